Background: an optimization exercise with open tools, aiming at a short achievable clock period and few clock cycles. Do not read the settings as production practice. Only simulation tests tie the RTL to the original design; equivalence was not proved. The runs stand in the order in which they began. Some may have run side by side, so a run need not build on the results above it, and the first need not be the original design. Some runs may be left out. An edit can pass the tests and still lose a function that they never use. Power is estimated from default activity; no workload was simulated.

**constraint.sdc**
```tcl
create_clock -name core_clock -period 8.5 [get_ports {clk_cpu}]
set_input_delay 1.7000 -clock core_clock [delete_from_list [all_inputs] [get_ports {clk_cpu}]]
set_output_delay 1.7000 -clock core_clock [all_outputs]
set_load 0.01 [all_outputs]
```
**run.sh**
```bash
#!/bin/bash
# synth_recipe.tcl (not shown) runs the flow's synth.tcl, then flattens the netlist and writes it again
# the make line also repeats each setting of config.mk as NAME=value (left out here)
make -C /OpenROAD-flow-scripts/flow DESIGN_CONFIG=/design/flow/config.mk WORK_HOME=/design/flow/orfs CLKGATE_MAP_FILE= SYNTH_SCRIPT=/design/flow/synth_recipe.tcl finish
```
**config.mk**
```make
export PLATFORM = sky130hd
export DESIGN_NAME = rv_core
export DESIGN_NICKNAME = rv_core
export VERILOG_FILES = /design/flow/design.v
export SDC_FILE = /design/flow/constraint.sdc
export NUM_CORES = 4
export LEC_CHECK = 0
export CAP_MARGIN = 20
export CORE_MARGIN = 2
export CORE_UTILIZATION = 40
export SLEW_MARGIN = 20
```
**design.v**
```verilog
`timescale 1ns/100ps
package rv_core_pkg;
    parameter int xlen = 32;
    typedef logic [xlen-1:0] xword_t;
    typedef logic [4:0]      reg_idx_t;
    typedef union packed {
        struct packed {
            logic [6:0] funct7;
            logic [4:0] rs2;
            logic [4:0] rs1;
            logic [2:0] funct3;
            logic [4:0] rd;
            logic [6:0] opcode;
        } r_fmt;
        struct packed {
            logic [11:0] imm;
            logic [4:0]  rs1;
            logic [2:0]  funct3;
            logic [4:0]  rd;
            logic [6:0]  opcode;
        } i_fmt;
        struct packed {
            logic [6:0] imm_hi;
            logic [4:0] rs2;
            logic [4:0] rs1;
            logic [2:0] funct3;
            logic [4:0] imm_lo;
            logic [6:0] opcode;
        } s_fmt;
        struct packed {
            logic [19:0] imm;
            logic [4:0]  rd;
            logic [6:0]  opcode;
        } u_fmt;
    } instr_u;
    typedef enum logic [3:0] {
        grp_lui, grp_auipc, grp_jal, grp_jalr, grp_branch,
        grp_load, grp_store, grp_alu_imm, grp_alu_reg, grp_nop
    } op_group_e;
    typedef enum logic [3:0] {
        alu_add, alu_sub, alu_sll, alu_slt, alu_sltu,
        alu_xor, alu_srl, alu_sra, alu_or, alu_and
    } alu_op_e;
    typedef enum logic [1:0] {
        read_32, write_8, write_16, write_32
    } bus_len_e;
    typedef enum logic [1:0] {
        size_byte, size_half, size_word
    } mem_size_e;
endpackage
`timescale 1ns/100ps
module rv_core #(
    parameter logic [31:0] reset_pc = 32'h0
) (
    input  logic        clk_cpu,
    input  logic        rst_n,
    input  logic        bus_ready,
    input  logic [31:0] bus_rdata,
    output logic        bus_req,
    output logic [31:0] bus_addr,
    output logic [31:0] bus_wdata,
    output logic [1:0]  bus_len
);
    localparam logic [6:0] opc_lui     = 7'b0110111;
    localparam logic [6:0] opc_auipc   = 7'b0010111;
    localparam logic [6:0] opc_jal     = 7'b1101111;
    localparam logic [6:0] opc_jalr    = 7'b1100111;
    localparam logic [6:0] opc_branch  = 7'b1100011;
    localparam logic [6:0] opc_load    = 7'b0000011;
    localparam logic [6:0] opc_store   = 7'b0100011;
    localparam logic [6:0] opc_alu_imm = 7'b0010011;
    localparam logic [6:0] opc_alu_reg = 7'b0110011;
    logic [31:0] fa_q;
    logic        fetch_ok_q;
    logic        dr_valid_q;
    logic [31:0] dr_addr_q;
    logic [31:0] dr_wdata_q;
    logic [1:0]  dr_len_q;
    logic        dr_load_q;
    logic [4:0]  dr_rd_q;
    logic [1:0]  dr_size_q;
    logic        dr_sign_q;
    logic        out_q;
    logic        out_fetch_q;
    logic        out_discard_q;
    logic [31:0] out_pc_q;
    logic        out_pred_q;
    logic [1:0]  out_bidx_q;
    logic        out_load_q;
    logic [4:0]  out_rd_q;
    logic [1:0]  out_size_q;
    logic        out_sign_q;
    logic [1:0]  out_off_q;
    logic [1:0]  q_cnt_q;
    logic [31:0] q0_instr_q, q1_instr_q;
    logic [31:0] q0_pc_q, q1_pc_q;
    logic        q0_pred_q, q1_pred_q;
    logic [1:0]  q0_bidx_q, q1_bidx_q;
    logic        d_valid_q;
    logic [31:0] d_instr_q;
    logic [31:0] d_pc_q;
    logic        d_pred_q;
    logic [1:0]  d_bidx_q;
    logic [31:0] d_rs1v_q;
    logic [31:0] d_rs2v_q;
    logic [31:0] d_imm_q;
    logic        d_lui_q, d_auipc_q, d_jal_q, d_jalr_q, d_br_q, d_load_q, d_store_q;
    logic        d_alu_q;      
    logic        d_bimm_q;     
    logic        d_sub_q;
    logic        d_sra_q;
    logic [2:0]  d_f3_q;
    logic [4:0]  d_rs1_q, d_rs2_q, d_rd_q;
    logic        d_use1_q, d_use2_q;
    logic        d_wr_q;       
    logic        d_ldw_q;      
    logic [3:0]  btb_v_q;
    logic [29:0] btb_tag_q [0:3];
    logic [29:0] btb_tgt_q [0:3];
    logic [1:0]  btb_rr_q;
    logic [31:0] rf [1:31];
    logic bus_free, issue_data, issue_fetch;
    assign bus_free    = !out_q || bus_ready;
    assign issue_data  = dr_valid_q && bus_free;
    assign issue_fetch = !dr_valid_q && fetch_ok_q && bus_free;
    assign bus_req     = (dr_valid_q || fetch_ok_q) && bus_free;
    assign bus_addr    = dr_valid_q ? dr_addr_q : fa_q;
    assign bus_len     = dr_valid_q ? dr_len_q : 2'd0;
    assign bus_wdata   = dr_wdata_q;
    logic        resp, arr, ld_we;
    logic [31:0] ld_data;
    logic [7:0]  lane_b;
    logic [15:0] lane_h;
    assign resp  = out_q && bus_ready;
    assign arr   = resp && out_fetch_q && !out_discard_q;
    assign ld_we = resp && out_load_q && (out_rd_q != 5'd0);
    always_comb begin
        case (out_off_q)
            2'd0: lane_b = bus_rdata[7:0];
            2'd1: lane_b = bus_rdata[15:8];
            2'd2: lane_b = bus_rdata[23:16];
            default: lane_b = bus_rdata[31:24];
        endcase
        lane_h = out_off_q[1] ? bus_rdata[31:16] : bus_rdata[15:0];
        case (out_size_q)
            2'd0:    ld_data = {{24{out_sign_q & lane_b[7]}}, lane_b};
            2'd1:    ld_data = {{16{out_sign_q & lane_h[15]}}, lane_h};
            default: ld_data = bus_rdata;
        endcase
    end
    logic [3:0]  btb_hit;
    logic        pred_taken;
    logic [1:0]  pred_bidx;
    logic [29:0] pred_tgt;
    logic [31:0] pred_next;
    always_comb begin
        for (int i = 0; i < 4; i++) begin
            btb_hit[i] = btb_v_q[i] && (btb_tag_q[i] == fa_q[31:2]);
        end
        pred_taken = |btb_hit;
        pred_bidx  = {btb_hit[3] | btb_hit[2], btb_hit[3] | btb_hit[1]};
        pred_tgt   = '0;
        for (int i = 0; i < 4; i++) begin
            pred_tgt = pred_tgt | ({30{btb_hit[i]}} & btb_tgt_q[i]);
        end
        pred_next = pred_taken ? {pred_tgt, fa_q[1:0]} : fa_q + 32'd4;
    end
    logic        hazard, fire, ex_mem, dr_free;
    logic [31:0] sra_res, op_b, sum, diff, addsub, tgt, link, alu_res, result;
    logic        eq, lt, ltu, taken;
    logic        redirect;
    logic [31:0] redirect_pc;
    logic        ex_we;
    always_comb begin
        hazard = 1'b0;
        if (dr_valid_q && dr_load_q && dr_rd_q != 5'd0) begin
            if ((d_use1_q && d_rs1_q == dr_rd_q) || (d_use2_q && d_rs2_q == dr_rd_q) ||
                ((d_wr_q || d_ldw_q) && d_rd_q == dr_rd_q)) hazard = 1'b1;
        end
        if (out_q && out_load_q && out_rd_q != 5'd0) begin
            if ((d_use1_q && d_rs1_q == out_rd_q) || (d_use2_q && d_rs2_q == out_rd_q) ||
                ((d_wr_q || d_ldw_q) && d_rd_q == out_rd_q)) hazard = 1'b1;
        end
    end
    assign ex_mem  = d_load_q || d_store_q;
    assign dr_free = !dr_valid_q || bus_free;
    assign fire    = d_valid_q && !hazard && (!ex_mem || dr_free);
    assign op_b   = d_bimm_q ? d_imm_q : d_rs2v_q;
    assign sum    = d_rs1v_q + op_b;
    assign diff   = d_rs1v_q - op_b;
    assign addsub = d_sub_q ? diff : sum;
    assign eq     = d_rs1v_q == op_b;
    assign lt     = $signed(d_rs1v_q) < $signed(op_b);
    assign ltu    = d_rs1v_q < op_b;
    assign tgt    = d_pc_q + d_imm_q;
    assign link   = d_pc_q + 32'd4;
    assign sra_res = $signed(d_rs1v_q) >>> op_b[4:0];
    always_comb begin
        case (d_f3_q)
            3'b000:  alu_res = addsub;
            3'b001:  alu_res = d_rs1v_q << op_b[4:0];
            3'b010:  alu_res = {31'd0, lt};
            3'b011:  alu_res = {31'd0, ltu};
            3'b100:  alu_res = d_rs1v_q ^ op_b;
            3'b101:  alu_res = d_sra_q ? sra_res : d_rs1v_q >> op_b[4:0];
            3'b110:  alu_res = d_rs1v_q | op_b;
            default: alu_res = d_rs1v_q & op_b;
        endcase
        if (d_lui_q)                 result = d_imm_q;
        else if (d_auipc_q)          result = tgt;
        else if (d_jal_q || d_jalr_q) result = link;
        else                         result = alu_res;
    end
    always_comb begin
        case (d_f3_q)
            3'b000:  taken = eq;
            3'b001:  taken = !eq;
            3'b100:  taken = lt;
            3'b101:  taken = !lt;
            3'b110:  taken = ltu;
            3'b111:  taken = !ltu;
            default: taken = 1'b0;
        endcase
    end
    always_comb begin
        redirect    = 1'b0;
        redirect_pc = link;
        if (d_jalr_q) begin
            redirect    = 1'b1;
            redirect_pc = {sum[31:1], 1'b0};
        end else if (d_br_q) begin
            redirect    = taken != d_pred_q;
            redirect_pc = taken ? tgt : link;
        end else if (d_jal_q) begin
            redirect    = !d_pred_q;
            redirect_pc = tgt;
        end else begin
            redirect    = d_pred_q;
            redirect_pc = link;
        end
        redirect = redirect && fire;
    end
    assign ex_we = fire && d_wr_q;
    logic        d_free, hold, pop, push, d_valid_n, fetch_in_n;
    logic [1:0]  q_cnt_n;
    logic [31:0] n_instr, n_pc;
    logic        n_pred;
    logic [1:0]  n_bidx;
    assign d_free    = !d_valid_q || fire;
    assign hold      = d_valid_q && !fire;
    assign pop       = d_free && (q_cnt_q != 2'd0);
    assign push      = arr && !(d_free && q_cnt_q == 2'd0);
    assign d_valid_n = !redirect && (hold || q_cnt_q != 2'd0 || arr);
    assign q_cnt_n   = redirect ? 2'd0 : q_cnt_q - {1'b0, pop} + {1'b0, push};
    assign fetch_in_n = !redirect && (issue_fetch || (out_q && out_fetch_q && !out_discard_q && !bus_ready));
    assign n_instr = (q_cnt_q != 2'd0) ? q0_instr_q : bus_rdata;
    assign n_pc    = (q_cnt_q != 2'd0) ? q0_pc_q    : out_pc_q;
    assign n_pred  = (q_cnt_q != 2'd0) ? q0_pred_q  : out_pred_q;
    assign n_bidx  = (q_cnt_q != 2'd0) ? q0_bidx_q  : out_bidx_q;
    logic [6:0]  n_opc;
    logic        n_lui, n_auipc, n_jal, n_jalr, n_br, n_load, n_store, n_opi, n_op;
    logic [31:0] n_imm;
    logic [4:0]  n_rd;
    assign n_opc   = n_instr[6:0];
    assign n_lui   = n_opc == opc_lui;
    assign n_auipc = n_opc == opc_auipc;
    assign n_jal   = n_opc == opc_jal;
    assign n_jalr  = n_opc == opc_jalr;
    assign n_br    = n_opc == opc_branch;
    assign n_load  = n_opc == opc_load;
    assign n_store = n_opc == opc_store;
    assign n_opi   = n_opc == opc_alu_imm;
    assign n_op    = n_opc == opc_alu_reg;
    assign n_rd    = n_instr[11:7];
    always_comb begin
        if (n_store)
            n_imm = {{20{n_instr[31]}}, n_instr[31:25], n_instr[11:7]};
        else if (n_br)
            n_imm = {{19{n_instr[31]}}, n_instr[31], n_instr[7], n_instr[30:25], n_instr[11:8], 1'b0};
        else if (n_lui || n_auipc)
            n_imm = {n_instr[31:12], 12'b0};
        else if (n_jal)
            n_imm = {{11{n_instr[31]}}, n_instr[31], n_instr[19:12], n_instr[20], n_instr[30:21], 1'b0};
        else
            n_imm = {{20{n_instr[31]}}, n_instr[31:20]};
    end
    logic [31:0] rd_bus1, rd_bus2, rd_q1, rd_q2, rd_d1, rd_d2;
    function automatic [31:0] rf_read(input [4:0] idx, input [31:0] rfv, input exw,
                                      input [4:0] exrd, input [31:0] exv, input ldw,
                                      input [4:0] ldrd, input [31:0] ldv);
        begin
            if (idx == 5'd0)             rf_read = 32'd0;
            else if (exw && exrd == idx) rf_read = exv;
            else if (ldw && ldrd == idx) rf_read = ldv;
            else                         rf_read = rfv;
        end
    endfunction
    logic [31:0] rfr [0:31];
    always_comb begin
        rfr[0] = 32'd0;
        for (int i = 1; i < 32; i++) rfr[i] = rf[i];
    end
    logic [31:0] rf_bus1, rf_bus2, rf_q1, rf_q2, rf_d1, rf_d2;
    assign rf_bus1 = rfr[bus_rdata[19:15]];
    assign rf_bus2 = rfr[bus_rdata[24:20]];
    assign rf_q1   = rfr[q0_instr_q[19:15]];
    assign rf_q2   = rfr[q0_instr_q[24:20]];
    assign rf_d1   = rfr[d_rs1_q];
    assign rf_d2   = rfr[d_rs2_q];
    assign rd_bus1 = rf_read(bus_rdata[19:15], rf_bus1, ex_we, d_rd_q, result, ld_we, out_rd_q, ld_data);
    assign rd_bus2 = rf_read(bus_rdata[24:20], rf_bus2, ex_we, d_rd_q, result, ld_we, out_rd_q, ld_data);
    assign rd_q1   = rf_read(q0_instr_q[19:15], rf_q1, ex_we, d_rd_q, result, ld_we, out_rd_q, ld_data);
    assign rd_q2   = rf_read(q0_instr_q[24:20], rf_q2, ex_we, d_rd_q, result, ld_we, out_rd_q, ld_data);
    assign rd_d1   = rf_read(d_rs1_q, rf_d1, 1'b0, d_rd_q, result, ld_we, out_rd_q, ld_data);
    assign rd_d2   = rf_read(d_rs2_q, rf_d2, 1'b0, d_rd_q, result, ld_we, out_rd_q, ld_data);
    always_ff @(posedge clk_cpu) begin
        if (!rst_n) begin
            fa_q          <= reset_pc;
            fetch_ok_q    <= 1'b1;
            dr_valid_q    <= 1'b0;
            out_q         <= 1'b0;
            out_fetch_q   <= 1'b0;
            out_discard_q <= 1'b0;
            out_load_q    <= 1'b0;
            q_cnt_q       <= 2'd0;
            d_valid_q     <= 1'b0;
            btb_v_q       <= 4'd0;
            btb_rr_q      <= 2'd0;
        end else begin
            if (redirect)         fa_q <= redirect_pc;
            else if (issue_fetch) fa_q <= pred_next;
            fetch_ok_q <= ({2'b0, d_valid_n} + {1'b0, q_cnt_n} + {2'b0, fetch_in_n}) <= 3'd2;
            if (fire && ex_mem)  dr_valid_q <= 1'b1;
            else if (issue_data) dr_valid_q <= 1'b0;
            if (issue_data) begin
                out_q         <= 1'b1;
                out_fetch_q   <= 1'b0;
                out_discard_q <= 1'b0;
                out_load_q    <= dr_load_q;
            end else if (issue_fetch) begin
                out_q         <= 1'b1;
                out_fetch_q   <= 1'b1;
                out_discard_q <= redirect;
                out_load_q    <= 1'b0;
            end else begin
                if (bus_ready) out_q <= 1'b0;
                if (redirect)  out_discard_q <= 1'b1;
            end
            q_cnt_q   <= q_cnt_n;
            d_valid_q <= d_valid_n;
            if (fire && (d_br_q || d_jal_q) && !d_pred_q && (d_jal_q || taken)) begin
                for (int i = 0; i < 4; i++) begin
                    if (btb_rr_q == i) btb_v_q[i] <= 1'b1;
                end
                btb_rr_q <= btb_rr_q + 2'd1;
            end else if (fire && d_br_q && d_pred_q && !taken) begin
                for (int i = 0; i < 4; i++) begin
                    if (d_bidx_q == i) btb_v_q[i] <= 1'b0;
                end
            end
        end
    end
    always_ff @(posedge clk_cpu) begin
        if (fire && (d_br_q || d_jal_q) && !d_pred_q && (d_jal_q || taken)) begin
            for (int i = 0; i < 4; i++) begin
                if (btb_rr_q == i) begin
                    btb_tag_q[i] <= d_pc_q[31:2];
                    btb_tgt_q[i] <= tgt[31:2];
                end
            end
        end
        if (fire && ex_mem) begin
            dr_addr_q <= sum;
            dr_load_q <= d_load_q;
            dr_rd_q   <= d_load_q ? d_rd_q : 5'd0;
            dr_size_q <= d_f3_q[1:0];
            dr_sign_q <= !d_f3_q[2];
            case (d_f3_q[1:0])
                2'b00:   dr_wdata_q <= {4{d_rs2v_q[7:0]}};
                2'b01:   dr_wdata_q <= {2{d_rs2v_q[15:0]}};
                default: dr_wdata_q <= d_rs2v_q;
            endcase
            if (d_load_q)                 dr_len_q <= 2'd0;
            else if (d_f3_q[1:0] == 2'b00) dr_len_q <= 2'd1;
            else if (d_f3_q[1:0] == 2'b01) dr_len_q <= 2'd2;
            else                          dr_len_q <= 2'd3;
        end
        if (issue_data) begin
            out_rd_q   <= dr_rd_q;
            out_size_q <= dr_size_q;
            out_sign_q <= dr_sign_q;
            out_off_q  <= dr_addr_q[1:0];
        end else if (issue_fetch) begin
            out_rd_q   <= 5'd0;
            out_pc_q   <= fa_q;
            out_pred_q <= pred_taken;
            out_bidx_q <= pred_bidx;
        end
        if (pop) begin
            q0_instr_q <= (q_cnt_q == 2'd2) ? q1_instr_q : bus_rdata;
            q0_pc_q    <= (q_cnt_q == 2'd2) ? q1_pc_q    : out_pc_q;
            q0_pred_q  <= (q_cnt_q == 2'd2) ? q1_pred_q  : out_pred_q;
            q0_bidx_q  <= (q_cnt_q == 2'd2) ? q1_bidx_q  : out_bidx_q;
            q1_instr_q <= bus_rdata;
            q1_pc_q    <= out_pc_q;
            q1_pred_q  <= out_pred_q;
            q1_bidx_q  <= out_bidx_q;
        end else if (push) begin
            if (q_cnt_q == 2'd0) begin
                q0_instr_q <= bus_rdata;
                q0_pc_q    <= out_pc_q;
                q0_pred_q  <= out_pred_q;
                q0_bidx_q  <= out_bidx_q;
            end else begin
                q1_instr_q <= bus_rdata;
                q1_pc_q    <= out_pc_q;
                q1_pred_q  <= out_pred_q;
                q1_bidx_q  <= out_bidx_q;
            end
        end
        if (hold) begin
            d_rs1v_q <= rd_d1;
            d_rs2v_q <= rd_d2;
        end else begin
            d_rs1v_q <= (q_cnt_q != 2'd0) ? rd_q1 : rd_bus1;
            d_rs2v_q <= (q_cnt_q != 2'd0) ? rd_q2 : rd_bus2;
            d_instr_q <= n_instr;
            d_pc_q    <= n_pc;
            d_pred_q  <= n_pred;
            d_bidx_q  <= n_bidx;
            d_imm_q   <= n_imm;
            d_lui_q   <= n_lui;
            d_auipc_q <= n_auipc;
            d_jal_q   <= n_jal;
            d_jalr_q  <= n_jalr;
            d_br_q    <= n_br;
            d_load_q  <= n_load;
            d_store_q <= n_store;
            d_alu_q   <= n_op || n_opi;
            d_bimm_q  <= n_opi || n_load || n_store || n_jalr;
            d_sub_q   <= n_op && n_instr[30];
            d_sra_q   <= n_instr[30];
            d_f3_q    <= (n_op || n_opi || n_br || n_load || n_store) ? n_instr[14:12] : 3'b000;
            d_rs1_q   <= n_instr[19:15];
            d_rs2_q   <= n_instr[24:20];
            d_rd_q    <= n_rd;
            d_use1_q  <= n_jalr || n_br || n_load || n_store || n_opi || n_op;
            d_use2_q  <= n_br || n_store || n_op;
            d_wr_q    <= (n_lui || n_auipc || n_jal || n_jalr || n_opi || n_op) && (n_rd != 5'd0);
            d_ldw_q   <= n_load && (n_rd != 5'd0);
        end
    end
    always_ff @(posedge clk_cpu) begin
        if (!rst_n) begin
            for (int i = 1; i < 32; i++) begin
                rf[i] <= '0;
            end
        end else begin
            for (int i = 1; i < 32; i++) begin
                if (ex_we && d_rd_q == i)      rf[i] <= result;
                else if (ld_we && out_rd_q == i) rf[i] <= ld_data;
            end
        end
    end
endmodule
```
==> impl_metrics.py, run 1 <==
metrics = {
    "yosys": {
        "ys_ff_latch": 1696,
        "ys_types": 101,
        "syn_nets": 15400,
        "syn-cell-area_mm2": 0.122,
        "avgSynthCellArea_um2": 8.02,
        "synthDominantCellAreaShare_pct": 18.0,
        "synth_ff_type": "dfxtp_1",
        "yosys.area.top_type": "dfxtp_1",
        "ys_top_cells_by_area": "dfxtp_1 18%, a22oi_1 15%, edfxtp_1 15%",
        "synthArstFlopShare_pct": 0,
        "yosys.cell_count.top_type": "a22oi_1",
        "netlist_instances": 15300,
        "ys_seq_area_share_pct": 32.6,
        "synth_edf_count": 593,
        "ys_warn_count": 5,
        "yosys-top-cells-count": "2466 x a22oi_1, 1637 x nand2_1, 1356 x clkbuf_1",
    },
    "floorplan": {
        "die_x_um": 557,
        "fp.dieH_um": 557,
        "rows": 203,
        "ios": 102,
        "start_util_pct": 40.1,
    },
    "placement": {
        "place_area_mm2": 0.133,
        "hpwl_mm": 892,
        "io_buffer_count": 101,
        "place_ws_ps": 1450,
        "place.gp.congestion": 1.31,
    },
    "clock_tree": {
        "ctsResizeCount": 0,
        "cts_buffers": 205,
        "root_buffer": "clkbuf_16",
        "cts_setup_buffers": 0,
        "h-tree-depth": 4,
        "cts_hold_buf": 0,
        "clkSinkCount": 1696,
        "clock_path_buffers": 4,
    },
    "grt": {
        "grt_pass1_wl_mm": 1980,
        "grt_pass1_vias": 182000,
        "grt.overflow.total": 2808,
        "grtUsageTotal_pct": 92.1,
        "grt_start_max_net_pins": 170,
    },
    "run_status": {
        "run_status": "stopped before the end",
        "error": "[ERROR GRT-0116] Global routing finished with congestion. Check the congestion regions in the DRC Viewer.",
        "haltStage": "global routing (5_1_grt)",
    },
}
## stage by stage
step                      utilization [%]  hold WS [ps]  std cells
after floorplan                         -           400      15300
after global placement               43.6           400      18800
after CTS                            46.0           415      19200
after detailed placement             43.7           417      18800
## power by group through the flow
stage | Combinational [mW] | Sequential [mW] | Clock (mW)
2_1_floorplan | 11.0 | 10.7 | 0
3_3_place_gp | 23.9 | 11.9 | 0
3_5_place_dp | 23.9 | 11.9 | 0
4_1_cts | 23.9 | 11.8 | 9.55
## routing by layer
| metal | track usage (%) | overflow |
|---|---|---|
| met1 | 93.8 | 491 |
| met2 | 97.1 | 929 |
| met3 | 87.4 | 589 |
| met4 | 88.6 | 714 |
| met5 | 75.1 | 85 |
## worst min path at each step
stage | cells after the start | end | startpoint | slack [ps]
4_1_cts | 0 | out_sign_q$_DFFE_PP_ | dr_sign_q$_DFFE_PP_ | 420
3_5_place_dp | 0 | out_size_q[1]$_DFFE_PP_ | dr_size_q[1]$_DFFE_PP_ | 420
2_1_floorplan | 0 | out_sign_q$_DFFE_PP_ | dr_sign_q$_DFFE_PP_ | 400
3_3_place_gp | 0 | out_size_q[0]$_DFFE_PP_ | dr_size_q[0]$_DFFE_PP_ | 400
## logic make-up after synthesis
logic type | share of synthesized area (%)
XOR/XNOR | 2.13
buffers and inverters | 5.73
AO/OA/AOI/OAI | 37.3
flip-flops | 32.6
AND/OR/NAND/NOR | 17.0
adder cells (fa/ha/maj) | 1.48
multiplexers | 3.75
Testbench counts, summed over its fixed seeds: cycles 22,672.
==> run 2, diff against run 1 <==
==> design.v (replaced) <==
`timescale 1ns/100ps
package rv_core_pkg;
    parameter int xlen = 32;
    typedef logic [xlen-1:0] xword_t;
    typedef logic [4:0]      reg_idx_t;
    typedef union packed {
        struct packed {
            logic [6:0] funct7;
            logic [4:0] rs2;
            logic [4:0] rs1;
            logic [2:0] funct3;
            logic [4:0] rd;
            logic [6:0] opcode;
        } r_fmt;
        struct packed {
            logic [11:0] imm;
            logic [4:0]  rs1;
            logic [2:0]  funct3;
            logic [4:0]  rd;
            logic [6:0]  opcode;
        } i_fmt;
        struct packed {
            logic [6:0] imm_hi;
            logic [4:0] rs2;
            logic [4:0] rs1;
            logic [2:0] funct3;
            logic [4:0] imm_lo;
            logic [6:0] opcode;
        } s_fmt;
        struct packed {
            logic [19:0] imm;
            logic [4:0]  rd;
            logic [6:0]  opcode;
        } u_fmt;
    } instr_u;
    typedef enum logic [3:0] {
        grp_lui, grp_auipc, grp_jal, grp_jalr, grp_branch,
        grp_load, grp_store, grp_alu_imm, grp_alu_reg, grp_nop
    } op_group_e;
    typedef enum logic [3:0] {
        alu_add, alu_sub, alu_sll, alu_slt, alu_sltu,
        alu_xor, alu_srl, alu_sra, alu_or, alu_and
    } alu_op_e;
    typedef enum logic [1:0] {
        read_32, write_8, write_16, write_32
    } bus_len_e;
    typedef enum logic [1:0] {
        size_byte, size_half, size_word
    } mem_size_e;
endpackage
`timescale 1ns/100ps
module rv_core #(
    parameter logic [31:0] reset_pc = 32'h0
) (
    input  logic        clk_cpu,
    input  logic        rst_n,
    input  logic        bus_ready,
    input  logic [31:0] bus_rdata,
    output logic        bus_req,
    output logic [31:0] bus_addr,
    output logic [31:0] bus_wdata,
    output logic [1:0]  bus_len
);
    localparam logic [6:0] opc_lui     = 7'b0110111;
    localparam logic [6:0] opc_auipc   = 7'b0010111;
    localparam logic [6:0] opc_jal     = 7'b1101111;
    localparam logic [6:0] opc_jalr    = 7'b1100111;
    localparam logic [6:0] opc_branch  = 7'b1100011;
    localparam logic [6:0] opc_load    = 7'b0000011;
    localparam logic [6:0] opc_store   = 7'b0100011;
    localparam logic [6:0] opc_alu_imm = 7'b0010011;
    localparam logic [6:0] opc_alu_reg = 7'b0110011;
    localparam logic [29:0] win = 30'd20;
    logic [31:0] bf_q;
    logic        fq_v_q;
    logic        rq_q;
    logic [31:0] ba_q;
    logic [1:0]  bl_q;
    logic        dq0_v_q, dq1_v_q;
    logic [31:0] dq0_addr_q, dq1_addr_q;
    logic [31:0] dq0_wdata_q, dq1_wdata_q;
    logic [1:0]  dq0_len_q, dq1_len_q;
    logic        dq0_load_q, dq1_load_q;
    logic [4:0]  dq0_rd_q, dq1_rd_q;
    logic [1:0]  dq0_size_q, dq1_size_q;
    logic        dq0_sign_q, dq1_sign_q;
    logic        out_q;
    logic        out_fetch_q;
    logic        out_load_q;
    logic [31:0] out_addr_q;
    logic [4:0]  out_rd_q;
    logic [1:0]  out_size_q;
    logic        out_sign_q;
    logic [31:0] ic_v_q;
    logic [24:0] ic_tag_q [0:31];
    logic [31:0] ic_data_q [0:31];
    logic [31:0] ic_pt_q;
    logic [29:0] ic_ptgt_q [0:31];
    logic [31:0] fa_q;
    logic        ir_v_q;
    logic [31:0] ir_q;
    logic [31:0] ir_pc_q;
    logic        ir_pred_q;      
    logic        ir_bhit_q;      
    logic [2:0]  ir_bidx_q;
    logic        use_alt_q;
    logic [31:0] air_q, air_pc_q;
    logic        air_pred_q;
    logic        e_v_q;
    logic [31:0] e_a_q, e_b_q, e_rs2_q;
    logic [31:0] e_tgt_q, e_link_q;
    logic        e_sub_q, e_sra_q;
    logic [2:0]  e_f3_q;
    logic [4:0]  e_rd_q;
    logic        e_wr_q;         
    logic        e_load_q, e_store_q, e_br_q, e_jalr_q;
    logic        e_pred_q, e_bhit_q;
    logic [2:0]  e_bidx_q;
    logic [31:0] e_alt_q;        
    logic        s_add_q, s_sll_q, s_slt_q, s_sltu_q, s_xor_q, s_sr_q, s_or_q, s_and_q, s_link_q, s_tgt_q;
    logic [31:0] rf [1:31];
    logic bus_free, issue_data, issue_fetch;
    assign bus_free    = !out_q || bus_ready;
    assign issue_data  = dq0_v_q && bus_free;
    assign issue_fetch = !dq0_v_q && fq_v_q && bus_free;
    assign bus_req     = rq_q && bus_free;
    assign bus_addr    = ba_q;
    assign bus_len     = bl_q;
    assign bus_wdata   = dq0_wdata_q;
    logic        resp, f_resp, ld_we;
    logic [31:0] ld_data;
    logic [7:0]  lane_b;
    logic [15:0] lane_h;
    assign resp   = out_q && bus_ready;
    assign f_resp = resp && out_fetch_q;
    assign ld_we  = resp && out_load_q && (out_rd_q != 5'd0);
    always_comb begin
        case (out_addr_q[1:0])
            2'd0:    lane_b = bus_rdata[7:0];
            2'd1:    lane_b = bus_rdata[15:8];
            2'd2:    lane_b = bus_rdata[23:16];
            default: lane_b = bus_rdata[31:24];
        endcase
        lane_h = out_addr_q[1] ? bus_rdata[31:16] : bus_rdata[15:0];
        case (out_size_q)
            2'd0:    ld_data = {{24{out_sign_q & lane_b[7]}}, lane_b};
            2'd1:    ld_data = {{16{out_sign_q & lane_h[15]}}, lane_h};
            default: ld_data = bus_rdata;
        endcase
    end
    logic        pd_take;
    logic [31:0] pd_imm, pd_tgt;
    assign pd_take = (bus_rdata[6:0] == opc_jal) || (bus_rdata[6:0] == opc_branch && bus_rdata[31]);
    assign pd_imm  = bus_rdata[2] ?
                     {{11{bus_rdata[31]}}, bus_rdata[31], bus_rdata[19:12], bus_rdata[20], bus_rdata[30:21], 1'b0} :
                     {{19{bus_rdata[31]}}, bus_rdata[31], bus_rdata[7], bus_rdata[30:25], bus_rdata[11:8], 1'b0};
    assign pd_tgt  = out_addr_q + pd_imm;
    logic        chit, byp, favail;
    logic [31:0] cdata, fword;
    logic [7:0]  bhit;
    logic        bpred;
    logic [2:0]  bidx;
    logic [29:0] btgt;
    logic [31:0] cmatch;
    always_comb begin
        for (int i = 0; i < 32; i++) begin
            cmatch[i] = ic_v_q[i] && (fa_q[6:2] == i) && (ic_tag_q[i] == fa_q[31:7]);
        end
    end
    assign chit   = |cmatch;
    assign cdata  = ic_data_q[fa_q[6:2]];
    assign byp    = f_resp && (out_addr_q[31:2] == fa_q[31:2]);
    assign favail = chit || byp;
    assign fword  = byp ? bus_rdata : cdata;
    assign bpred = |(cmatch & ic_pt_q);
    assign btgt  = ic_ptgt_q[fa_q[6:2]];
    assign bhit  = 8'd0;
    assign bidx  = 3'd0;
    logic [31:0] amatch;
    logic        ahit, apred;
    logic [31:0] aword;
    logic [29:0] aptgt;
    always_comb begin
        for (int i = 0; i < 32; i++) begin
            amatch[i] = ic_v_q[i] && (e_alt_q[6:2] == i) && (ic_tag_q[i] == e_alt_q[31:7]);
        end
    end
    assign ahit  = |amatch;
    assign apred = |(amatch & ic_pt_q);
    assign aword = ic_data_q[e_alt_q[6:2]];
    assign aptgt = ic_ptgt_q[e_alt_q[6:2]];
    logic [31:0] di, di_pc;
    logic        di_pred, di_v;
    assign di      = use_alt_q ? air_q : ir_q;
    assign di_pc   = use_alt_q ? air_pc_q : ir_pc_q;
    assign di_pred = use_alt_q ? air_pred_q : ir_pred_q;
    assign di_v    = use_alt_q || ir_v_q;
    logic [6:0]  opc;
    logic        d_lui, d_auipc, d_jal, d_jalr, d_br, d_load, d_store, d_opi, d_op;
    logic [31:0] d_imm, d_tgt, d_link;
    logic [4:0]  d_rs1, d_rs2, d_rd;
    logic        d_use1, d_use2, d_wrany;
    assign opc     = di[6:0];
    assign d_lui   = opc == opc_lui;
    assign d_auipc = opc == opc_auipc;
    assign d_jal   = opc == opc_jal;
    assign d_jalr  = opc == opc_jalr;
    assign d_br    = opc == opc_branch;
    assign d_load  = opc == opc_load;
    assign d_store = opc == opc_store;
    assign d_opi   = opc == opc_alu_imm;
    assign d_op    = opc == opc_alu_reg;
    assign d_rs1   = di[19:15];
    assign d_rs2   = di[24:20];
    assign d_rd    = di[11:7];
    assign d_use1  = d_jalr || d_br || d_load || d_store || d_opi || d_op;
    assign d_use2  = d_br || d_store || d_op;
    assign d_wrany = (d_lui || d_auipc || d_jal || d_jalr || d_load || d_opi || d_op) && (d_rd != 5'd0);
    always_comb begin
        if (d_store)
            d_imm = {{20{di[31]}}, di[31:25], di[11:7]};
        else if (d_br)
            d_imm = {{19{di[31]}}, di[31], di[7], di[30:25], di[11:8], 1'b0};
        else if (d_lui || d_auipc)
            d_imm = {di[31:12], 12'b0};
        else if (d_jal)
            d_imm = {{11{di[31]}}, di[31], di[19:12], di[20], di[30:21], 1'b0};
        else
            d_imm = {{20{di[31]}}, di[31:20]};
    end
    assign d_tgt  = di_pc + d_imm;
    assign d_link = di_pc + 32'd4;
    logic p_e, p_d0, p_d1, p_o, hazard;
    function automatic logic dep(input logic [4:0] x, input logic u1, input logic [4:0] r1,
                                 input logic u2, input logic [4:0] r2, input logic w,
                                 input logic [4:0] rd);
        begin
            dep = (u1 && r1 == x) || (u2 && r2 == x) || (w && rd == x);
        end
    endfunction
    assign p_e  = e_v_q && e_load_q && (e_rd_q != 5'd0);
    assign p_d0 = dq0_v_q && dq0_load_q && (dq0_rd_q != 5'd0);
    assign p_d1 = dq1_v_q && dq1_load_q && (dq1_rd_q != 5'd0);
    assign p_o  = out_q && out_load_q && (out_rd_q != 5'd0) && !bus_ready;
    assign hazard = (p_e  && dep(e_rd_q,   d_use1, d_rs1, d_use2, d_rs2, d_wrany, d_rd)) ||
                    (p_d0 && dep(dq0_rd_q, d_use1, d_rs1, d_use2, d_rs2, d_wrany, d_rd)) ||
                    (p_d1 && dep(dq1_rd_q, d_use1, d_rs1, d_use2, d_rs2, d_wrany, d_rd)) ||
                    (p_o  && dep(out_rd_q, d_use1, d_rs1, d_use2, d_rs2, d_wrany, d_rd));
    logic        e_mem, e_stall, e_fire, ew;
    logic [31:0] sum, diff, sll_r, srl_r, sra_r, sr_r, result, e_target;
    logic        lt, ltu, beq, blt, bltu, taken, redirect;
    assign e_mem   = e_load_q || e_store_q;
    assign e_stall = 1'b0;
    assign e_fire  = e_v_q;
    assign ew      = e_v_q && e_wr_q;        
    assign sum   = e_a_q + e_b_q;
    assign diff  = e_a_q - e_b_q;
    assign lt    = $signed(e_a_q) < $signed(e_b_q);
    assign ltu   = e_a_q < e_b_q;
    assign sll_r = e_a_q << e_b_q[4:0];
    assign srl_r = e_a_q >> e_b_q[4:0];
    assign sra_r = $signed(e_a_q) >>> e_b_q[4:0];
    assign sr_r  = e_sra_q ? sra_r : srl_r;
    assign result = ({32{s_add_q}}  & sum) |
                    ({32{e_sub_q}}  & diff) |
                    ({32{s_sll_q}}  & sll_r) |
                    ({32{s_sr_q}}   & sr_r) |
                    ({32{s_slt_q}}  & {31'd0, lt}) |
                    ({32{s_sltu_q}} & {31'd0, ltu}) |
                    ({32{s_xor_q}}  & (e_a_q ^ e_b_q)) |
                    ({32{s_or_q}}   & (e_a_q | e_b_q)) |
                    ({32{s_and_q}}  & (e_a_q & e_b_q)) |
                    ({32{s_link_q}} & e_link_q) |
                    ({32{s_tgt_q}}  & e_tgt_q);
    assign beq  = e_a_q == e_rs2_q;
    assign blt  = $signed(e_a_q) < $signed(e_rs2_q);
    assign bltu = e_a_q < e_rs2_q;
    always_comb begin
        case (e_f3_q)
            3'b000:  taken = beq;
            3'b001:  taken = !beq;
            3'b100:  taken = blt;
            3'b101:  taken = !blt;
            3'b110:  taken = bltu;
            3'b111:  taken = !bltu;
            default: taken = 1'b0;
        endcase
    end
    assign redirect = e_v_q && (e_jalr_q || (e_br_q && (taken != e_pred_q)));
    assign e_target = e_jalr_q ? {sum[31:1], 1'b0} : (taken ? e_tgt_q : e_link_q);
    logic s_take, d_move, f_take, ir_load;
    assign s_take = di_v && !di_pred && (d_jal || (d_br && di[31])) && !redirect;
    logic d_memblock;
    assign d_memblock = (d_load || d_store) &&
                        ((dq0_v_q && dq1_v_q) || (e_v_q && e_mem && (dq0_v_q || dq1_v_q)));
    assign d_move = di_v && !hazard && !d_memblock && !redirect;
    assign ir_load = !di_v || (!hazard && !d_memblock);
    assign f_take  = favail && ir_load && !redirect && !s_take;
    logic [31:0] rfr [0:31];
    always_comb begin
        rfr[0] = 32'd0;
        for (int i = 1; i < 32; i++) rfr[i] = rf[i];
    end
    logic [31:0] rs1v, rs2v;
    always_comb begin
        if (d_rs1 == 5'd0)                     rs1v = 32'd0;
        else if (ew && e_rd_q == d_rs1)        rs1v = result;
        else if (ld_we && out_rd_q == d_rs1)   rs1v = ld_data;
        else                                   rs1v = rfr[d_rs1];
        if (d_rs2 == 5'd0)                     rs2v = 32'd0;
        else if (ew && e_rd_q == d_rs2)        rs2v = result;
        else if (ld_we && out_rd_q == d_rs2)   rs2v = ld_data;
        else                                   rs2v = rfr[d_rs2];
    end
    logic [29:0] fdist, k_link, k_tgt;
    logic        out_fa, uncovered, keep_e;
    assign fdist      = bf_q[31:2] - fa_q[31:2];
    assign k_link    = bf_q[31:2] - e_link_q[31:2];
    assign k_tgt     = bf_q[31:2] - e_tgt_q[31:2];
    assign keep_e    = !e_jalr_q && (taken ? (k_tgt <= win) : (k_link <= win));
    assign out_fa    = out_q && out_fetch_q && (out_addr_q[31:2] == fa_q[31:2]);
    assign uncovered = !favail && !out_fa && (bf_q[31:2] != fa_q[31:2]);
    always_ff @(posedge clk_cpu) begin
        if (!rst_n) begin
            bf_q      <= reset_pc;
            fq_v_q    <= 1'b1;
            rq_q      <= 1'b1;
            ba_q      <= reset_pc;
            bl_q      <= 2'd0;
            dq0_v_q   <= 1'b0;
            dq1_v_q   <= 1'b0;
            out_q     <= 1'b0;
            out_fetch_q <= 1'b0;
            out_load_q  <= 1'b0;
            ic_v_q    <= 32'd0;
            fa_q      <= reset_pc;
            ir_v_q    <= 1'b0;
            use_alt_q <= 1'b0;
            e_v_q     <= 1'b0;
        end else begin
            bf_q    <= bf_n;
            fq_v_q  <= fq_v_n;
            dq0_v_q <= dq0_v_n;
            dq1_v_q <= dq1_v_n;
            rq_q    <= dq0_v_n || fq_v_n;
            ba_q    <= dq0_v_n ? dq0_addr_n : bf_n;
            bl_q    <= dq0_v_n ? dq0_len_n : 2'd0;
            if (issue_data) begin
                out_q       <= 1'b1;
                out_fetch_q <= 1'b0;
                out_load_q  <= dq0_load_q;
            end else if (issue_fetch) begin
                out_q       <= 1'b1;
                out_fetch_q <= 1'b1;
                out_load_q  <= 1'b0;
            end else if (bus_ready) begin
                out_q       <= 1'b0;
            end
            if (f_resp) begin
                for (int i = 0; i < 32; i++) begin
                    if (out_addr_q[6:2] == i) ic_v_q[i] <= 1'b1;
                end
            end
            if (redirect)      fa_q <= (e_br_q && ahit) ? (apred ? {aptgt, 2'b00} : e_alt_q + 32'd4) : e_target;
            else if (s_take)   fa_q <= d_tgt;
            else if (f_take)   fa_q <= bpred ? {btgt, 2'b00} : fa_q + 32'd4;
            if (redirect)       ir_v_q <= 1'b0;
            else if (ir_load)   ir_v_q <= f_take;
            else if (use_alt_q) ir_v_q <= 1'b1;
            use_alt_q <= redirect && e_br_q && ahit;
            if (redirect)      e_v_q <= 1'b0;
            else               e_v_q <= d_move;
        end
    end
    logic [31:0] st_data;
    logic [1:0]  st_len;
    always_comb begin
        case (e_f3_q[1:0])
            2'b00:   st_data = {4{e_rs2_q[7:0]}};
            2'b01:   st_data = {2{e_rs2_q[15:0]}};
            default: st_data = e_rs2_q;
        endcase
        if (e_load_q)                  st_len = 2'd0;
        else if (e_f3_q[1:0] == 2'b00) st_len = 2'd1;
        else if (e_f3_q[1:0] == 2'b01) st_len = 2'd2;
        else                           st_len = 2'd3;
    end
    logic [31:0] bf_n, dq0_addr_n;
    logic        fq_v_n, dq0_v_n, dq1_v_n, dq0_upd, push;
    logic [1:0]  dq0_len_n;
    assign push    = e_fire && e_mem;
    assign dq0_upd = (issue_data && dq1_v_q) || (!issue_data && push && !dq0_v_q) ||
                     (issue_data && !dq1_v_q && push);
    always_comb begin
        if (redirect && !keep_e) begin
            bf_n   = e_target;
            fq_v_n = 1'b1;
        end else if (s_take && !di[31]) begin
            bf_n   = d_tgt;
            fq_v_n = 1'b1;
        end else if (uncovered && !redirect && !s_take) begin
            bf_n   = fa_q;
            fq_v_n = 1'b1;
        end else begin
            bf_n   = issue_fetch ? bf_q + 32'd4 : bf_q;
            fq_v_n = issue_fetch ? (fdist < win) : (fdist <= win);
        end
        if (issue_data) begin
            dq0_v_n = push || dq1_v_q;
            dq1_v_n = push && dq1_v_q;
        end else begin
            dq0_v_n = push || dq0_v_q;
            dq1_v_n = (push && dq0_v_q) || dq1_v_q;
        end
        if (!dq0_upd) begin
            dq0_addr_n = dq0_addr_q;
            dq0_len_n  = dq0_len_q;
        end else if (issue_data && dq1_v_q) begin
            dq0_addr_n = dq1_addr_q;
            dq0_len_n  = dq1_len_q;
        end else begin
            dq0_addr_n = sum;
            dq0_len_n  = st_len;
        end
    end
    always_ff @(posedge clk_cpu) begin
        if (dq0_upd) begin
            if (issue_data && dq1_v_q) begin
                dq0_addr_q  <= dq1_addr_q;
                dq0_wdata_q <= dq1_wdata_q;
                dq0_len_q   <= dq1_len_q;
                dq0_load_q  <= dq1_load_q;
                dq0_rd_q    <= dq1_rd_q;
                dq0_size_q  <= dq1_size_q;
                dq0_sign_q  <= dq1_sign_q;
            end else begin
                dq0_addr_q  <= sum;
                dq0_wdata_q <= st_data;
                dq0_len_q   <= st_len;
                dq0_load_q  <= e_load_q;
                dq0_rd_q    <= e_load_q ? e_rd_q : 5'd0;
                dq0_size_q  <= e_f3_q[1:0];
                dq0_sign_q  <= !e_f3_q[2];
            end
        end
        if (e_fire && e_mem) begin
            dq1_addr_q  <= sum;
            dq1_wdata_q <= st_data;
            dq1_len_q   <= st_len;
            dq1_load_q  <= e_load_q;
            dq1_rd_q    <= e_load_q ? e_rd_q : 5'd0;
            dq1_size_q  <= e_f3_q[1:0];
            dq1_sign_q  <= !e_f3_q[2];
        end
        if (issue_data) begin
            out_addr_q <= dq0_addr_q;
            out_rd_q   <= dq0_rd_q;
            out_size_q <= dq0_size_q;
            out_sign_q <= dq0_sign_q;
        end else if (issue_fetch) begin
            out_addr_q <= bf_q;
            out_rd_q   <= 5'd0;
        end
        if (f_resp) begin
            for (int i = 0; i < 32; i++) begin
                if (out_addr_q[6:2] == i) begin
                    ic_tag_q[i]  <= out_addr_q[31:7];
                    ic_data_q[i] <= bus_rdata;
                    ic_pt_q[i]   <= pd_take;
                    ic_ptgt_q[i] <= pd_tgt[31:2];
                end
            end
        end
        if (ir_load) begin
            ir_q      <= fword;
            ir_pc_q   <= fa_q;
            ir_pred_q <= bpred;
            ir_bhit_q <= bpred;
            ir_bidx_q <= bidx;
        end else if (use_alt_q) begin
            ir_q      <= air_q;
            ir_pc_q   <= air_pc_q;
            ir_pred_q <= air_pred_q || s_take;
        end else if (s_take) begin
            ir_pred_q <= 1'b1;
        end
        air_q      <= aword;
        air_pc_q   <= e_alt_q;
        air_pred_q <= apred;
        begin
            e_a_q     <= d_lui ? 32'd0 : rs1v;
            e_b_q     <= (d_opi || d_load || d_store || d_jalr || d_lui) ? d_imm : rs2v;
            e_rs2_q   <= rs2v;
            e_tgt_q   <= d_tgt;
            e_link_q  <= d_link;
            e_sub_q   <= d_op && di[30] && (di[14:12] == 3'b000);
            e_sra_q   <= di[30];
            e_f3_q    <= di[14:12];
            e_rd_q    <= d_rd;
            e_wr_q    <= (d_lui || d_auipc || d_jal || d_jalr || d_opi || d_op) && (d_rd != 5'd0);
            e_load_q  <= d_load;
            e_store_q <= d_store;
            e_br_q    <= d_br;
            e_jalr_q  <= d_jalr;
            e_pred_q  <= di_pred || s_take;
            e_alt_q   <= (di_pred || s_take) ? d_link : d_tgt;
            e_bhit_q  <= ir_bhit_q;
            e_bidx_q  <= ir_bidx_q;
            s_add_q   <= d_lui || ((d_opi || d_op) && di[14:12] == 3'b000 && !(d_op && di[30]));
            s_sll_q   <= (d_opi || d_op) && di[14:12] == 3'b001;
            s_slt_q   <= (d_opi || d_op) && di[14:12] == 3'b010;
            s_sltu_q  <= (d_opi || d_op) && di[14:12] == 3'b011;
            s_xor_q   <= (d_opi || d_op) && di[14:12] == 3'b100;
            s_sr_q    <= (d_opi || d_op) && di[14:12] == 3'b101;
            s_or_q    <= (d_opi || d_op) && di[14:12] == 3'b110;
            s_and_q   <= (d_opi || d_op) && di[14:12] == 3'b111;
            s_link_q  <= d_jal || d_jalr;
            s_tgt_q   <= d_auipc;
        end
    end
    always_ff @(posedge clk_cpu) begin
        if (!rst_n) begin
            for (int i = 1; i < 32; i++) begin
                rf[i] <= '0;
            end
        end else begin
            for (int i = 1; i < 32; i++) begin
                if (ew && e_rd_q == i)            rf[i] <= result;
                else if (ld_we && out_rd_q == i)  rf[i] <= ld_data;
            end
        end
    end
endmodule
--- a/config.mk
+++ b/config.mk
@@ -5,7 +5,12 @@
 export SDC_FILE = /design/flow/constraint.sdc
 export NUM_CORES = 4
 export LEC_CHECK = 0
+export ABC_CLOCK_PERIOD_IN_PS = 3500
 export CAP_MARGIN = 20
 export CORE_MARGIN = 2
-export CORE_UTILIZATION = 40
+export CORE_UTILIZATION = 30
+export MIN_ROUTING_LAYER = met2
+export PLACE_DENSITY = 0.45
+export SETUP_SLACK_MARGIN = 4.0
 export SLEW_MARGIN = 20
+export TNS_END_PERCENT = 100
==> impl_metrics.py, run 2 <==
metrics = {
    "yosys": {
        "avgSynthCellArea_um2": 10.4,
        "synth_xor_area_share_pct": 7.30,
        "synth_edf_count": 2973,
        "synth_adder_area_share_pct": 1.61,
        "synth_compound_area_share_pct": 20.8,
        "synth-simple-area-share_pct": 12.8,
        "ys_warn_count": 6,
        "syn_nets": 22600,
        "ys_top_cells_by_area": "edfxtp_1 39%, dfxtp_1 13%, xnor2_1 6.4%",
        "syn-cell-area_mm2": 0.231,
        "ys_seq_area_share_pct": 51.7,
        "synthDominantCellAreaShare_pct": 38.6,
        "yosys.area.top_type": "edfxtp_1",
        "synth_comb_area_leader": "compound AO/OA/AOI/OAI gates",
        "yosys.cell_count.top_type": "edfxtp_1",
        "yosys-top-cells-count": "2973 x edfxtp_1, 2129 x nor2_1, 1695 x xnor2_1",
        "ys_ff_latch": 4486,
        "ys_types": 120,
        "synthArstFlopShare_pct": 0,
        "netlist_instances": 22300,
        "synth_ff_type": "edfxtp_1",
        "synth.area.mux_share_pct": 1.82,
    },
    "floorplan": {
        "rows": 322,
        "ios": 102,
        "die_x_um": 882,
        "fp.dieH_um": 882,
        "start_util_pct": 30.1,
    },
    "grt": {
        "grt_start_max_net_pins": 161,
        "grtUsageTotal_pct": 69.2,
        "grt_pass1_vias": 326000,
        "grt_pass1_wl_mm": 2400,
        "grt.overflow.total": 17,
    },
    "placement": {
        "place_ws_ps": 1560,
        "hpwl_mm": 1040,
        "place.gp.congestion": 1.11,
        "place_inst": 31700,
        "place_area_mm2": 0.250,
        "io_buffer_count": 101,
    },
    "run_status": {
        "error": "[ERROR GRT-0116] Global routing finished with congestion. Check the congestion regions in the DRC Viewer.",
        "haltStage": "global routing (5_1_grt)",
        "run_status": "stopped before the end",
    },
    "clock_tree": {
        "h-tree-depth": 6,
        "clock_path_buffers": 4,
        "clkSinkCount": 4486,
        "cts_buffers": 558,
        "cts_hold_buf": 0,
        "root_buffer": "clkbuf_16",
    },
}
## run 2: timing repair
item | 4_1_cts
setup buffers | 526
pin swaps | 204
cloned | 34
setup endpoints to repair | 1557
gates resized for setup | 835
## run 2: how the worst min path moves through the flow
stage,to,cells after the start,slack (ps),startpoint
CTS,air_pc_q[1]$_DFF_P_,0,390,e_alt_q[1]$_DFF_P_
detailed placement,air_pc_q[1]$_DFF_P_,0,380,e_alt_q[1]$_DFF_P_
global placement,air_pc_q[1]$_DFF_P_,0,380,e_alt_q[1]$_DFF_P_
floorplan,air_pc_q[1]$_DFF_P_,0,320,e_alt_q[1]$_DFF_P_
## run 2: power groups by stage
stage / clock network (mW) / registers [mW] / logic, mW
after CTS: 25.4 / 25.0 / 6.98
after floorplan: 0 / 25.5 / 2.42
after global placement: 0 / 25.6 / 6.32
after detailed placement: 0 / 25.6 / 6.30
## run 2: metal layers
metal	GRT overflow	track usage, %
met3	2	80.5
met4	15	48.2
met5	0	61.0
met2	0	71.3
met1	-	-
## run 2: logic make-up after synthesis
| kind of cell | after synthesis |
|---|---|
| AOI/OAI and AO/OA | 6711 |
| xor gates and xnor gates | 1927 |
| adders and majority gates | 295 |
| buffers and inverters | 2292 |
| DFF | 4486 |
| muxes | 351 |
| and+or+nand+nor | 6237 |
Testbench counts for the RTL of run 2, summed over its fixed seeds: cycles 19,673.
==> run 3, diff against run 2 <==
--- a/design.v
+++ b/design.v
@@ -103,9 +103,6 @@
     logic        ir_pred_q;      
     logic        ir_bhit_q;      
     logic [2:0]  ir_bidx_q;
-    logic        use_alt_q;
-    logic [31:0] air_q, air_pc_q;
-    logic        air_pred_q;
     logic        e_v_q;
     logic [31:0] e_a_q, e_b_q, e_rs2_q;
     logic [31:0] e_tgt_q, e_link_q;
@@ -116,7 +113,6 @@
     logic        e_load_q, e_store_q, e_br_q, e_jalr_q;
     logic        e_pred_q, e_bhit_q;
     logic [2:0]  e_bidx_q;
-    logic [31:0] e_alt_q;        
     logic        s_add_q, s_sll_q, s_slt_q, s_sltu_q, s_xor_q, s_sr_q, s_or_q, s_and_q, s_link_q, s_tgt_q;
     logic [31:0] rf [1:31];
     logic bus_free, issue_data, issue_fetch;
@@ -176,31 +172,12 @@
     assign btgt  = ic_ptgt_q[fa_q[6:2]];
     assign bhit  = 8'd0;
     assign bidx  = 3'd0;
-    logic [31:0] amatch;
-    logic        ahit, apred;
-    logic [31:0] aword;
-    logic [29:0] aptgt;
-    always_comb begin
-        for (int i = 0; i < 32; i++) begin
-            amatch[i] = ic_v_q[i] && (e_alt_q[6:2] == i) && (ic_tag_q[i] == e_alt_q[31:7]);
-        end
-    end
-    assign ahit  = |amatch;
-    assign apred = |(amatch & ic_pt_q);
-    assign aword = ic_data_q[e_alt_q[6:2]];
-    assign aptgt = ic_ptgt_q[e_alt_q[6:2]];
-    logic [31:0] di, di_pc;
-    logic        di_pred, di_v;
-    assign di      = use_alt_q ? air_q : ir_q;
-    assign di_pc   = use_alt_q ? air_pc_q : ir_pc_q;
-    assign di_pred = use_alt_q ? air_pred_q : ir_pred_q;
-    assign di_v    = use_alt_q || ir_v_q;
     logic [6:0]  opc;
     logic        d_lui, d_auipc, d_jal, d_jalr, d_br, d_load, d_store, d_opi, d_op;
     logic [31:0] d_imm, d_tgt, d_link;
     logic [4:0]  d_rs1, d_rs2, d_rd;
     logic        d_use1, d_use2, d_wrany;
-    assign opc     = di[6:0];
+    assign opc     = ir_q[6:0];
     assign d_lui   = opc == opc_lui;
     assign d_auipc = opc == opc_auipc;
     assign d_jal   = opc == opc_jal;
@@ -210,26 +187,26 @@
     assign d_store = opc == opc_store;
     assign d_opi   = opc == opc_alu_imm;
     assign d_op    = opc == opc_alu_reg;
-    assign d_rs1   = di[19:15];
-    assign d_rs2   = di[24:20];
-    assign d_rd    = di[11:7];
+    assign d_rs1   = ir_q[19:15];
+    assign d_rs2   = ir_q[24:20];
+    assign d_rd    = ir_q[11:7];
     assign d_use1  = d_jalr || d_br || d_load || d_store || d_opi || d_op;
     assign d_use2  = d_br || d_store || d_op;
     assign d_wrany = (d_lui || d_auipc || d_jal || d_jalr || d_load || d_opi || d_op) && (d_rd != 5'd0);
     always_comb begin
         if (d_store)
-            d_imm = {{20{di[31]}}, di[31:25], di[11:7]};
+            d_imm = {{20{ir_q[31]}}, ir_q[31:25], ir_q[11:7]};
         else if (d_br)
-            d_imm = {{19{di[31]}}, di[31], di[7], di[30:25], di[11:8], 1'b0};
+            d_imm = {{19{ir_q[31]}}, ir_q[31], ir_q[7], ir_q[30:25], ir_q[11:8], 1'b0};
         else if (d_lui || d_auipc)
-            d_imm = {di[31:12], 12'b0};
+            d_imm = {ir_q[31:12], 12'b0};
         else if (d_jal)
-            d_imm = {{11{di[31]}}, di[31], di[19:12], di[20], di[30:21], 1'b0};
+            d_imm = {{11{ir_q[31]}}, ir_q[31], ir_q[19:12], ir_q[20], ir_q[30:21], 1'b0};
         else
-            d_imm = {{20{di[31]}}, di[31:20]};
+            d_imm = {{20{ir_q[31]}}, ir_q[31:20]};
     end
-    assign d_tgt  = di_pc + d_imm;
-    assign d_link = di_pc + 32'd4;
+    assign d_tgt  = ir_pc_q + d_imm;
+    assign d_link = ir_pc_q + 32'd4;
     logic p_e, p_d0, p_d1, p_o, hazard;
     function automatic logic dep(input logic [4:0] x, input logic u1, input logic [4:0] r1,
                                  input logic u2, input logic [4:0] r2, input logic w,
@@ -289,12 +266,12 @@
     assign redirect = e_v_q && (e_jalr_q || (e_br_q && (taken != e_pred_q)));
     assign e_target = e_jalr_q ? {sum[31:1], 1'b0} : (taken ? e_tgt_q : e_link_q);
     logic s_take, d_move, f_take, ir_load;
-    assign s_take = di_v && !di_pred && (d_jal || (d_br && di[31])) && !redirect;
+    assign s_take = ir_v_q && !ir_pred_q && (d_jal || (d_br && ir_q[31])) && !redirect;
     logic d_memblock;
     assign d_memblock = (d_load || d_store) &&
                         ((dq0_v_q && dq1_v_q) || (e_v_q && e_mem && (dq0_v_q || dq1_v_q)));
-    assign d_move = di_v && !hazard && !d_memblock && !redirect;
-    assign ir_load = !di_v || (!hazard && !d_memblock);
+    assign d_move = ir_v_q && !hazard && !d_memblock && !redirect;
+    assign ir_load = !ir_v_q || (!hazard && !d_memblock);
     assign f_take  = favail && ir_load && !redirect && !s_take;
     logic [31:0] rfr [0:31];
     always_comb begin
@@ -335,7 +312,6 @@
             ic_v_q    <= 32'd0;
             fa_q      <= reset_pc;
             ir_v_q    <= 1'b0;
-            use_alt_q <= 1'b0;
             e_v_q     <= 1'b0;
         end else begin
             bf_q    <= bf_n;
@@ -361,13 +337,11 @@
                     if (out_addr_q[6:2] == i) ic_v_q[i] <= 1'b1;
                 end
             end
-            if (redirect)      fa_q <= (e_br_q && ahit) ? (apred ? {aptgt, 2'b00} : e_alt_q + 32'd4) : e_target;
+            if (redirect)      fa_q <= e_target;
             else if (s_take)   fa_q <= d_tgt;
             else if (f_take)   fa_q <= bpred ? {btgt, 2'b00} : fa_q + 32'd4;
-            if (redirect)       ir_v_q <= 1'b0;
-            else if (ir_load)   ir_v_q <= f_take;
-            else if (use_alt_q) ir_v_q <= 1'b1;
-            use_alt_q <= redirect && e_br_q && ahit;
+            if (redirect)      ir_v_q <= 1'b0;
+            else if (ir_load)  ir_v_q <= f_take;
             if (redirect)      e_v_q <= 1'b0;
             else               e_v_q <= d_move;
         end
@@ -395,7 +369,7 @@
         if (redirect && !keep_e) begin
             bf_n   = e_target;
             fq_v_n = 1'b1;
-        end else if (s_take && !di[31]) begin
+        end else if (s_take && !ir_q[31]) begin
             bf_n   = d_tgt;
             fq_v_n = 1'b1;
         end else if (uncovered && !redirect && !s_take) begin
@@ -477,43 +451,35 @@
             ir_pred_q <= bpred;
             ir_bhit_q <= bpred;
             ir_bidx_q <= bidx;
-        end else if (use_alt_q) begin
-            ir_q      <= air_q;
-            ir_pc_q   <= air_pc_q;
-            ir_pred_q <= air_pred_q || s_take;
         end else if (s_take) begin
             ir_pred_q <= 1'b1;
         end
-        air_q      <= aword;
-        air_pc_q   <= e_alt_q;
-        air_pred_q <= apred;
         begin
             e_a_q     <= d_lui ? 32'd0 : rs1v;
             e_b_q     <= (d_opi || d_load || d_store || d_jalr || d_lui) ? d_imm : rs2v;
             e_rs2_q   <= rs2v;
             e_tgt_q   <= d_tgt;
             e_link_q  <= d_link;
-            e_sub_q   <= d_op && di[30] && (di[14:12] == 3'b000);
-            e_sra_q   <= di[30];
-            e_f3_q    <= di[14:12];
+            e_sub_q   <= d_op && ir_q[30] && (ir_q[14:12] == 3'b000);
+            e_sra_q   <= ir_q[30];
+            e_f3_q    <= ir_q[14:12];
             e_rd_q    <= d_rd;
             e_wr_q    <= (d_lui || d_auipc || d_jal || d_jalr || d_opi || d_op) && (d_rd != 5'd0);
             e_load_q  <= d_load;
             e_store_q <= d_store;
             e_br_q    <= d_br;
             e_jalr_q  <= d_jalr;
-            e_pred_q  <= di_pred || s_take;
-            e_alt_q   <= (di_pred || s_take) ? d_link : d_tgt;
+            e_pred_q  <= ir_pred_q || s_take;
             e_bhit_q  <= ir_bhit_q;
             e_bidx_q  <= ir_bidx_q;
-            s_add_q   <= d_lui || ((d_opi || d_op) && di[14:12] == 3'b000 && !(d_op && di[30]));
-            s_sll_q   <= (d_opi || d_op) && di[14:12] == 3'b001;
-            s_slt_q   <= (d_opi || d_op) && di[14:12] == 3'b010;
-            s_sltu_q  <= (d_opi || d_op) && di[14:12] == 3'b011;
-            s_xor_q   <= (d_opi || d_op) && di[14:12] == 3'b100;
-            s_sr_q    <= (d_opi || d_op) && di[14:12] == 3'b101;
-            s_or_q    <= (d_opi || d_op) && di[14:12] == 3'b110;
-            s_and_q   <= (d_opi || d_op) && di[14:12] == 3'b111;
+            s_add_q   <= d_lui || ((d_opi || d_op) && ir_q[14:12] == 3'b000 && !(d_op && ir_q[30]));
+            s_sll_q   <= (d_opi || d_op) && ir_q[14:12] == 3'b001;
+            s_slt_q   <= (d_opi || d_op) && ir_q[14:12] == 3'b010;
+            s_sltu_q  <= (d_opi || d_op) && ir_q[14:12] == 3'b011;
+            s_xor_q   <= (d_opi || d_op) && ir_q[14:12] == 3'b100;
+            s_sr_q    <= (d_opi || d_op) && ir_q[14:12] == 3'b101;
+            s_or_q    <= (d_opi || d_op) && ir_q[14:12] == 3'b110;
+            s_and_q   <= (d_opi || d_op) && ir_q[14:12] == 3'b111;
             s_link_q  <= d_jal || d_jalr;
             s_tgt_q   <= d_auipc;
         end
--- a/config.mk
+++ b/config.mk
@@ -8,9 +8,8 @@
 export ABC_CLOCK_PERIOD_IN_PS = 3500
 export CAP_MARGIN = 20
 export CORE_MARGIN = 2
-export CORE_UTILIZATION = 30
-export MIN_ROUTING_LAYER = met2
-export PLACE_DENSITY = 0.45
+export CORE_UTILIZATION = 20
+export PLACE_DENSITY = 0.3
 export SETUP_SLACK_MARGIN = 4.0
 export SLEW_MARGIN = 20
 export TNS_END_PERCENT = 100
==> impl_metrics.py, run 3 <==
metrics = {
    "power": {
        "leakage_nw": 80.6,
        "p_total_mw": 55.6,
        "powerDensity_mw_per_mm2": 220,
        "peakVddDrop_mv": 0.168,
    },
    "setup_path": {
        "r2r_start": "ir_q[21]$_DFFE_PP_",
        "reg2reg_depth": 12,
        "arrival_ps": 5630,
        "worstPathRequired_ps": 9460,
        "cp-end-kind": "flop",
        "cp_max_fo": 16,
        "crit_path_start_kind": "flop",
        "critical_path_class": "reg -> reg",
        "regToRegEndpoint": "e_b_q[10]$_DFF_P_",
        "reg2reg_slack_ps": 3830,
    },
    "run_status": {
        "run_status": "complete, no violations",
    },
    "timing": {
        "final_hold_viol_count": 0,
        "slew_headroom_pct": 6.52,
        "rsz0062_at_grt": "true",
        "min_period_ps": 4670,
        "finalWorstSetupSlack_ps": 3830,
        "tightest_slew_ps": 1390,
        "finalSetupTns_ps": 0,
        "setup_viol": 0,
        "drv_slew": 0,
        "max_freq_ghz": 0.214,
        "fin_worst_skew_ps": 99.7,
        "period_share_pct": 54.9,
        "holdWs_ps": 435,
    },
    "cells_and_area": {
        "final_common_cell": "edfxtp_1",
        "area_growth_pct": 23.1,
        "top_register": "ic_data_q",
        "largest_reg_flops": 1024,
        "instances_no_fill": 33300,
        "final_nets": 19400,
        "final_cell_mix": "3037 x edfxtp_1, 1532 x nand2_1, 1405 x nor2_1",
        "drive_gt1_share_pct": 15.5,
        "reg.largest.list": "ic_data_q x1024, rf x992, ic_ptgt_q x960",
    },
    "yosys": {
        "yosys.cell_count.top_type": "edfxtp_1",
        "synthDominantCellAreaShare_pct": 44.4,
        "synth_edf_count": 3037,
        "ys_types": 111,
        "ys_top_cells_by_area": "edfxtp_1 44%, dfxtp_1 13%, a22oi_1 4.5%",
        "yosys-top-cells-count": "3037 x edfxtp_1, 1604 x nand2_1, 1560 x nor2_1",
        "ys_warn_count": 6,
        "ys_seq_area_share_pct": 57.6,
        "syn-cell-area_mm2": 0.205,
        "yosys.area.top_type": "edfxtp_1",
        "avgSynthCellArea_um2": 10.9,
        "netlist_instances": 18800,
        "synthArstFlopShare_pct": 0,
        "synth_ff_type": "edfxtp_1",
        "syn_nets": 19100,
        "ys_ff_latch": 4388,
    },
    "drt": {
        "wl_met3_mm": 88.4,
        "vias_per_cell": 5.35,
        "wl_per_cell_um": 40.4,
        "ant_nets": 0,
        "firstDrtPassIters": 8,
        "drt-met1-wl_mm": 596,
        "post-route-drc-count": 0,
        "highest_layer": "met5",
        "routed-wl-met2_mm": 599,
        "totalWireLength_mm": 1340,
        "route.vias.total": 178000,
        "drtIter0Drc": 24400,
    },
    "clock_tree": {
        "clock_latency_ps": 1080,
        "clkSinkCount": 4388,
        "cts_tree": "done",
        "clock_path_buffers": 5,
        "h-tree-depth": 6,
        "cts_buffers": 581,
        "root_buffer": "clkbuf_16",
        "clkTransAtPathRegs_ps": 60,
    },
    "grt": {
        "grtUsageTotal_pct": 24.8,
        "grt_start_max_net_pins": 174,
        "antenna_found_initial": 157,
        "grt.overflow.total": 0,
        "grt_pass1_vias": 166000,
        "grt_pass1_wl_mm": 1730,
    },
    "run": {
        "cap_violations": 0,
    },
    "placement": {
        "io_buffer_count": 101,
        "place_inst": 31800,
        "hpwl_mm": 816,
        "place_ws_ps": 1650,
        "place.gp.congestion": 0.859,
    },
    "floorplan": {
        "start_util_pct": 20.0,
        "fp.dieH_mm": 1.02,
        "rows": 372,
        "dieArea_mm2": 1.03,
        "ios": 102,
        "core_mm2": 1.02,
        "die_x_mm": 1.02,
    },
    "hold_path": {
        "min_path_type": "reg -> reg",
        "holdCritStartpoint": "dq0_size_q[0]$_DFFE_PN_",
        "whs_path_depth": 0,
        "worstHoldEndpoint": "out_size_q[0]$_DFFE_PP_",
    },
}
[run 3: layer usage]
| metal | global-route usage, % | up-vias |
|---|---|---|
| met4 | 9.48 | 30 |
| met1 | 34.5 | 94300 |
| met5 | 0.0827 | - |
| li1 | - | 72600 |
| met3 | 3.64 | 2142 |
| met2 | 38.9 | 9034 |
[run 3: layout make-up]
cell class	count	area, um^2
multi-input cells	12500	84900
clock inverters	195	1750
fillers	108000	772000
clock buffers	816	16200
diodes	75	188
well taps	13700	17100
repair buffers	1282	12700
flip-flops and latches	4388	119000
inverters	361	1400
[run 3: where the power goes]
part	switching, mW	total [mW]	internal [mW]	leakage [nW]
Clock	10.3	24.3	14.0	8.77
Combinational	5.01	6.54	1.53	33.2
Sequential	0.280	24.7	24.4	38.6
[run 3: how the worst max path moves through the flow]
stage | startpoint | endpoint | slack [ps] | depth (start not counted)
2_1_floorplan | bus_ready | ic_data_q[12][0]$_DFFE_PP_ | 3460 | 3
3_3_place_gp | ir_q[5]$_DFFE_PP_ | ba_q[16]$_SDFF_PN0_ | 1530 | 19
3_5_place_dp | bus_rdata[7] | ic_ptgt_q[19][28]$_DFFE_PP_ | 1650 | 15
4_1_cts | e_a_q[10]$_SDFF_PP0_ | ba_q[19]$_SDFF_PN0_ | 3880 | 14
5_1_grt | e_a_q[8]$_SDFF_PP0_ | ba_q[31]$_SDFF_PN0_ | 3930 | 18
6_report | ir_q[21]$_DFFE_PP_ | e_b_q[10]$_DFF_P_ | 3830 | 12
[run 3: per-stage QoR]
| stage | utilization [%] | cell area, um^2 |
|---|---|---|
| final | 24.7 | 253000 |
| after CTS | 24.4 | 250000 |
| after global routing | 24.7 | 253000 |
| after global placement | 22.2 | 227000 |
| after detailed placement | 22.2 | 227000 |
| after floorplan | - | 206000 |
[run 3: cells by family after synthesis]
| group | count (synthesis) | share of synthesized area, % |
|---|---|---|
| compound gates | 5735 | 19.1 |
| simple gates | 5119 | 11.6 |
| flops | 4388 | 57.6 |
| buf+inv | 1913 | 3.64 |
| xor+xnor | 1075 | 4.59 |
| fa+ha+maj | 288 | 1.77 |
| mux | 264 | 1.75 |
[run 3: repair_timing]
action	4_1_cts	5_1_grt
hold buffers	0	0
setup buffers	258	68
setup endpoints to repair	1642	715
pin swaps	97	77
cloned	15	8
gates resized for setup	484	292
[run 3: worst max-delay path, cell delays in order (launching register included)]
cell	delay (ps)
edfxtp_1	320
buf_4	350
or3b_2	630
nor2_4	480
buf_6	470
a22oi_1	160
nand2_1	120
nor3_1	50
nand2_1	160
o21ai_0	440
o211ai_1	880
and3_1	280
mux2_2	150
Testbench counts for the RTL of run 3, summed over its fixed seeds: cycles 20,096.
==> run 4, diff against run 3 <==
--- a/design.v
+++ b/design.v
@@ -70,7 +70,7 @@
     localparam logic [6:0] opc_store   = 7'b0100011;
     localparam logic [6:0] opc_alu_imm = 7'b0010011;
     localparam logic [6:0] opc_alu_reg = 7'b0110011;
-    localparam logic [29:0] win = 30'd20;
+    localparam logic [29:0] win = 30'd8;
     logic [31:0] bf_q;
     logic        fq_v_q;
     logic        rq_q;
@@ -91,11 +91,11 @@
     logic [4:0]  out_rd_q;
     logic [1:0]  out_size_q;
     logic        out_sign_q;
-    logic [31:0] ic_v_q;
-    logic [24:0] ic_tag_q [0:31];
-    logic [31:0] ic_data_q [0:31];
-    logic [31:0] ic_pt_q;
-    logic [29:0] ic_ptgt_q [0:31];
+    logic [15:0] ic_v_q;
+    logic [25:0] ic_tag_q [0:15];
+    logic [31:0] ic_data_q [0:15];
+    logic [15:0] ic_pt_q;
+    logic [29:0] ic_ptgt_q [0:15];
     logic [31:0] fa_q;
     logic        ir_v_q;
     logic [31:0] ir_q;
@@ -157,19 +157,19 @@
     logic        bpred;
     logic [2:0]  bidx;
     logic [29:0] btgt;
-    logic [31:0] cmatch;
+    logic [15:0] cmatch;
     always_comb begin
-        for (int i = 0; i < 32; i++) begin
-            cmatch[i] = ic_v_q[i] && (fa_q[6:2] == i) && (ic_tag_q[i] == fa_q[31:7]);
+        for (int i = 0; i < 16; i++) begin
+            cmatch[i] = ic_v_q[i] && (fa_q[5:2] == i) && (ic_tag_q[i] == fa_q[31:6]);
         end
     end
     assign chit   = |cmatch;
-    assign cdata  = ic_data_q[fa_q[6:2]];
+    assign cdata  = ic_data_q[fa_q[5:2]];
     assign byp    = f_resp && (out_addr_q[31:2] == fa_q[31:2]);
     assign favail = chit || byp;
     assign fword  = byp ? bus_rdata : cdata;
     assign bpred = |(cmatch & ic_pt_q);
-    assign btgt  = ic_ptgt_q[fa_q[6:2]];
+    assign btgt  = ic_ptgt_q[fa_q[5:2]];
     assign bhit  = 8'd0;
     assign bidx  = 3'd0;
     logic [6:0]  opc;
@@ -309,7 +309,7 @@
             out_q     <= 1'b0;
             out_fetch_q <= 1'b0;
             out_load_q  <= 1'b0;
-            ic_v_q    <= 32'd0;
+            ic_v_q    <= 16'd0;
             fa_q      <= reset_pc;
             ir_v_q    <= 1'b0;
             e_v_q     <= 1'b0;
@@ -333,8 +333,8 @@
                 out_q       <= 1'b0;
             end
             if (f_resp) begin
-                for (int i = 0; i < 32; i++) begin
-                    if (out_addr_q[6:2] == i) ic_v_q[i] <= 1'b1;
+                for (int i = 0; i < 16; i++) begin
+                    if (out_addr_q[5:2] == i) ic_v_q[i] <= 1'b1;
                 end
             end
             if (redirect)      fa_q <= e_target;
@@ -436,9 +436,9 @@
             out_rd_q   <= 5'd0;
         end
         if (f_resp) begin
-            for (int i = 0; i < 32; i++) begin
-                if (out_addr_q[6:2] == i) begin
-                    ic_tag_q[i]  <= out_addr_q[31:7];
+            for (int i = 0; i < 16; i++) begin
+                if (out_addr_q[5:2] == i) begin
+                    ic_tag_q[i]  <= out_addr_q[31:6];
                     ic_data_q[i] <= bus_rdata;
                     ic_pt_q[i]   <= pd_take;
                     ic_ptgt_q[i] <= pd_tgt[31:2];
--- a/config.mk
+++ b/config.mk
@@ -8,8 +8,8 @@
 export ABC_CLOCK_PERIOD_IN_PS = 3500
 export CAP_MARGIN = 20
 export CORE_MARGIN = 2
-export CORE_UTILIZATION = 20
-export PLACE_DENSITY = 0.3
+export CORE_UTILIZATION = 22
+export PLACE_DENSITY = 0.35
 export SETUP_SLACK_MARGIN = 4.0
 export SLEW_MARGIN = 20
 export TNS_END_PERCENT = 100
==> impl_metrics.py, run 4 <==
metrics = {
    "grt": {
        "grtUsageTotal_pct": 26.4,
        "grt_pass1_vias": 131000,
        "grt_start_max_net_pins": 159,
        "antenna_found_initial": 121,
        "grt_pass1_wl_mm": 1260,
        "grt.overflow.total": 0,
    },
    "drt": {
        "wl_per_cell_um": 38.2,
        "drtIter0Drc": 21000,
        "ant_nets": 0,
        "route.vias.total": 142000,
        "totalWireLength_mm": 964,
        "post-route-drc-count": 0,
        "vias_per_cell": 5.64,
        "firstDrtPassIters": 10,
    },
    "yosys": {
        "netlist_instances": 15700,
        "synth_ff_type": "edfxtp_1",
        "synth_edf_count": 1645,
        "ys_warn_count": 6,
        "synthDominantCellAreaShare_pct": 32.7,
        "ys_types": 94,
        "yosys.cell_count.top_type": "nor2_1",
        "syn_nets": 16000,
        "synthArstFlopShare_pct": 0,
        "avgSynthCellArea_um2": 9.65,
        "ys_seq_area_share_pct": 50.3,
        "ys_ff_latch": 2980,
        "yosys-top-cells-count": "1762 x nor2_1, 1645 x edfxtp_1, 1423 x nand2_1",
        "yosys.area.top_type": "edfxtp_1",
        "ys_top_cells_by_area": "edfxtp_1 33%, dfxtp_1 18%, nor2_1 4.4%",
        "syn-cell-area_mm2": 0.151,
    },
    "clock_tree": {
        "h-tree-depth": 5,
        "cts_buffers": 367,
        "root_buffer": "clkbuf_16",
        "clkTransAtPathRegs_ps": 60,
        "cts_tree": "done",
        "clock_latency_ps": 1070,
        "clock_path_buffers": 4,
        "clkSinkCount": 2980,
    },
    "setup_path": {
        "r2r_start": "e_rs2_q[19]$_DFF_P_",
        "crit_path_start_kind": "flop",
        "cp_max_fo": 5,
        "critPathTopFamily": "simple AND/OR/NAND/NOR gates",
        "worstPathRequired_ps": 9410,
        "critical_path_class": "reg -> reg",
        "cp_num_buf_inv": 3,
        "arrival_ps": 5610,
        "slowest_delay_ps": 550,
        "reg2reg_slack_ps": 3800,
        "regToRegEndpoint": "ba_q[31]$_SDFF_PN0_",
        "reg2reg_depth": 16,
        "crit_start": "e_rs2_q[19]$_DFF_P_",
        "crit_chain": "inv_1 > ha_1 > nand4_1 > nor2_2 > nand4_1 > and2_4 > o22ai_4 > buf_6 > o2111ai_2 > or4_4 > or4_4 > or3_4 > buf_12 > and2_4 > o31a_1 > a22o_1",
        "cp-end-kind": "flop",
        "cpMaxStageDelayCell": "or4_4",
    },
    "timing": {
        "period_share_pct": 55.3,
        "slew_headroom_pct": 12.8,
        "final_hold_viol_count": 0,
        "drv_slew": 0,
        "min_period_ps": 4700,
        "setup_viol": 0,
        "tightest_slew_ps": 1300,
        "fin_worst_skew_ps": 101,
        "finalWorstSetupSlack_ps": 3800,
        "finalSetupTns_ps": 0,
        "rsz0062_at_grt": "true",
        "max_freq_ghz": 0.213,
    },
    "cells_and_area": {
        "reg.largest.list": "rf x992, ic_data_q x512, ic_ptgt_q x480",
        "final_common_cell": "edfxtp_1",
        "top_register": "rf",
        "drive_gt1_share_pct": 15.2,
        "final_cell_mix": "1645 x edfxtp_1, 1632 x nor2_1, 1347 x nand2_1",
        "final_nets": 16000,
        "instances_no_fill": 25200,
        "largest_reg_flops": 992,
        "area_growth_pct": 21.6,
    },
    "placement": {
        "place_ws_ps": 2050,
        "hpwl_mm": 603,
        "io_buffer_count": 101,
        "place.gp.congestion": 0.940,
        "place_inst": 24200,
    },
    "run_status": {
        "run_status": "complete, no violations",
    },
    "hold_path": {
        "whs_path_depth": 0,
        "worstHoldEndpoint": "e_link_q[0]$_DFF_P_",
        "min_path_type": "reg -> reg",
        "holdCritStartpoint": "ir_pc_q[0]$_DFFE_PP_",
    },
    "floorplan": {
        "ios": 102,
        "rows": 304,
        "dieArea_mm2": 0.694,
        "fp.dieH_um": 833,
        "start_util_pct": 22.1,
        "core_mm2": 0.685,
        "die_x_um": 833,
    },
    "power": {
        "internal_power_mw": 26.5,
        "powerDensity_mw_per_mm2": 205,
        "p_total_mw": 37.7,
        "seq_power_share_pct": 43.1,
        "pwr-share-clk_pct": 42.6,
        "peakVddDrop_mv": 0.213,
        "p_sw_mw": 11.1,
        "p_sw_share_pct": 29.5,
        "p_comb_share_pct": 14.2,
        "leakage_nw": 61.2,
    },
    "run": {
        "cap_violations": 0,
    },
}
==> run 4: timing repair <==
item | CTS | global route
setup endpoints to repair | 1071 | 661
pin swaps | 134 | 73
hold buffers | 0 | 0
gates cloned | 20 | 6
setup buffers | 204 | 44
gates resized for setup | 619 | 217
==> run 4: layout make-up <==
class	count	area, um^2
Timing Repair Buffer	1002	9230
Multi-Input combinational cell	11000	73500
Clock inverter	166	1570
Fill cell	72300	501000
Inverter	315	1210
Sequential cell	2980	76400
Antenna cell	70	175
Tap cell	9180	11500
Clock buffer	506	10400
==> run 4: kinds of logic (layout without fill, tap and decap cells) <==
| family | count (synthesis) | after routing | synth area share, % |
|---|---|---|---|
| mux | 263 | 263 | 2.22 |
| xor+xnor | 712 | 712 | 4.12 |
| fa+ha+maj | 286 | 286 | 2.39 |
| compound gates | 5145 | 5146 | 23.1 |
| simple gates | 4614 | 4622 | 13.6 |
| other cells | 0 | 70 | 0 |
| buf+inv | 1674 | 1989 | 4.20 |
| flops | 2980 | 2980 | 50.3 |
==> run 4: worst max path at each step <==
stage                     slack (ps)  cells after the start                    endpoint
after detailed placement        2050                     16  ic_ptgt_q[1][29]$_DFFE_PP_
after global routing            3770                     15         ba_q[31]$_SDFF_PN0_
after global placement          2000                     13  ic_ptgt_q[1][25]$_DFFE_PP_
after floorplan                 3620                     15  ic_ptgt_q[0][28]$_DFFE_PP_
final                           3800                     16         ba_q[31]$_SDFF_PN0_
after CTS                       3810                     17         ba_q[31]$_SDFF_PN0_
==> run 4: layer usage <==
| layer | vias up | track usage, % | share of wire (%) |
|---|---|---|---|
| li1 | 59200 | - | - |
| met1 | 72600 | 36.2 | 43 |
| met2 | 8449 | 39.1 | 42 |
| met3 | 2167 | 5.66 | 8.6 |
| met4 | 36 | 13.4 | 6.1 |
| met5 | - | 0.109 | 0.032 |
==> run 4: power by group through the flow <==
| stage | Sequential, mW | Clock [mW] | Combinational [mW] |
|---|---|---|---|
| global placement | 16.6 | 0 | 4.78 |
| CTS | 16.3 | 16.3 | 5.12 |
| global route | 16.3 | 16.8 | 5.54 |
| finish | 16.3 | 16.1 | 5.36 |
| floorplan | 16.4 | 0 | 2.31 |
| detailed placement | 16.6 | 0 | 4.74 |
==> run 4: through the flow <==
stage	util [%]	cell area, um^2	hold slack [ps]
2_1_floorplan	-	151000	346
3_3_place_gp	24.2	166000	369
3_5_place_dp	24.2	166000	370
4_1_cts	26.6	182000	384
5_1_grt	26.8	184000	404
6_report	26.8	184000	390
Testbench counts for the RTL of run 4, summed over its fixed seeds: cycles 20,413.
==> run 5, diff against run 4 <==
--- a/design.v
+++ b/design.v
@@ -103,6 +103,9 @@
     logic        ir_pred_q;      
     logic        ir_bhit_q;      
     logic [2:0]  ir_bidx_q;
+    logic        use_alt_q;
+    logic [31:0] air_q, air_pc_q;
+    logic        air_pred_q;
     logic        e_v_q;
     logic [31:0] e_a_q, e_b_q, e_rs2_q;
     logic [31:0] e_tgt_q, e_link_q;
@@ -113,6 +116,7 @@
     logic        e_load_q, e_store_q, e_br_q, e_jalr_q;
     logic        e_pred_q, e_bhit_q;
     logic [2:0]  e_bidx_q;
+    logic [31:0] e_alt_q;        
     logic        s_add_q, s_sll_q, s_slt_q, s_sltu_q, s_xor_q, s_sr_q, s_or_q, s_and_q, s_link_q, s_tgt_q;
     logic [31:0] rf [1:31];
     logic bus_free, issue_data, issue_fetch;
@@ -172,12 +176,31 @@
     assign btgt  = ic_ptgt_q[fa_q[5:2]];
     assign bhit  = 8'd0;
     assign bidx  = 3'd0;
+    logic [15:0] amatch;
+    logic        ahit, apred;
+    logic [31:0] aword;
+    logic [29:0] aptgt;
+    always_comb begin
+        for (int i = 0; i < 16; i++) begin
+            amatch[i] = ic_v_q[i] && (e_alt_q[5:2] == i) && (ic_tag_q[i] == e_alt_q[31:6]);
+        end
+    end
+    assign ahit  = |amatch;
+    assign apred = |(amatch & ic_pt_q);
+    assign aword = ic_data_q[e_alt_q[5:2]];
+    assign aptgt = ic_ptgt_q[e_alt_q[5:2]];
+    logic [31:0] di, di_pc;
+    logic        di_pred, di_v;
+    assign di      = use_alt_q ? air_q : ir_q;
+    assign di_pc   = use_alt_q ? air_pc_q : ir_pc_q;
+    assign di_pred = use_alt_q ? air_pred_q : ir_pred_q;
+    assign di_v    = use_alt_q || ir_v_q;
     logic [6:0]  opc;
     logic        d_lui, d_auipc, d_jal, d_jalr, d_br, d_load, d_store, d_opi, d_op;
     logic [31:0] d_imm, d_tgt, d_link;
     logic [4:0]  d_rs1, d_rs2, d_rd;
     logic        d_use1, d_use2, d_wrany;
-    assign opc     = ir_q[6:0];
+    assign opc     = di[6:0];
     assign d_lui   = opc == opc_lui;
     assign d_auipc = opc == opc_auipc;
     assign d_jal   = opc == opc_jal;
@@ -187,26 +210,26 @@
     assign d_store = opc == opc_store;
     assign d_opi   = opc == opc_alu_imm;
     assign d_op    = opc == opc_alu_reg;
-    assign d_rs1   = ir_q[19:15];
-    assign d_rs2   = ir_q[24:20];
-    assign d_rd    = ir_q[11:7];
+    assign d_rs1   = di[19:15];
+    assign d_rs2   = di[24:20];
+    assign d_rd    = di[11:7];
     assign d_use1  = d_jalr || d_br || d_load || d_store || d_opi || d_op;
     assign d_use2  = d_br || d_store || d_op;
     assign d_wrany = (d_lui || d_auipc || d_jal || d_jalr || d_load || d_opi || d_op) && (d_rd != 5'd0);
     always_comb begin
         if (d_store)
-            d_imm = {{20{ir_q[31]}}, ir_q[31:25], ir_q[11:7]};
+            d_imm = {{20{di[31]}}, di[31:25], di[11:7]};
         else if (d_br)
-            d_imm = {{19{ir_q[31]}}, ir_q[31], ir_q[7], ir_q[30:25], ir_q[11:8], 1'b0};
+            d_imm = {{19{di[31]}}, di[31], di[7], di[30:25], di[11:8], 1'b0};
         else if (d_lui || d_auipc)
-            d_imm = {ir_q[31:12], 12'b0};
+            d_imm = {di[31:12], 12'b0};
         else if (d_jal)
-            d_imm = {{11{ir_q[31]}}, ir_q[31], ir_q[19:12], ir_q[20], ir_q[30:21], 1'b0};
+            d_imm = {{11{di[31]}}, di[31], di[19:12], di[20], di[30:21], 1'b0};
         else
-            d_imm = {{20{ir_q[31]}}, ir_q[31:20]};
+            d_imm = {{20{di[31]}}, di[31:20]};
     end
-    assign d_tgt  = ir_pc_q + d_imm;
-    assign d_link = ir_pc_q + 32'd4;
+    assign d_tgt  = di_pc + d_imm;
+    assign d_link = di_pc + 32'd4;
     logic p_e, p_d0, p_d1, p_o, hazard;
     function automatic logic dep(input logic [4:0] x, input logic u1, input logic [4:0] r1,
                                  input logic u2, input logic [4:0] r2, input logic w,
@@ -266,12 +289,12 @@
     assign redirect = e_v_q && (e_jalr_q || (e_br_q && (taken != e_pred_q)));
     assign e_target = e_jalr_q ? {sum[31:1], 1'b0} : (taken ? e_tgt_q : e_link_q);
     logic s_take, d_move, f_take, ir_load;
-    assign s_take = ir_v_q && !ir_pred_q && (d_jal || (d_br && ir_q[31])) && !redirect;
+    assign s_take = di_v && !di_pred && (d_jal || (d_br && di[31])) && !redirect;
     logic d_memblock;
     assign d_memblock = (d_load || d_store) &&
                         ((dq0_v_q && dq1_v_q) || (e_v_q && e_mem && (dq0_v_q || dq1_v_q)));
-    assign d_move = ir_v_q && !hazard && !d_memblock && !redirect;
-    assign ir_load = !ir_v_q || (!hazard && !d_memblock);
+    assign d_move = di_v && !hazard && !d_memblock && !redirect;
+    assign ir_load = !di_v || (!hazard && !d_memblock);
     assign f_take  = favail && ir_load && !redirect && !s_take;
     logic [31:0] rfr [0:31];
     always_comb begin
@@ -312,6 +335,7 @@
             ic_v_q    <= 16'd0;
             fa_q      <= reset_pc;
             ir_v_q    <= 1'b0;
+            use_alt_q <= 1'b0;
             e_v_q     <= 1'b0;
         end else begin
             bf_q    <= bf_n;
@@ -337,11 +361,13 @@
                     if (out_addr_q[5:2] == i) ic_v_q[i] <= 1'b1;
                 end
             end
-            if (redirect)      fa_q <= e_target;
+            if (redirect)      fa_q <= (e_br_q && ahit) ? (apred ? {aptgt, 2'b00} : e_alt_q + 32'd4) : e_target;
             else if (s_take)   fa_q <= d_tgt;
             else if (f_take)   fa_q <= bpred ? {btgt, 2'b00} : fa_q + 32'd4;
-            if (redirect)      ir_v_q <= 1'b0;
-            else if (ir_load)  ir_v_q <= f_take;
+            if (redirect)       ir_v_q <= 1'b0;
+            else if (ir_load)   ir_v_q <= f_take;
+            else if (use_alt_q) ir_v_q <= 1'b1;
+            use_alt_q <= redirect && e_br_q && ahit;
             if (redirect)      e_v_q <= 1'b0;
             else               e_v_q <= d_move;
         end
@@ -369,7 +395,7 @@
         if (redirect && !keep_e) begin
             bf_n   = e_target;
             fq_v_n = 1'b1;
-        end else if (s_take && !ir_q[31]) begin
+        end else if (s_take && !di[31]) begin
             bf_n   = d_tgt;
             fq_v_n = 1'b1;
         end else if (uncovered && !redirect && !s_take) begin
@@ -451,35 +477,43 @@
             ir_pred_q <= bpred;
             ir_bhit_q <= bpred;
             ir_bidx_q <= bidx;
+        end else if (use_alt_q) begin
+            ir_q      <= air_q;
+            ir_pc_q   <= air_pc_q;
+            ir_pred_q <= air_pred_q || s_take;
         end else if (s_take) begin
             ir_pred_q <= 1'b1;
         end
+        air_q      <= aword;
+        air_pc_q   <= e_alt_q;
+        air_pred_q <= apred;
         begin
             e_a_q     <= d_lui ? 32'd0 : rs1v;
             e_b_q     <= (d_opi || d_load || d_store || d_jalr || d_lui) ? d_imm : rs2v;
             e_rs2_q   <= rs2v;
             e_tgt_q   <= d_tgt;
             e_link_q  <= d_link;
-            e_sub_q   <= d_op && ir_q[30] && (ir_q[14:12] == 3'b000);
-            e_sra_q   <= ir_q[30];
-            e_f3_q    <= ir_q[14:12];
+            e_sub_q   <= d_op && di[30] && (di[14:12] == 3'b000);
+            e_sra_q   <= di[30];
+            e_f3_q    <= di[14:12];
             e_rd_q    <= d_rd;
             e_wr_q    <= (d_lui || d_auipc || d_jal || d_jalr || d_opi || d_op) && (d_rd != 5'd0);
             e_load_q  <= d_load;
             e_store_q <= d_store;
             e_br_q    <= d_br;
             e_jalr_q  <= d_jalr;
-            e_pred_q  <= ir_pred_q || s_take;
+            e_pred_q  <= di_pred || s_take;
+            e_alt_q   <= (di_pred || s_take) ? d_link : d_tgt;
             e_bhit_q  <= ir_bhit_q;
             e_bidx_q  <= ir_bidx_q;
-            s_add_q   <= d_lui || ((d_opi || d_op) && ir_q[14:12] == 3'b000 && !(d_op && ir_q[30]));
-            s_sll_q   <= (d_opi || d_op) && ir_q[14:12] == 3'b001;
-            s_slt_q   <= (d_opi || d_op) && ir_q[14:12] == 3'b010;
-            s_sltu_q  <= (d_opi || d_op) && ir_q[14:12] == 3'b011;
-            s_xor_q   <= (d_opi || d_op) && ir_q[14:12] == 3'b100;
-            s_sr_q    <= (d_opi || d_op) && ir_q[14:12] == 3'b101;
-            s_or_q    <= (d_opi || d_op) && ir_q[14:12] == 3'b110;
-            s_and_q   <= (d_opi || d_op) && ir_q[14:12] == 3'b111;
+            s_add_q   <= d_lui || ((d_opi || d_op) && di[14:12] == 3'b000 && !(d_op && di[30]));
+            s_sll_q   <= (d_opi || d_op) && di[14:12] == 3'b001;
+            s_slt_q   <= (d_opi || d_op) && di[14:12] == 3'b010;
+            s_sltu_q  <= (d_opi || d_op) && di[14:12] == 3'b011;
+            s_xor_q   <= (d_opi || d_op) && di[14:12] == 3'b100;
+            s_sr_q    <= (d_opi || d_op) && di[14:12] == 3'b101;
+            s_or_q    <= (d_opi || d_op) && di[14:12] == 3'b110;
+            s_and_q   <= (d_opi || d_op) && di[14:12] == 3'b111;
             s_link_q  <= d_jal || d_jalr;
             s_tgt_q   <= d_auipc;
         end
==> impl_metrics.py, run 5 <==
metrics = {
    "yosys": {
        "synth_ff_type": "edfxtp_1",
        "syn-cell-area_mm2": 0.166,
        "avgSynthCellArea_um2": 9.35,
        "synth-simple-area-share_pct": 13.9,
        "ys_types": 104,
        "synth_adder_area_share_pct": 2.20,
        "ys_ff_latch": 3078,
        "ys_top_cells_by_area": "edfxtp_1 29%, dfxtp_1 18%, xnor2_1 5.1%",
        "synthDominantCellAreaShare_pct": 28.6,
        "synth.area.mux_share_pct": 2.54,
        "synth_edf_count": 1581,
        "netlist_instances": 17800,
        "synthArstFlopShare_pct": 0,
        "ys_warn_count": 6,
        "yosys.cell_count.top_type": "nor2_1",
        "synth_xor_area_share_pct": 5.99,
        "yosys-top-cells-count": "1806 x nor2_1, 1581 x edfxtp_1, 1509 x nand2_1",
        "synth_comb_area_leader": "compound AO/OA/AOI/OAI gates",
        "yosys.area.top_type": "edfxtp_1",
        "ys_seq_area_share_pct": 46.6,
        "syn_nets": 18100,
        "synth_compound_area_share_pct": 24.3,
    },
    "timing": {
        "period_share_pct": 56.1,
        "max_freq_ghz": 0.210,
        "final_hold_viol_count": 0,
        "finalSetupTns_ps": 0,
        "drv_slew": 0,
        "holdWs_ps": 354,
        "slew_headroom_pct": 6.89,
        "finalWorstSetupSlack_ps": 3730,
        "setup_viol": 0,
        "min_period_ps": 4770,
        "tightest_slew_ps": 1400,
        "fin_worst_skew_ps": 118,
        "rsz0062_at_grt": "true",
    },
    "drt": {
        "ant_nets": 0,
        "wl_per_cell_um": 41.4,
        "post-route-drc-count": 0,
        "drtIter0Drc": 30200,
        "vias_per_cell": 5.99,
        "firstDrtPassIters": 28,
        "route.vias.total": 169000,
        "totalWireLength_mm": 1170,
    },
    "power": {
        "powerDensity_mw_per_mm2": 196,
        "p_total_mw": 40.0,
        "peakVddDrop_mv": 0.165,
        "leakage_nw": 66.9,
    },
    "placement": {
        "place_area_mm2": 0.183,
        "place_inst": 27000,
        "io_buffer_count": 101,
        "place_ws_ps": 1020,
        "place.gp.congestion": 0.955,
        "hpwl_mm": 736,
    },
    "clock_tree": {
        "root_buffer": "clkbuf_16",
        "cts_hold_buf": 0,
        "clock_path_buffers": 4,
        "cts_tree": "done",
        "h-tree-depth": 5,
        "clock_latency_ps": 1130,
        "clkTransAtPathRegs_ps": 60,
        "clkSinkCount": 3078,
        "cts_buffers": 382,
    },
    "floorplan": {
        "start_util_pct": 22.0,
        "dieArea_mm2": 0.762,
        "rows": 319,
        "die_x_um": 873,
        "fp.dieH_um": 873,
        "ios": 102,
        "core_mm2": 0.754,
    },
    "cells_and_area": {
        "reg.largest.list": "rf x992, ic_data_q x512, ic_ptgt_q x480",
        "final_core_util_pct": 27.1,
        "fin_area_mm2": 0.204,
        "final_nets": 18200,
        "largest_reg_flops": 992,
        "final_cell_mix": "1654 x nor2_1, 1581 x edfxtp_1, 1440 x nand2_1",
        "drive_gt1_share_pct": 16.3,
        "final_common_cell": "nor2_1",
        "top_register": "rf",
        "area_growth_pct": 22.8,
        "instances_no_fill": 28200,
    },
    "setup_path": {
        "critical_path_class": "reg -> reg",
        "arrival_ps": 5770,
        "worstPathRequired_ps": 9500,
        "cp_max_fo": 6,
        "reg2reg_slack_ps": 3730,
        "reg2reg_depth": 22,
        "cp_num_buf_inv": 3,
        "cpMaxStageDelayCell": "or3_4",
        "r2r_start": "use_alt_q$_SDFF_PN0_",
        "crit_chain": "buf_4 > mux2i_4 > nand2_2 > nor2_4 > o21ai_4 > nor2_2 > a21oi_4 > nor2_2 > ha_2 > o21a_2 > a211oi_4 > o211ai_1 > buf_4 > o2111a_2 > nor3_4 > buf_12 > a21oi_4 > and4_1 > or3_4 > o21ai_2 > mux2i_2 > o2bb2ai_1",
        "regToRegEndpoint": "ba_q[31]$_SDFF_PN0_",
        "slowest_delay_ps": 430,
        "critPathTopFamily": "compound AO/OA/AOI/OAI gates",
        "crit_path_start_kind": "flop",
        "cp.depth": 22,
        "cp-end-kind": "flop",
    },
    "run": {
        "cap_violations": 0,
    },
    "hold_path": {
        "min_path_type": "reg -> reg",
        "holdCritStartpoint": "e_alt_q[1]$_DFF_P_",
        "worstHoldEndpoint": "air_pc_q[1]$_DFF_P_",
        "whs_path_depth": 0,
    },
    "grt": {
        "grt_pass1_vias": 153000,
        "met2_usage_pct": 41.2,
        "grt.busiest_layer": "met2",
        "grtUsageTotal_pct": 28.9,
        "grt_pass1_wl_mm": 1500,
        "met3_usage_pct": 8.08,
        "antenna_found_initial": 152,
        "grt_start_max_net_pins": 181,
        "grt.overflow.total": 0,
        "use_met1_pct": 39.9,
    },
    "run_status": {
        "run_status": "complete, no violations",
    },
}
[run 5: cell types whose count changed in the layout (fill, tap and decap cells not counted), moves of 81 or more]
cell,previous run,this run
a211oi_1,582,501
a22oi_1,780,1027
buf_4,765,924
dfxtp_1,1222,1351
nand2_1,1347,1440
nand4_1,414,555
nor3_1,131,222
o211ai_1,546,675
o21ai_0,1008,1119
xnor2_1,529,930
[run 5: kinds of logic (layout without fill, tap and decap cells)]
kind of cell / Yosys count / count (layout)
compound gates: 5853 / 5854
simple gates: 5102 / 5113
flops: 3078 / 3078
buf+inv: 1920 / 2309
xor+xnor: 1135 / 1135
mux: 377 / 377
fa+ha+maj: 290 / 290
other cells: 0 / 92
[run 5: layout make-up]
| cell class | count | area, um^2 |
|---|---|---|
| Fill cell | 79300 | 550000 |
| Multi-Input combinational cell | 12800 | 87500 |
| Sequential cell | 3078 | 77800 |
| Tap cell | 9951 | 12500 |
| Timing Repair Buffer | 1247 | 11700 |
| Clock buffer | 523 | 10700 |
| Clock inverter | 176 | 2150 |
| Inverter | 363 | 1390 |
| Antenna cell | 92 | 230 |
[run 5: routing by layer]
layer,share of wire [%],vias up
met5,0.043,-
met4,6.1,64
met3,11,2891
met2,40,12400
met1,42,86100
li1,-,67400
[run 5: power breakdown]
part	switching [mW]	internal, mW
sequential	0.317	16.5
combinational	4.33	1.53
clock	7.45	9.83
[run 5: worst max-delay path by stage]
stage	from	endpoint	slack, ps
3_3_place_gp	bus_rdata[21]	ic_ptgt_q[13][25]$_DFFE_PP_	810
5_1_grt	use_alt_q$_SDFF_PN0_	fa_q[28]$_SDFFE_PN0P_	3580
4_1_cts	use_alt_q$_SDFF_PN0_	ba_q[31]$_SDFF_PN0_	3640
3_5_place_dp	bus_rdata[21]	ic_ptgt_q[13][25]$_DFFE_PP_	1020
6_report	use_alt_q$_SDFF_PN0_	ba_q[31]$_SDFF_PN0_	3730
2_1_floorplan	bus_rdata[2]	ic_ptgt_q[0][28]$_DFFE_PP_	3280
[run 5: worst reg2reg max path, cell delays in order (launching register included)]
cell       delay (ps)
dfxtp_4           420
buf_4             150
mux2i_4           280
nand2_2           110
nor2_4            210
o21ai_4           160
nor2_2            180
a21oi_4            60
nor2_2            170
ha_2              330
o21a_2            240
a211oi_4          280
o211ai_1          110
buf_4             180
o2111a_2          300
nor3_4            220
buf_12            140
a21oi_4            80
and4_1            210
or3_4             430
o21ai_2           160
mux2i_2           130
o2bb2ai_1         180
[run 5: timing repair]
item / in CTS / in global routing
gates resized for setup: 736 / 365
cloned: 19 / 5
setup endpoints to repair: 1287 / 581
setup buffers: 236 / 116
pin swaps: 166 / 122
Testbench counts for the RTL of run 5, summed over its fixed seeds: cycles 20,104.

-- afterwards: timing with drivers on the ports --
No port has a modelled driver above. Below, the same layouts with a new extraction and two added sets of constraints. Step 1 sets driving cells, clkbuf_16 on the clock port and buf_2 on the other inputs (assumed; they add their load-dependent delay and slew). Step 2 moves the port delays by t, midway between the first and last clock arrival at a register: inputs arrive t later, outputs are due t later. That takes back most of the time a late clock gives input paths. Three values: no drivers, after step 1, after step 2; two values: the first two.
run	t, ns	slack for setup (ns)	hold slack, ns	worst slew at a driven data input, ns	pins driven straight from the clock port
run 3	1.196	3.834 / 3.834 / 2.914	0.435 / 0.435 / 0.435	0.41	1
run 4	1.144	3.799 / 3.799 / 2.867	0.390 / 0.390 / 0.390	0.29	1
run 5	1.203	3.731 / 3.731 / 2.921	0.354 / 0.354 / 0.354	0.30	1
After both steps setup and hold are still met in every run listed. For run 4, which loses most, drivers alone change the setup slack by 0.000 ns; drivers and shift together by -0.932 ns.
